Background: an optimization exercise with open tools, aiming at small area. Do not read the settings as production practice.
The RTL was checked by simulation tests, not by an equivalence proof against the original design.
Order is by start time. A run may have started before the one above it ended, and the first run may already hold edits.
Some runs may be left out. An edit can pass the tests and still lose a function that they never use.
Power and IR drop assume default switching activity.

[flow/run.sh]
#!/bin/bash
# synth_recipe.tcl (not shown) runs the flow's synth.tcl, then flattens the netlist and writes it again
# the make line also repeats each setting of config.mk as NAME=value (left out here)
make -C /OpenROAD-flow-scripts/flow DESIGN_CONFIG=/design/flow/config.mk WORK_HOME=/design/flow/orfs CLKGATE_MAP_FILE= SYNTH_SCRIPT=/design/flow/synth_recipe.tcl finish
[flow/config.mk]
export PLATFORM = sky130hd
export DESIGN_NAME = regfile_ext_sb
export DESIGN_NICKNAME = regfile_ext_sb
export VERILOG_FILES = /design/flow/design.v
export SDC_FILE = /design/flow/constraint.sdc
export NUM_CORES = 4
export LEC_CHECK = 0
export CAP_MARGIN = 20
export CORE_MARGIN = 2
export CORE_UTILIZATION = 25
export SLEW_MARGIN = 20
[flow/constraint.sdc]
create_clock -name core_clock -period 10.0 [get_ports {clk}]
set_input_delay 2.0000 -clock core_clock [delete_from_list [all_inputs] [get_ports {clk}]]
set_output_delay 2.0000 -clock core_clock [all_outputs]
set_load 0.01 [all_outputs]
[flow/design.v]
module regfile_ext_sb #(
    parameter int unsigned DW     = 32,
    parameter int unsigned NREG   = 32,
    parameter int unsigned AW     = 5,
    parameter int unsigned NRP    = 2,
    parameter bit          BYPASS = 1'b1
) (
    input  logic              clk,
    input  logic              rst_n,
    input  logic              we,
    input  logic [2:0]        wmode,
    input  logic [AW-1:0]     waddr,
    input  logic [DW-1:0]     wdata,
    input  logic [1:0]        byte_off,
    input  logic [DW-1:0]     pc,
    input  logic [NRP*AW-1:0] raddr,
    output logic [NRP*DW-1:0] rdata,
    input  logic              issue_ld,
    input  logic [AW-1:0]     ld_rd,
    output logic [NREG-1:0]   busy,
    output logic              stall,
    output logic              misalign
);
    localparam logic [2:0] ModeWord = 3'd0;
    localparam logic [2:0] ModeLb   = 3'd1;
    localparam logic [2:0] ModeLbu  = 3'd2;
    localparam logic [2:0] ModeLh   = 3'd3;
    localparam logic [2:0] ModeLhu  = 3'd4;
    localparam logic [2:0] ModeLink = 3'd5;
    logic [DW-1:0]   regs_q [NREG];
    logic [NREG-1:0] busy_q, busy_d;
    logic            misalign_q;
    logic [7:0]    wbyte;
    logic [15:0]   whalf;
    logic [DW-1:0] wv;
    logic          legal;
    logic          misal;
    logic          do_write;
    assign wbyte = wdata[8*byte_off +: 8];
    assign whalf = wdata[16*byte_off[1] +: 16];
    always_comb begin
        wv    = '0;
        legal = 1'b0;
        misal = 1'b0;
        case (wmode)
            ModeWord: begin
                wv    = wdata;
                legal = (byte_off == 2'd0);
                misal = !legal;
            end
            ModeLb: begin
                wv    = {{(DW-8){wbyte[7]}}, wbyte};
                legal = 1'b1;
            end
            ModeLbu: begin
                wv    = {{(DW-8){1'b0}}, wbyte};
                legal = 1'b1;
            end
            ModeLh: begin
                wv    = {{(DW-16){whalf[15]}}, whalf};
                legal = !byte_off[0];
                misal = byte_off[0];
            end
            ModeLhu: begin
                wv    = {{(DW-16){1'b0}}, whalf};
                legal = !byte_off[0];
                misal = byte_off[0];
            end
            ModeLink: begin
                wv    = pc + DW'(4);
                legal = 1'b1;
            end
            default: ;
        endcase
    end
    assign do_write = we && legal && (waddr != '0) && (32'(waddr) < NREG);
    always_comb begin
        busy_d = busy_q;
        if (do_write) begin
            busy_d[waddr] = 1'b0;
        end
        if (issue_ld && (ld_rd != '0) && (32'(ld_rd) < NREG)) begin
            busy_d[ld_rd] = 1'b1;
        end
        busy_d[0] = 1'b0;
    end
    always_ff @(posedge clk) begin
        if (!rst_n) begin
            for (int i = 0; i < NREG; i++) begin
                regs_q[i] <= '0;
            end
            busy_q     <= '0;
            misalign_q <= 1'b0;
        end else begin
            if (do_write) begin
                regs_q[waddr] <= wv;
            end
            busy_q     <= busy_d;
            misalign_q <= we && misal;
        end
    end
    always_comb begin
        logic [AW-1:0] ra;
        ra    = '0;
        rdata = '0;
        stall = 1'b0;
        for (int k = 0; k < NRP; k++) begin
            ra = raddr[k*AW +: AW];
            if ((ra != '0) && (32'(ra) < NREG)) begin
                if (BYPASS && do_write && (waddr == ra)) begin
                    rdata[k*DW +: DW] = wv;
                end else begin
                    rdata[k*DW +: DW] = regs_q[ra];
                end
                if (busy_q[ra]) begin
                    stall = 1'b1;
                end
            end
        end
    end
    assign busy     = busy_q;
    assign misalign = misalign_q;
endmodule
==> run notes, run 1 <==
- Die area: 0.231 mm2
- Post-place setup slack: 1.21 ns
- Hold Path Class: reg -> reg
- Power share of the clock group: 0.374
- Filler cells: 22,700
- Sw Pwr: 0.00301 W
- Crit path buffers/inverters: 4
- Hold Vio Cnt, Final: 0
- Worst-Margin Slew: 1.16 ns
- Netlist Area Pre-Place: 0.0567 mm2
- Clock sink count: 1,056
- Worst Path Max Fanout: 37
- Core Area: 0.225 mm2
- Maximum buffer depth of the clock tree: 3
- Post-synthesis cell type count: 66
- Mapped Cells: 4,385
- Setup tns final: 0 ns
- Seq/Total Area, Yosys: 0.553
- Root Buffer: clkbuf_16
- Setup violations, final: 0
- Reg power frac: 0.472
- WHS Path Cells: 2
- Placer Congestion: 0.883
- EDFF count, synth: 1,024
- Top_reg_cell synth: edfxtp_1
- Area occupied by multi-input gates: 0.0239 mm2
- Final Non-Filler Cells: 7,504
- Final max-slew violation count: 0
- Area growth, synth to finish: 16.2%
- Startpoint types: input port
- Crit path kind: in -> out
- Critical path capture point type: primary output
- Pwr Density: 167 mW/mm2
- CTS Buf Count: 108
- Setup repair after global routing missed its margin: false
- R2r setup slk: 9.19 ns
- NumNets Final: 4,517
- CTS-repair resized insts: 0
- Syn_nets: 4,489
- Post-synth top area share: 0.542
- Slew headroom: 0.226
- F_max: 111 MHz
- Detailed Route WL: 229 mm
- Int Power: 0.00800 W
- Most numerous cell in the Yosys netlist: nor2_1
- Worst skew pair latency: 0.73 ns
- # Post-CTS Setup Buffers: 0
- Global-route wire length before repair: 317 mm
- First-pass DRT Iterations: 6
- Vias per std cell: 5.66
- DR WL/cell: 30.5 um
- Starting Density: 0.252
- Die Ht: 480 um
- Worst path cell trace: clkdlybuf4s50_1 > inv_1 > ha_1 > nor3b_1 > ha_1 > and4b_1 > and4_4 > buf_4 > nor3_1 > a211oi_1 > clkdlybuf4s50_1
- Drt initial violations: 6,906
- Top cells by area, synth: edfxtp_1 (54%), mux4_2 (16%), nor2_1 (7.3%)
- Worst EP required: 8.00 ns
- Dpl hpwl: 142 mm
- Mean Syn Cell Area: 12.9 um2
- Crit path largest cell delay: 0.77 ns
- Syn. warnings: 1
- Max Clock Skew: 0 ns
- Arrival time worst endpoint: 7.01 ns
- # IOs: 191
- CTS tree: done
- Path length in cells of the critical path: 11
- Die X: 480 um
- Final Cycle Share: 0.901
- IO buf count: 189
- Initial antenna violation count: 15
- Storage element area: 0.0314 mm2
- Lkg Pwr: 21.7 nW
- Worst setup margin: 0.989 ns
- CP max-delay cell: and4_4
- Max cap viols: 0
- Share of cells above drive strength 1: 0.190
- Fraction of registers with async set/reset: 0
- Final min period: 9.01 ns
- Largest area contributor in the netlist: edfxtp_1
- Comb power frac: 0.154
- Layout Utilization: 0.293
- Worst IR drop on VDD: 0.139 mV
- Vias in the first global route: 41,000
- Top cells by count, synth: nor2_1 (1,104), edfxtp_1 (1,024), mux4_2 (402)
- Status: finished clean
- GRT Util Overall: 0.192
- Routed vias: 42,400
- Placed Instances: 7,295
- Total grt overflow: 0
- Final antenna-violating net count: 0
- Switching share of power: 0.274
- Clock slew at reported path FFs: 0.06 ns
- Htree depth: 3
- Post-cts hold buffer count: 0
- FP Rows: 174
- DRC Markers: 0
- Largest net degree at the start of global routing: 116
- Reg2reg path depth: 2
- #FFs+latches synth: 1,056
- Delay-heaviest family, CP: buffers and inverters
path summary, 6_finish.rpt:
| path | from | endpoint |
|---|---|---|
| hold reg to reg | busy_q[8] | busy_q[8] |
| setup reg to reg | busy_q[16] | busy_q[16] |
| hold / removal | busy_q[8] | busy_q[8] |
| setup / recovery | waddr[1] | rdata[50] |
cell usage in the layout, fill, tap and decap left out, types with 24 or more instances in the layout:
| cell | n |
|---|---|
| nor2_1 | 1099 |
| edfxtp_1 | 1024 |
| mux4_2 | 402 |
| mux2i_1 | 390 |
| clkdlybuf4s50_1 | 180 |
| buf_4 | 173 |
| a22oi_1 | 159 |
| clkbuf_16 | 110 |
| nand2_1 | 106 |
| a211oi_1 | 90 |
| o21ai_0 | 61 |
| nand3_1 | 58 |
| nand2_2 | 50 |
| nor3_1 | 46 |
| a21oi_1 | 45 |
| a21boi_0 | 32 |
| and3_1 | 32 |
| dfxtp_1 | 32 |
| nor4_1 | 31 |
| nor2b_1 | 30 |
| o22ai_1 | 28 |
| clkbuf_1 | 24 |
| clkinv_1 | 24 |
layer usage:
metal	part of all wire	track usage
met2	0.45	0.300
met4	0.058	0.0959
met3	0.12	0.0463
met5	0.00024	0
met1	0.37	0.246
sequential cells by signal (all words and copies together) (netlist names):
register and flops:
misalign_q 1, busy_q 31, regs_q 1024
power by group through the flow:
| stage | sequential [W] | combinational [W] | clock, W |
|---|---|---|---|
| 3_5_place_dp | 0.00528 | 0.00167 | 0 |
| 4_1_cts | 0.00519 | 0.00168 | 0.00412 |
| 3_3_place_gp | 0.00526 | 0.00167 | 0 |
| 2_1_floorplan | 0.00524 | 0.000944 | 0 |
| 6_report | 0.00519 | 0.00169 | 0.00412 |
| 5_1_grt | 0.00521 | 0.00175 | 0.00428 |
worst register-to-register path: cells and delay by family (launching register included):
kind | cells | cell delay, ns
flip-flops | 1 | 0.44
AO/OA/AOI/OAI | 2 | 0.30
stage by stage:
stage	hold slack (ns)	instance area [um2]	total power (W)
after floorplan	0.520	56700	0.00618
after global placement	0.512	62400	0.00693
after detailed placement	0.514	62400	0.00695
after CTS	0.523	65900	0.0110
after global routing	0.559	65900	0.0112
final	0.518	65900	0.0110
area by class of cell:
type	instances	area share
antenna	11	0.000418
clock buffer	134	0.0431
clock inverter	64	0.00932
inverter	11	0.000626
multi-input combinational	2869	0.363
sequential	1056	0.476
tap	2992	0.0568
timing repair buffer	367	0.0504
kinds of logic (layout without fill, tap and decap cells):
logic type      after synthesis  count (layout)  synth area share
simple gates               1529            1529             0.112
flops                      1056            1056             0.553
mux                         800             800             0.230
compound gates              490             490            0.0625
buf+inv                     460             576            0.0338
xor+xnor                     38              38           0.00587
fa+ha+maj                    11              11           0.00243
other cells                   1              12         0.0000661
==> run 2: changes to the inputs <==
==> flow/design.v (replaced) <==
module regfile_ext_sb (
    input  logic        clk,
    input  logic        rst_n,
    input  logic        we,
    input  logic [2:0]  wmode,
    input  logic [4:0]  waddr,
    input  logic [31:0] wdata,
    input  logic [1:0]  byte_off,
    input  logic [31:0] pc,
    input  logic [9:0]  raddr,
    output logic [63:0] rdata,
    input  logic        issue_ld,
    input  logic [4:0]  ld_rd,
    output logic [31:0] busy,
    output logic        stall,
    output logic        misalign
);
    logic [31:0] regs_q [1:31];
    logic [31:1] busy_q;
    logic        misalign_q;
    logic m0, m1, m2, m3, m4, m5, mh;
    assign m0 = (wmode == 3'd0);
    assign m1 = (wmode == 3'd1);
    assign m2 = (wmode == 3'd2);
    assign m3 = (wmode == 3'd3);
    assign m4 = (wmode == 3'd4);
    assign m5 = (wmode == 3'd5);
    assign mh = m3 | m4;
    logic legal, misal;
    assign legal = (m0 && byte_off == 2'd0) || m1 || m2 || (mh && !byte_off[0]) || m5;
    assign misal = (m0 && byte_off != 2'd0) || (mh && byte_off[0]);
    logic [31:0] pc4;
    assign pc4 = {pc[31:2] + 30'd1, pc[1:0]};
    logic [3:0] lane;
    logic       mw, ma, mb;
    logic       sign8, sign16, ext8, ext16;
    assign lane   = {4{!m5}} & (4'b0001 << byte_off);
    assign mw     = m0 | mh;
    assign ma     = mw & !byte_off[1];
    assign mb     = mw & byte_off[1];
    assign sign8  = wdata[8*byte_off + 7];
    assign sign16 = wdata[16*byte_off[1] + 15];
    assign ext8   = m1 & sign8;
    assign ext16  = ext8 | (m3 & sign16);
    logic [31:0] wv;
    always_comb begin
        for (int b = 0; b < 8; b++) begin
            wv[b] = (lane[0] & wdata[b]) | (lane[1] & wdata[b+8]) |
                    (lane[2] & wdata[b+16]) | (lane[3] & wdata[b+24]) |
                    (m5 & pc4[b]);
        end
        for (int b = 8; b < 16; b++) begin
            wv[b] = (ma & wdata[b]) | (mb & wdata[b+16]) | ext8 | (m5 & pc4[b]);
        end
        for (int b = 16; b < 32; b++) begin
            wv[b] = (m0 & wdata[b]) | ext16 | (m5 & pc4[b]);
        end
    end
    logic        wok;
    logic [31:1] wrow, hrow;
    assign wok = we && legal && rst_n;
    always_comb begin
        for (int i = 1; i < 32; i++) begin
            wrow[i] = wok && (waddr == 5'(i));
        end
    end
    assign hrow = ~(wrow | {31{~rst_n}});
    for (genvar i = 1; i < 32; i++) begin : g_reg
        logic [31:0] nxt;
        for (genvar b = 0; b < 32; b++) begin : g_bit
            rf_hold u_hold (.q(regs_q[i][b]), .h(hrow[i]), .d(wv[b]), .w(wrow[i]), .y(nxt[b]));
        end
        always_ff @(posedge clk) begin
            regs_q[i] <= nxt;
        end
    end
    logic [31:1] lrow;
    always_comb begin
        for (int i = 1; i < 32; i++) begin
            lrow[i] = issue_ld && rst_n && (ld_rd == 5'(i));
        end
    end
    always_ff @(posedge clk) begin
        busy_q     <= (busy_q & hrow) | lrow;
        misalign_q <= rst_n && we && misal;
    end
    logic [1:0] byp;
    logic [1:0] st;
    logic [31:0] busy_v;
    assign busy_v = {busy_q, 1'b0};
    for (genvar k = 0; k < 2; k++) begin : g_port
        logic [4:0]  ra;
        logic [31:0] s;
        assign ra     = raddr[5*k +: 5];
        assign byp[k] = we && legal && (ra != 5'd0) && (waddr == ra);
        assign s[0]   = byp[k];
        for (genvar i = 1; i < 32; i++) begin : g_sel
            assign s[i] = !byp[k] && (ra == 5'(i));
        end
        assign st[k] = busy_v[ra];
        for (genvar b = 0; b < 32; b++) begin : g_bit
            logic [31:0] d;
            assign d[0] = wv[b];
            for (genvar i = 1; i < 32; i++) begin : g_d
                assign d[i] = regs_q[i][b];
            end
            rf_sel32 u_sel (.d(d), .s(s), .y(rdata[32*k+b]));
        end
    end
    assign stall    = |st;
    assign busy     = busy_v;
    assign misalign = misalign_q;
endmodule
module rf_hold (
    input  logic q,
    input  logic h,
    input  logic d,
    input  logic w,
    output logic y
);
    assign y = (q & h) | (d & w);
endmodule
module rf_sel32 (
    input  logic [31:0] d,
    input  logic [31:0] s,
    output logic        y
);
    logic [9:0] t;
    for (genvar g = 0; g < 10; g++) begin : g_aoi
        rf_aoi222 u_aoi (.d(d[3*g +: 3]), .s(s[3*g +: 3]), .y(t[g]));
    end
    rf_tail u_tail (.t(t), .d(d[31:30]), .s(s[31:30]), .y(y));
endmodule
module rf_aoi222 (
    input  logic [2:0] d,
    input  logic [2:0] s,
    output logic       y
);
    assign y = ~|(d & s);
endmodule
module rf_tail (
    input  logic [9:0] t,
    input  logic [1:0] d,
    input  logic [1:0] s,
    output logic       y
);
    assign y = ~&t | (|(d & s));
endmodule
--- a/flow/config.mk
+++ b/flow/config.mk
@@ -7,5 +7,7 @@
 export LEC_CHECK = 0
 export CAP_MARGIN = 20
 export CORE_MARGIN = 2
-export CORE_UTILIZATION = 25
+export CORE_UTILIZATION = 50
 export SLEW_MARGIN = 20
+export SYNTH_HIERARCHICAL = 1
+export SYNTH_MINIMUM_KEEP_SIZE = 0
==> run 2 against run 1 <==
  * Flip-flop and latch count decreased by 32
  * Register-to-register slack about the same
  * Global-route usage increased by 28 points
  * Combinational power decreased by 61%
  * Setup slack got worse by 0.095 ns
  * Clock skew unchanged
  * Sequential share of layout area decreased by 6.7 points
  * Clock power decreased by 3%
  * Highest routed layer unchanged
  * Critical path type unchanged
  * Worst hold slack got worse by 0.0055 ns
  * First-iteration DRC count increased by 54%
  * Critical endpoint is now rdata[24]
  * Die area decreased by 63%
  * Area after synthesis decreased by 27%
==> run notes, run 2 <==
- Status: finished clean (unchanged)
- Commonest non-fill, non-tap cell in the layout: a22o_1 (was nor2_1)
- Pwr Density: 175 mW/mm2 (was 167 mW/mm2)
- Hold Startpoint: regs_q[31][30] (was busy_q[8])
- Final antenna-violating net count: 0 (unchanged)
- GRT Util Overall: 0.471 (was 0.192)
- CTS Buf Count: 105 (was 108)
- Die X: 291 um (was 480 um)
- Seq/Total Area, Yosys: 0.496 (was 0.553)
- Final min period: 9.11 ns (was 9.01 ns)
- Dpl hpwl: 122 mm (was 142 mm)
- Comb power frac: 0.075 (was 0.154)
- Maximum buffer depth of the clock tree: 3 (unchanged)
- Syn_nets: 3,620 (was 4,489)
- Arrival time worst endpoint: 7.11 ns (was 7.01 ns)
- Worst reg2reg endpoint: busy_q[3] (was busy_q[16])
- DRC Markers: 0 (unchanged)
- Largest area contributor in the netlist: dfxtp_1 (was edfxtp_1)
- Worst skew pair latency: 0.68 ns (was 0.73 ns)
- Post-synth top area share: 0.496 (was 0.542)
- DR WL/cell: 41.4 um (was 30.5 um)
- Max Clock Skew: 0 ns (unchanged)
- Initial antenna violation count: 9 (was 15)
- Setup tns final: 0 ns (unchanged)
- Top cells by area, synth: dfxtp_1 (50%), a22o_1 (23%), a222oi_1 (16%) (was edfxtp_1 (54%), mux4_2 (16%), nor2_1 (7.3%))
- Reg with most FFs: regs_q (unchanged)
- CTS tree: done (unchanged)
- Die area: 0.0850 mm2 (was 0.231 mm2)
- Most frequent cells in the layout: a22o_1 (1,064), dfxtp_1 (1,024), a222oi_1 (641) (was nor2_1 (1,099), edfxtp_1 (1,024), mux4_2 (402))
- Top cells by count, synth: a22o_1 (1,064), dfxtp_1 (1,024), a222oi_1 (641) (was nor2_1 (1,104), edfxtp_1 (1,024), mux4_2 (402))
- Root Buffer: clkbuf_16 (unchanged)
- Detailed Route WL: 211 mm (was 229 mm)
- NumNets Final: 4,048 (was 4,517)
- Hold Vio Cnt, Final: 0 (unchanged)
- Setup violations, final: 0 (unchanged)
- Setup repair after global routing missed its margin: false (unchanged)
- Die Ht: 291 um (was 480 um)
- Switching share of power: 0.254 (was 0.274)
- Global-route wire length before repair: 296 mm (was 317 mm)
- EDFF count, synth: 0 (was 1,024)
- Crit path kind: in -> out (unchanged)
- Netlist Area Pre-Place: 0.0413 mm2 (was 0.0567 mm2)
- Mapped Cells: 3,526 (was 4,385)
- Crit path largest cell delay: 0.86 ns (was 0.77 ns)
- Max reg flops: 992 (was 1,024)
- Sw Pwr: 0.00223 W (was 0.00301 W)
- Crit path to: rdata[24] (was rdata[50])
- Final Non-Filler Cells: 5,106 (was 7,504)
- Drt initial violations: 10,600 (was 6,906)
- Largest net degree at the start of global routing: 60 (was 116)
- Worst IR drop on VDD: 0.158 mV (was 0.139 mV)
- Clock slew at reported path FFs: 0.06 ns (about the same)
- Crit. Startpoint: raddr[2] (was waddr[1])
- R2r setup slk: 9.18 ns (was 9.19 ns)
- F_max: 110 MHz (was 111 MHz)
- Largest regs: regs_q x992, busy_q x31, misalign_q x1 (was regs_q x1024, busy_q x31, misalign_q x1)
- First-pass DRT Iterations: 14 (was 6)
- Hold Path Class: reg -> reg (unchanged)
- Crit path buffers/inverters: 4 (unchanged)
- Delay-heaviest family, CP: buffers and inverters (unchanged)
- Worst path cell trace: clkdlybuf4s50_1 > xnor2_1 > nand4_1 > nor4_4 > buf_4 > or2_2 > nor2_2 > buf_4 > a222oi_1 > nand4_1 > or4_4 > clkdlybuf4s50_1 (was clkdlybuf4s50_1 > inv_1 > ha_1 > nor3b_1 > ha_1 > and4b_1 > and4_4 > buf_4 > nor3_1 > a211oi_1 > clkdlybuf4s50_1)
- Share of cells above drive strength 1: 0.139 (was 0.190)
- Routed vias: 43,800 (was 42,400)
- Syn. warnings: 9 (was 1)
- #FFs+latches synth: 1,024 (was 1,056)
- Starting Density: 0.504 (was 0.252)
- Slew headroom: 0.243 (was 0.226)
- Htree depth: 3 (unchanged)
- Fraction of registers with async set/reset: 0 (unchanged)
- Total grt overflow: 0 (unchanged)
- Final Cycle Share: 0.911 (was 0.901)
- Core Area: 0.0820 mm2 (was 0.225 mm2)
- Vias per std cell: 8.58 (was 5.66)
- Area growth, synth to finish: 21.1% (was 16.2%)
- Top_reg_cell synth: dfxtp_1 (was edfxtp_1)
- Max cap viols: 0 (unchanged)
- Power share of the clock group: 0.456 (was 0.374)
- Placer Congestion: 1.03 (was 0.883)
- Worst EP required: 8.00 ns (about the same)
- Reg-to-reg startpoint: busy_q[3] (was busy_q[16])
- Int Power: 0.00654 W (was 0.00800 W)
- Worst-Margin Slew: 1.13 ns (was 1.16 ns)
- Most numerous cell in the Yosys netlist: a22o_1 (was nor2_1)
- CTS-repair resized insts: 0 (unchanged)
- Final max-slew violation count: 0 (unchanged)
- IO buf count: 189 (unchanged)
- Startpoint types: input port (unchanged)
- Post-cts hold buffer count: 0 (unchanged)
- Vias in the first global route: 42,000 (was 41,000)
- Path length in cells of the critical path: 12 (was 11)
- # IOs: 191 (unchanged)
- # Post-CTS Setup Buffers: 0 (unchanged)
- Lkg Pwr: 17.9 nW (was 21.7 nW)
- Reg2reg path depth: 2 (unchanged)
- Worst Path Max Fanout: 33 (was 37)
- Clock sink count: 1,024 (was 1,056)
- Critical path capture point type: primary output (unchanged)
- Mean Syn Cell Area: 11.7 um2 (was 12.9 um2)
- FP Rows: 105 (was 174)
- Placed Instances: 4,916 (was 7,295)
- Reg power frac: 0.469 (was 0.472)
- CP max-delay cell: clkdlybuf4s50_1 (was and4_4)
- Post-synthesis cell type count: 50 (was 66)
==> run 2: per-stage QoR <==
stage / setup slack (ns) / utilization / total power (W) / area (um2) / hold WS (ns)
floorplan: 2.26 / - / 0.00445 / 41300 / 0.477
detailed placement: 0.926 / 0.568 / 0.00481 / 46600 / 0.494
global placement: 1.08 / 0.567 / 0.00480 / 46400 / 0.487
CTS: 0.909 / 0.610 / 0.00870 / 50000 / 0.510
finish: 0.895 / 0.610 / 0.00877 / 50000 / 0.513
global route: 0.897 / 0.610 / 0.00890 / 50000 / 0.523
==> run 2: worst min-delay path by stage <==
stage	cells past startpoint	slack, ns	to
after detailed placement	1	0.49	regs_q[24][17]
final	1	0.51	regs_q[31][30]
after floorplan	1	0.48	regs_q[12][0]
after CTS	1	0.51	regs_q[31][28]
after global routing	1	0.52	regs_q[20][31]
after global placement	1	0.49	regs_q[18][29]
==> run 2: power groups by stage <==
stage	Clock, W	Combinational [W]	Sequential, W
after floorplan	0	0.000254	0.00420
after global placement	0	0.000599	0.00420
after detailed placement	0	0.000614	0.00420
after CTS	0.00397	0.000615	0.00411
after global routing	0.00414	0.000651	0.00411
final	0.00400	0.000659	0.00411
==> run 2: cell families after synthesis <==
group           after synthesis  share of synthesized area
compound gates             1800                      0.397
flops                      1024                      0.496
simple gates                561                     0.0790
buf+inv                      63                    0.00615
mux                          41                     0.0139
xor+xnor                     35                    0.00742
fa+ha+maj                     1                   0.000303
other cells                   1                  0.0000908
==> run 2: layer usage <==
metal | track usage | wire [um] | vias up
met5 | 0.00227 | 40 | -
met4 | 0.349 | 18600 | 6
met3 | 0.191 | 35100 | 1144
met2 | 0.649 | 83600 | 4549
met1 | 0.586 | 74000 | 21200
li1 | - | - | 17000
==> run 2: layout make-up <==
class | instances | area (um2)
clock buffers | 158 | 3070
multi-input cells | 2439 | 21300
inverters | 16 | 60.1
diodes | 2 | 5.00
fillers | 6700 | 31900
well taps | 1070 | 1340
repair buffers | 368 | 3390
clock inverters | 29 | 375
flip-flops and latches | 1024 | 20500
==> run 2: worst register-to-register path: stages (launching register included) <==
cell and delay (ns):
dfxtp_1 0.50, nand2_1 0.08, o21ai_0 0.17
==> run 2: Yosys stat by module, one instance, submodules excluded, a selection <==
module          copies in the design  cell area, um2
rf_hold                          992            8.76
rf_tail                           64            36.3
rf_aoi222                        640            10.0
regfile_ext_sb                     1           23900
==> run 3: changes to the inputs <==
==> flow/design.v (replaced) <==
module regfile_ext_sb (
    input  logic        clk,
    input  logic        rst_n,
    input  logic        we,
    input  logic [2:0]  wmode,
    input  logic [4:0]  waddr,
    input  logic [31:0] wdata,
    input  logic [1:0]  byte_off,
    input  logic [31:0] pc,
    input  logic [9:0]  raddr,
    output logic [63:0] rdata,
    input  logic        issue_ld,
    input  logic [4:0]  ld_rd,
    output logic [31:0] busy,
    output logic        stall,
    output logic        misalign
);
    logic [31:0] regs_q [1:31];
    logic [31:1] busy_q;
    logic        misalign_q;
    logic [31:0] wv;
    logic        legal, misal;
    rf_wval u_wval (
        .wmode(wmode), .wdata(wdata), .byte_off(byte_off), .pc(pc),
        .wv(wv), .legal(legal), .misal(misal)
    );
    logic [31:1] wrow, hrow;
    rf_wdec u_wdec (
        .en(we & legal), .rst_n(rst_n), .a(waddr), .wrow(wrow), .hrow(hrow)
    );
    for (genvar i = 1; i < 32; i++) begin : g_reg
        logic [31:0] nxt;
        for (genvar b = 0; b < 32; b++) begin : g_bit
            rf_hold u_hold (.q(regs_q[i][b]), .h(hrow[i]), .d(wv[b]), .w(wrow[i]), .y(nxt[b]));
        end
        always_ff @(posedge clk) begin
            regs_q[i] <= nxt;
        end
    end
    logic [31:1] busy_d;
    rf_sb u_sb (
        .issue_ld(issue_ld), .rst_n(rst_n), .ld_rd(ld_rd), .busy_q(busy_q),
        .hrow(hrow), .busy_d(busy_d)
    );
    always_ff @(posedge clk) begin
        busy_q     <= busy_d;
        misalign_q <= rst_n && we && misal;
    end
    logic [1:0] st;
    for (genvar k = 0; k < 2; k++) begin : g_port
        logic [31:0] s;
        rf_rdec u_rdec (
            .en(we & legal), .a(raddr[5*k +: 5]), .waddr(waddr), .busy_q(busy_q),
            .s(s), .st(st[k])
        );
        for (genvar b = 0; b < 32; b++) begin : g_bit
            logic [31:0] d;
            assign d[0] = wv[b];
            for (genvar i = 1; i < 32; i++) begin : g_d
                assign d[i] = regs_q[i][b];
            end
            rf_sel32 u_sel (.d(d), .s(s), .y(rdata[32*k+b]));
        end
    end
    assign stall    = |st;
    assign busy     = {busy_q, 1'b0};
    assign misalign = misalign_q;
endmodule
module rf_wval (
    input  logic [2:0]  wmode,
    input  logic [31:0] wdata,
    input  logic [1:0]  byte_off,
    input  logic [31:0] pc,
    output logic [31:0] wv,
    output logic        legal,
    output logic        misal
);
    logic m0, m1, m3, m5, mh;
    assign m0 = (wmode == 3'd0);
    assign m1 = (wmode == 3'd1);
    assign m3 = (wmode == 3'd3);
    assign m5 = (wmode == 3'd5);
    assign mh = (wmode == 3'd3) || (wmode == 3'd4);
    assign legal = (m0 && byte_off == 2'd0) || (wmode == 3'd1) || (wmode == 3'd2) ||
                   (mh && !byte_off[0]) || m5;
    assign misal = (m0 && byte_off != 2'd0) || (mh && byte_off[0]);
    logic [31:2] pc4;
    rf_inc u_inc (.a(pc[31:2]), .y(pc4));
    logic [3:0] lane;
    logic       mw, ma, mb;
    logic       sign8, sign16, ext8_n, ext16;
    assign lane   = {4{!m5}} & (4'b0001 << byte_off);
    assign mw     = m0 | mh;
    assign ma     = mw & !byte_off[1];
    assign mb     = mw & byte_off[1];
    assign sign8  = wdata[8*byte_off + 7];
    assign sign16 = wdata[16*byte_off[1] + 15];
    assign ext8_n = !(m1 & sign8);
    assign ext16  = (m1 & sign8) | (m3 & sign16);
    for (genvar b = 0; b < 8; b++) begin : g_lo
        logic p;
        if (b < 2) begin : g_p
            assign p = pc[b];
        end else begin : g_p
            assign p = pc4[b];
        end
        rf_sel5 u_sel (
            .d({p, wdata[b+24], wdata[b+16], wdata[b+8], wdata[b]}),
            .s({m5, lane}), .y(wv[b])
        );
    end
    for (genvar b = 8; b < 16; b++) begin : g_mid
        rf_sel3e u_sel (
            .d({pc4[b], wdata[b+16], wdata[b]}), .s({m5, mb, ma}), .e_n(ext8_n), .y(wv[b])
        );
    end
    for (genvar b = 16; b < 32; b++) begin : g_hi
        rf_sel2e u_sel (
            .d({pc4[b], wdata[b]}), .s({m5, m0}), .e(ext16), .y(wv[b])
        );
    end
endmodule
module rf_inc (
    input  logic [29:0] a,
    output logic [29:0] y
);
    logic [16:0] c;
    assign c[0] = 1'b1;
    for (genvar j = 0; j < 16; j++) begin : g_lo
        assign y[j]   = a[j] ^ c[j];
        assign c[j+1] = a[j] & c[j];
    end
    logic [29:16] h;
    assign h[16] = 1'b1;
    for (genvar j = 16; j < 29; j++) begin : g_h
        assign h[j+1] = a[j] & h[j];
    end
    for (genvar j = 16; j < 30; j++) begin : g_hi
        assign y[j] = a[j] ^ (c[16] & h[j]);
    end
endmodule
module rf_sel5 (
    input  logic [4:0] d,
    input  logic [4:0] s,
    output logic       y
);
    assign y = |(d & s);
endmodule
module rf_sel3e (
    input  logic [2:0] d,
    input  logic [2:0] s,
    input  logic       e_n,
    output logic       y
);
    assign y = ~(~|(d & s) & e_n);
endmodule
module rf_sel2e (
    input  logic [1:0] d,
    input  logic [1:0] s,
    input  logic       e,
    output logic       y
);
    assign y = |(d & s) | e;
endmodule
module rf_pre2n (
    input  logic [1:0] a,
    output logic [3:0] y_n
);
    assign y_n = ~(4'b0001 << a);
endmodule
module rf_pre3n (
    input  logic [2:0] a,
    input  logic       en,
    output logic [7:0] y_n
);
    assign y_n = ~({7'd0, en} << a);
endmodule
module rf_nor2 (
    input  logic a,
    input  logic b,
    output logic y
);
    assign y = ~(a | b);
endmodule
module rf_wdec (
    input  logic        en,
    input  logic        rst_n,
    input  logic [4:0]  a,
    output logic [31:1] wrow,
    output logic [31:1] hrow
);
    logic [3:0] lo_n;
    logic [7:0] hi_n;
    rf_pre2n u_lo (.a(a[1:0]), .y_n(lo_n));
    rf_pre3n u_hi (.a(a[4:2]), .en(en & rst_n), .y_n(hi_n));
    for (genvar i = 1; i < 32; i++) begin : g_row
        rf_nor2 u_w (.a(lo_n[i%4]), .b(hi_n[i/4]), .y(wrow[i]));
        rf_nor2 u_h (.a(wrow[i]), .b(~rst_n), .y(hrow[i]));
    end
endmodule
module rf_pre2 (
    input  logic [1:0] a,
    output logic [3:0] y
);
    assign y = 4'b0001 << a;
endmodule
module rf_pre3 (
    input  logic [2:0] a,
    input  logic       en,
    output logic [7:0] y
);
    assign y = {7'd0, en} << a;
endmodule
module rf_sb (
    input  logic        issue_ld,
    input  logic        rst_n,
    input  logic [4:0]  ld_rd,
    input  logic [31:1] busy_q,
    input  logic [31:1] hrow,
    output logic [31:1] busy_d
);
    logic [3:0] lo;
    logic [7:0] hi;
    rf_pre2 u_lo (.a(ld_rd[1:0]), .y(lo));
    rf_pre3 u_hi (.a(ld_rd[4:2]), .en(issue_ld & rst_n), .y(hi));
    for (genvar i = 1; i < 32; i++) begin : g_row
        rf_hold u_b (.q(busy_q[i]), .h(hrow[i]), .d(lo[i%4]), .w(hi[i/4]), .y(busy_d[i]));
    end
endmodule
module rf_rdec (
    input  logic        en,
    input  logic [4:0]  a,
    input  logic [4:0]  waddr,
    input  logic [31:1] busy_q,
    output logic [31:0] s,
    output logic        st
);
    logic byp;
    assign byp  = en && (a != 5'd0) && (waddr == a);
    assign s[0] = byp;
    logic [3:0] lo_n, lo;
    logic [7:0] hi_n, hi;
    rf_pre2n u_lon (.a(a[1:0]), .y_n(lo_n));
    rf_pre3n u_hin (.a(a[4:2]), .en(!byp), .y_n(hi_n));
    for (genvar i = 1; i < 32; i++) begin : g_row
        rf_nor2 u_s (.a(lo_n[i%4]), .b(hi_n[i/4]), .y(s[i]));
    end
    rf_pre2 u_lo (.a(a[1:0]), .y(lo));
    assign hi = 8'b0000_0001 << a[4:2];
    logic [7:0] t;
    rf_sel3 u_t0 (.d(busy_q[3:1]), .s(lo[3:1]), .y(t[0]));
    for (genvar h = 1; h < 8; h++) begin : g_grp
        rf_sel4 u_t (.d(busy_q[4*h +: 4]), .s(lo), .y(t[h]));
    end
    rf_sel8 u_st (.d(t), .s(hi), .y(st));
endmodule
module rf_sel3 (
    input  logic [2:0] d,
    input  logic [2:0] s,
    output logic       y
);
    assign y = |(d & s);
endmodule
module rf_sel4 (
    input  logic [3:0] d,
    input  logic [3:0] s,
    output logic       y
);
    assign y = |(d & s);
endmodule
module rf_sel8 (
    input  logic [7:0] d,
    input  logic [7:0] s,
    output logic       y
);
    assign y = |(d & s);
endmodule
module rf_hold (
    input  logic q,
    input  logic h,
    input  logic d,
    input  logic w,
    output logic y
);
    assign y = (q & h) | (d & w);
endmodule
module rf_sel32 (
    input  logic [31:0] d,
    input  logic [31:0] s,
    output logic        y
);
    logic [9:0] t;
    for (genvar g = 0; g < 10; g++) begin : g_aoi
        rf_aoi222 u_aoi (.d(d[3*g +: 3]), .s(s[3*g +: 3]), .y(t[g]));
    end
    rf_tail u_tail (.t(t), .d(d[31:30]), .s(s[31:30]), .y(y));
endmodule
module rf_aoi222 (
    input  logic [2:0] d,
    input  logic [2:0] s,
    output logic       y
);
    assign y = ~|(d & s);
endmodule
module rf_tail (
    input  logic [9:0] t,
    input  logic [1:0] d,
    input  logic [1:0] s,
    output logic       y
);
    logic [2:0] n;
    rf_nand4 u_n0 (.a(t[3:0]), .y(n[0]));
    rf_nand4 u_n1 (.a(t[7:4]), .y(n[1]));
    rf_nand2aoi u_n2 (.t(t[9:8]), .d(d), .s(s), .y(n[2]));
    rf_or3 u_or (.a(n), .y(y));
endmodule
module rf_nand4 (
    input  logic [3:0] a,
    output logic       y
);
    assign y = ~&a;
endmodule
module rf_nand2aoi (
    input  logic [1:0] t,
    input  logic [1:0] d,
    input  logic [1:0] s,
    output logic       y
);
    assign y = ~(&t & ~|(d & s));
endmodule
module rf_or3 (
    input  logic [2:0] a,
    output logic       y
);
    assign y = |a;
endmodule
==> flow/flow/run.sh (new file) <==
#!/bin/bash
set -euo pipefail
cd "$(dirname "$0")/.."
export BUFFER_PORTS_ARGS="-buffer_cell sky130_fd_sc_hd__buf_1"
export CTS_ARGS="-sink_clustering_enable -repair_clock_nets -buf_list {sky130_fd_sc_hd__clkbuf_8 sky130_fd_sc_hd__clkbuf_16} -dont_use_dummy_load -sink_clustering_size 25 -sink_clustering_max_diameter 70"
bash standard.sh finish > flow_make.log 2>&1
==> flow/standard.sh (new file) <==
#!/bin/bash
# synth_recipe.tcl (not shown) runs the flow's synth.tcl, then flattens the netlist and writes it again
# the make line also repeats each setting of config.mk as NAME=value (left out here)
make -C /OpenROAD-flow-scripts/flow DESIGN_CONFIG=/design/flow/config.mk WORK_HOME=/design/flow/orfs CLKGATE_MAP_FILE= SYNTH_SCRIPT=/design/flow/synth_recipe.tcl "${@:-finish}"
--- a/flow/config.mk
+++ b/flow/config.mk
@@ -7,7 +7,7 @@
 export LEC_CHECK = 0
 export CAP_MARGIN = 20
 export CORE_MARGIN = 2
-export CORE_UTILIZATION = 50
+export CORE_UTILIZATION = 40
 export SLEW_MARGIN = 20
 export SYNTH_HIERARCHICAL = 1
 export SYNTH_MINIMUM_KEEP_SIZE = 0
removed: flow/run.sh
==> run 3 against run 2 <==
  * Still clean
  * Maximum frequency decreased by 0.46%
  * Utilization decreased by 15 points
  * Wire length down 0.73%
  * Critical endpoint is now rdata[29]
==> run notes, run 3 <==
- Largest regs: regs_q x992, busy_q x31, misalign_q x1 (unchanged)
- Fraction of registers with async set/reset: 0 (unchanged)
- Setup violations, final: 0 (unchanged)
- Arrival time worst endpoint: 7.15 ns (was 7.11 ns)
- Most used cell along the critical path: ha_1
- Slew headroom: 0.114 (was 0.243)
- Max Clock Skew: 0 ns (unchanged)
- DP Area: 0.0452 mm2 (was 0.0466 mm2)
- Die Ht: 323 um (was 291 um)
- Pwr Density: 152 mW/mm2 (was 175 mW/mm2)
- Max reg flops: 992 (unchanged)
- Reg-to-reg startpoint: busy_q[17] (was busy_q[3])
- CP max-delay cell: a221o_1 (was clkdlybuf4s50_1)
- Status: finished clean (unchanged)
- Die area: 0.104 mm2 (was 0.0850 mm2)
- R2r setup slk: 9.28 ns (was 9.18 ns)
- Largest area contributor in the netlist: dfxtp_1 (unchanged)
- Overall power: 0.00713 W (was 0.00877 W)
- Reg power frac: 0.576 (was 0.469)
- Hold Path Class: reg -> reg (unchanged)
- Syn. warnings: 9 (unchanged)
- Placer Congestion: 0.949 (was 1.03)
- Int Power: 0.00519 W (was 0.00654 W)
- Reg2reg path depth: 1 (was 2)
- Crit. Startpoint: pc[2] (was raddr[2])
- Switching share of power: 0.272 (was 0.254)
- Clock sink count: 1,024 (unchanged)
- Drt initial violations: 9,786 (was 10,600)
- Die X: 323 um (was 291 um)
- Crit path buffers/inverters: 2 (was 4)
- Seq/Total Area, Yosys: 0.503 (was 0.496)
- Global-route wire length before repair: 291 mm (was 296 mm)
- Startpoint types: input port (unchanged)
- Hold Vio Cnt, Final: 0 (unchanged)
- Crit path largest cell delay: 0.63 ns (was 0.86 ns)
- Syn_nets: 3,552 (was 3,620)
- Setup tns final: 0 ns (unchanged)
- Lkg Pwr: 16.4 nW (was 17.9 nW)
- Most numerous cell in the Yosys netlist: dfxtp_1 (was a22o_1)
- Worst IR drop on VDD: 0.111 mV (was 0.158 mV)
- Max cap viols: 0 (unchanged)
- Mean Syn Cell Area: 11.8 um2 (was 11.7 um2)
- Final antenna-violating net count: 0 (unchanged)
- Final Cycle Share: 0.915 (was 0.911)
- # Post-CTS Setup Buffers: 0 (unchanged)
- #FFs+latches synth: 1,024 (unchanged)
- Commonest non-fill, non-tap cell in the layout: dfxtp_1 (was a22o_1)
- EDFF count, synth: 0 (unchanged)
- Worst path cell trace: buf_1 > ha_1 > ha_1 > ha_1 > ha_1 > ha_1 > ha_1 > ha_1 > ha_1 > ha_1 > ha_1 > ha_1 > ha_1 > ha_1 > ha_1 > ha_1 > nand4_4 > nor4_1 > xor2_1 > a221o_1 > a222oi_1 > nand4_1 > or3_1 > buf_1 (was clkdlybuf4s50_1 > xnor2_1 > nand4_1 > nor4_4 > buf_4 > or2_2 > nor2_2 > buf_4 > a222oi_1 > nand4_1 > or4_4 > clkdlybuf4s50_1)
- Path length in cells of the critical path: 24 (was 12)
- Root Buffer: clkbuf_16 (unchanged)
- Dpl hpwl: 123 mm (was 122 mm)
- Filler cells: 9,418 (was 6,700)
- Worst skew pair latency: 0.71 ns (was 0.68 ns)
- # IOs: 191 (unchanged)
- Sw Pwr: 0.00194 W (was 0.00223 W)
- Top_reg_cell synth: dfxtp_1 (unchanged)
- DR WL/cell: 40.3 um (was 41.4 um)
- Comb power frac: 0.089 (was 0.075)
- CTS tree: done (unchanged)
- Mapped Cells: 3,443 (was 3,526)
- Worst EP required: 8.00 ns (about the same)
- Crit path to: rdata[29] (was rdata[24])
- IO buf count: 189 (unchanged)
- Worst Path Max Fanout: 15 (was 33)
- CTS-repair resized insts: 0 (unchanged)
- Final min period: 9.15 ns (was 9.11 ns)
- Area growth, synth to finish: 14.8% (was 21.1%)
- F_max: 109 MHz (was 110 MHz)
- Netlist Area Pre-Place: 0.0408 mm2 (was 0.0413 mm2)
- Htree depth: 2 (was 3)
- Reg with most FFs: regs_q (unchanged)
- Post-Route Hold Slack: 0.513 ns (about the same)
- First-pass DRT Iterations: 14 (unchanged)
- Crit path kind: in -> out (unchanged)
- Most frequent cells in the layout: dfxtp_1 (1,024), a22o_1 (1,023), a222oi_1 (650) (was a22o_1 (1,064), dfxtp_1 (1,024), a222oi_1 (641))
- Top cells by area, synth: dfxtp_1 (50%), a22o_1 (22%), a222oi_1 (16%) (was dfxtp_1 (50%), a22o_1 (23%), a222oi_1 (16%))
- CTS Buf Count: 56 (was 105)
- Worst-Margin Slew: 1.33 ns (was 1.13 ns)
- Delay-heaviest family, CP: adder cells (was buffers and inverters)
- Clock slew at reported path FFs: 0.06 ns (about the same)
- DRC Markers: 0 (unchanged)
- Largest net degree at the start of global routing: 37 (was 60)
- Starting Density: 0.402 (was 0.504)
- Final max-slew violation count: 0 (unchanged)
- Worst reg2reg endpoint: busy_q[17] (was busy_q[3])
- FP Rows: 117 (was 105)
- Critical path capture point type: primary output (unchanged)
- Core Area: 0.101 mm2 (was 0.0820 mm2)
- NumNets Final: 3,946 (was 4,048)
- GRT Util Overall: 0.383 (was 0.471)
- Routed vias: 42,400 (was 43,800)
- Total grt overflow: 0 (unchanged)
- Initial antenna violation count: 18 (was 9)
- Post-synthesis cell type count: 53 (was 50)
- Detailed Route WL: 210 mm (was 211 mm)
- Vias in the first global route: 38,800 (was 42,000)
- Share of cells above drive strength 1: 0.0973 (was 0.139)
- Top cells by count, synth: dfxtp_1 (1,024), a22o_1 (1,023), a222oi_1 (650) (was a22o_1 (1,064), dfxtp_1 (1,024), a222oi_1 (641))
- Vias per std cell: 8.14 (was 8.58)
- Post-cts hold buffer count: 0 (unchanged)
- Power share of the clock group: 0.335 (was 0.456)
- Setup repair after global routing missed its margin: false (unchanged)
- Maximum buffer depth of the clock tree: 3 (unchanged)
- Final instance area: 0.0468 mm2 (was 0.0500 mm2)
- Post-synth top area share: 0.503 (was 0.496)
run 3: cell count changes after synthesis, moves of 20 or more:
cell      delta
a22o_1      -41
o211ai_1    -20
or3_1       +61
a22oi_1    +116
nor2b_1     -30
nand3_1     +53
clkbuf_1    -36
or4_4       -64
nand2_1     -83
nor2_1      +25
run 3: worst min path at each step:
stage	from	slack, ns	cells past startpoint	end
floorplan	regs_q[12][0]	0.48	1	regs_q[12][0]
detailed placement	regs_q[12][17]	0.49	1	regs_q[12][17]
CTS	regs_q[27][1]	0.51	1	regs_q[27][1]
global placement	regs_q[15][1]	0.49	1	regs_q[15][1]
finish	regs_q[27][1]	0.51	1	regs_q[27][1]
global route	regs_q[10][24]	0.52	1	regs_q[10][24]
run 3: final cells by class:
| cell class | instances | area [um2] | share of cell area |
|---|---|---|---|
| Inverter | 6 | 22.5 | 0.000481 |
| Clock buffer | 56 | 1400 | 0.0299 |
| Antenna cell | 10 | 25.0 | 0.000535 |
| Timing Repair Buffer | 349 | 2060 | 0.0441 |
| Tap cell | 1368 | 1710 | 0.0366 |
| Multi-Input combinational cell | 2400 | 21100 | 0.450 |
| Sequential cell | 1024 | 20500 | 0.438 |
run 3: per-module statistics from Yosys, one instance, submodules excluded, excerpt:
module	times used	flip-flops and latches	area (um2)
rf_inc	1	0	443
rf_rdec	2	0	198
rf_pre2	3	0	26.3
rf_sel4	14	0	18.8
rf_hold	1023	0	8.76
rf_sel3e	8	0	16.3
rf_sel8	2	0	36.3
rf_nand4	128	0	6.26
rf_or3	64	0	6.26
rf_sel5	8	0	21.3
run 3: cell families after synthesis:
family / after synthesis / share of synthesized area
AND/OR/NAND/NOR: 544 / 0.0753
AO/OA/AOI/OAI: 1813 / 0.406
adder cells (fa/ha/maj): 16 / 0.00491
multiplexers: 2 / 0.000798
flip-flops: 1024 / 0.503
XOR/XNOR: 24 / 0.00589
buffers and inverters: 19 / 0.00368
other: 1 / 0.0000920
run 3: routing by layer:
metal,global-route usage,vias to the layer above,share of wire
li1,-,16700,-
met3,0.151,952,0.16
met2,0.544,3979,0.40
met1,0.493,20800,0.36
met5,0.00833,-,0.0012
met4,0.210,18,0.068
run 3: power by group through the flow:
stage | Combinational [W] | Clock, W | Sequential [W]
after floorplan | 0.000242 | 0 | 0.00419
after global placement | 0.000585 | 0 | 0.00420
after detailed placement | 0.000586 | 0 | 0.00420
after CTS | 0.000587 | 0.00238 | 0.00410
after global routing | 0.000625 | 0.00251 | 0.00410
final | 0.000634 | 0.00239 | 0.00410
run 3: through the flow:
step                instances  worst slack, ns   util
finish                   5213            0.853  0.461
CTS                      5197            0.894  0.460
global placement         5138            0.985  0.445
detailed placement       5141            0.895  0.446
floorplan                3443             1.46      -
global route             5204            0.673  0.461
==> run 4: changes to the inputs <==
--- a/flow/design.v
+++ b/flow/design.v
@@ -24,6 +24,14 @@
         .wmode(wmode), .wdata(wdata), .byte_off(byte_off), .pc(pc),
         .wv(wv), .legal(legal), .misal(misal)
     );
+    logic par_q;
+    always_ff @(posedge clk) begin
+        par_q <= rst_n && !par_q;
+    end
+    logic [31:0] wst;
+    for (genvar b = 0; b < 32; b++) begin : g_wst
+        rf_xor2s u_x (.a(wv[b]), .b(par_q), .y(wst[b]));
+    end
     logic [31:1] wrow, hrow;
     rf_wdec u_wdec (
         .en(we & legal), .rst_n(rst_n), .a(waddr), .wrow(wrow), .hrow(hrow)
@@ -31,7 +39,7 @@
     for (genvar i = 1; i < 32; i++) begin : g_reg
         logic [31:0] nxt;
         for (genvar b = 0; b < 32; b++) begin : g_bit
-            rf_hold u_hold (.q(regs_q[i][b]), .h(hrow[i]), .d(wv[b]), .w(wrow[i]), .y(nxt[b]));
+            rf_hold u_hold (.q(regs_q[i][b]), .w(wrow[i]), .d(wst[b]), .h(hrow[i]), .y(nxt[b]));
         end
         always_ff @(posedge clk) begin
             regs_q[i] <= nxt;
@@ -49,17 +57,18 @@
     logic [1:0] st;
     for (genvar k = 0; k < 2; k++) begin : g_port
         logic [31:0] s;
+        logic p;
         rf_rdec u_rdec (
             .en(we & legal), .a(raddr[5*k +: 5]), .waddr(waddr), .busy_q(busy_q),
-            .s(s), .st(st[k])
+            .par(par_q), .s(s), .p(p), .st(st[k])
         );
         for (genvar b = 0; b < 32; b++) begin : g_bit
             logic [31:0] d;
-            assign d[0] = wv[b];
+            assign d[0] = wst[b];
             for (genvar i = 1; i < 32; i++) begin : g_d
                 assign d[i] = regs_q[i][b];
             end
-            rf_sel32 u_sel (.d(d), .s(s), .y(rdata[32*k+b]));
+            rf_sel32 u_sel (.d(d), .s(s), .p(p), .y(rdata[32*k+b]));
         end
     end
     assign stall    = |st;
@@ -162,25 +171,34 @@
 );
     assign y = |(d & s) | e;
 endmodule
-module rf_pre2n (
-    input  logic [1:0] a,
-    output logic [3:0] y_n
+module rf_and2 (
+    input  logic a,
+    input  logic b,
+    output logic y
 );
-    assign y_n = ~(4'b0001 << a);
+    assign y = a & b;
 endmodule
-module rf_pre3n (
-    input  logic [2:0] a,
-    input  logic       en,
-    output logic [7:0] y_n
+module rf_xor2s (
+    input  logic a,
+    input  logic b,
+    output logic y
 );
-    assign y_n = ~({7'd0, en} << a);
+    logic x;
+    rf_xnor2 u_x (.a(a), .b(b), .y(x));
+    rf_inv u_i (.a(x), .y(y));
 endmodule
-module rf_nor2 (
+module rf_xnor2 (
     input  logic a,
     input  logic b,
     output logic y
 );
-    assign y = ~(a | b);
+    assign y = ~(a ^ b);
+endmodule
+module rf_inv (
+    input  logic a,
+    output logic y
+);
+    assign y = ~a;
 endmodule
 module rf_wdec (
     input  logic        en,
@@ -189,15 +207,25 @@
     output logic [31:1] wrow,
     output logic [31:1] hrow
 );
-    logic [3:0] lo_n;
-    logic [7:0] hi_n;
-    rf_pre2n u_lo (.a(a[1:0]), .y_n(lo_n));
-    rf_pre3n u_hi (.a(a[4:2]), .en(en & rst_n), .y_n(hi_n));
+    logic [3:0] lo;
+    logic [7:0] hie, hi;
+    rf_pre2 u_lo (.a(a[1:0]), .y(lo));
+    rf_pre3 u_hie (.a(a[4:2]), .en(en), .y(hie));
+    rf_pre3 u_hi (.a(a[4:2]), .en(en & rst_n), .y(hi));
     for (genvar i = 1; i < 32; i++) begin : g_row
-        rf_nor2 u_w (.a(lo_n[i%4]), .b(hi_n[i/4]), .y(wrow[i]));
-        rf_nor2 u_h (.a(wrow[i]), .b(~rst_n), .y(hrow[i]));
+        logic wn;
+        rf_nand2 u_wn (.a(lo[i%4]), .b(hie[i/4]), .y(wn));
+        rf_nand2 u_w (.a(wn), .b(rst_n), .y(wrow[i]));
+        rf_nand2 u_h (.a(lo[i%4]), .b(hi[i/4]), .y(hrow[i]));
     end
 endmodule
+module rf_nand2 (
+    input  logic a,
+    input  logic b,
+    output logic y
+);
+    assign y = ~(a & b);
+endmodule
 module rf_pre2 (
     input  logic [1:0] a,
     output logic [3:0] y
@@ -224,7 +252,7 @@
     rf_pre2 u_lo (.a(ld_rd[1:0]), .y(lo));
     rf_pre3 u_hi (.a(ld_rd[4:2]), .en(issue_ld & rst_n), .y(hi));
     for (genvar i = 1; i < 32; i++) begin : g_row
-        rf_hold u_b (.q(busy_q[i]), .h(hrow[i]), .d(lo[i%4]), .w(hi[i/4]), .y(busy_d[i]));
+        rf_busy u_b (.q(busy_q[i]), .h(hrow[i]), .r(rst_n), .d(lo[i%4]), .w(hi[i/4]), .y(busy_d[i]));
     end
 endmodule
 module rf_rdec (
@@ -232,20 +260,22 @@
     input  logic [4:0]  a,
     input  logic [4:0]  waddr,
     input  logic [31:1] busy_q,
+    input  logic        par,
     output logic [31:0] s,
+    output logic        p,
     output logic        st
 );
     logic byp;
     assign byp  = en && (a != 5'd0) && (waddr == a);
     assign s[0] = byp;
-    logic [3:0] lo_n, lo;
-    logic [7:0] hi_n, hi;
-    rf_pre2n u_lon (.a(a[1:0]), .y_n(lo_n));
-    rf_pre3n u_hin (.a(a[4:2]), .en(!byp), .y_n(hi_n));
+    assign p    = par && (a != 5'd0);
+    logic [3:0] lo;
+    logic [7:0] hib, hi;
+    rf_pre2 u_lo (.a(a[1:0]), .y(lo));
+    rf_pre3 u_hib (.a(a[4:2]), .en(!byp), .y(hib));
     for (genvar i = 1; i < 32; i++) begin : g_row
-        rf_nor2 u_s (.a(lo_n[i%4]), .b(hi_n[i/4]), .y(s[i]));
+        rf_and2 u_s (.a(lo[i%4]), .b(hib[i/4]), .y(s[i]));
     end
-    rf_pre2 u_lo (.a(a[1:0]), .y(lo));
     assign hi = 8'b0000_0001 << a[4:2];
     logic [7:0] t;
     rf_sel3 u_t0 (.d(busy_q[3:1]), .s(lo[3:1]), .y(t[0]));
@@ -277,23 +307,34 @@
 endmodule
 module rf_hold (
     input  logic q,
+    input  logic w,
+    input  logic d,
     input  logic h,
+    output logic y
+);
+    assign y = ~((q | w) & (d | h));
+endmodule
+module rf_busy (
+    input  logic q,
+    input  logic h,
+    input  logic r,
     input  logic d,
     input  logic w,
     output logic y
 );
-    assign y = (q & h) | (d & w);
+    assign y = (q & h & r) | (d & w);
 endmodule
 module rf_sel32 (
     input  logic [31:0] d,
     input  logic [31:0] s,
+    input  logic        p,
     output logic        y
 );
     logic [9:0] t;
     for (genvar g = 0; g < 10; g++) begin : g_aoi
         rf_aoi222 u_aoi (.d(d[3*g +: 3]), .s(s[3*g +: 3]), .y(t[g]));
     end
-    rf_tail u_tail (.t(t), .d(d[31:30]), .s(s[31:30]), .y(y));
+    rf_tail u_tail (.t(t), .d(d[31:30]), .s(s[31:30]), .p(p), .y(y));
 endmodule
 module rf_aoi222 (
     input  logic [2:0] d,
@@ -306,13 +347,14 @@
     input  logic [9:0] t,
     input  logic [1:0] d,
     input  logic [1:0] s,
+    input  logic       p,
     output logic       y
 );
     logic [2:0] n;
     rf_nand4 u_n0 (.a(t[3:0]), .y(n[0]));
     rf_nand4 u_n1 (.a(t[7:4]), .y(n[1]));
     rf_nand2aoi u_n2 (.t(t[9:8]), .d(d), .s(s), .y(n[2]));
-    rf_or3 u_or (.a(n), .y(y));
+    rf_or3x u_or (.a(n), .p(p), .y(y));
 endmodule
 module rf_nand4 (
     input  logic [3:0] a,
@@ -328,9 +370,25 @@
 );
     assign y = ~(&t & ~|(d & s));
 endmodule
+module rf_or3x (
+    input  logic [2:0] a,
+    input  logic       p,
+    output logic       y
+);
+    logic o;
+    rf_or3 u_or (.a(a), .y(o));
+    rf_xor2 u_xor (.a(o), .b(p), .y(y));
+endmodule
 module rf_or3 (
     input  logic [2:0] a,
     output logic       y
 );
     assign y = |a;
 endmodule
+module rf_xor2 (
+    input  logic a,
+    input  logic b,
+    output logic y
+);
+    assign y = a ^ b;
+endmodule
--- a/flow/config.mk
+++ b/flow/config.mk
@@ -7,7 +7,7 @@
 export LEC_CHECK = 0
 export CAP_MARGIN = 20
 export CORE_MARGIN = 2
-export CORE_UTILIZATION = 40
+export CORE_UTILIZATION = 30
 export SLEW_MARGIN = 20
 export SYNTH_HIERARCHICAL = 1
 export SYNTH_MINIMUM_KEEP_SIZE = 0
==> run 4 against run 3 <==
  * Still clean on timing, DRC and antenna
  * Wire length grew 5.1%
  * Synthesized cell count increased by 4.8%
  * Flip-flop and latch count up 1
  * First-iteration DRC count increased by 20%
  * Critical path depth increased by 3
==> run notes, run 4 <==
- Status: finished clean (unchanged)
- Final Cycle Share: 0.953 (was 0.915)
- Die Ht: 368 um (was 323 um)
- DR WL/cell: 38.2 um (was 40.3 um)
- DP Area: 0.0438 mm2 (was 0.0452 mm2)
- Max reg flops: 992 (unchanged)
- Final min period: 9.53 ns (was 9.15 ns)
- Post-synthesis cell type count: 51 (was 53)
- Setup tns final: 0 ns (unchanged)
- Placer Congestion: 0.976 (was 0.949)
- Initial antenna violation count: 31 (was 18)
- Starting Density: 0.302 (was 0.402)
- # IOs: 191 (unchanged)
- Final max-slew violation count: 0 (unchanged)
- Hold Vio Cnt, Final: 0 (unchanged)
- Most frequent cells in the layout: dfxtp_1 (1,024), o22ai_1 (992), a222oi_1 (650) (was dfxtp_1 (1,024), a22o_1 (1,023), a222oi_1 (650))
- Worst Path Max Fanout: 9 (was 15)
- Top cells by area, synth: dfxtp_1 (52%), a222oi_1 (16%), o22ai_1 (16%) (was dfxtp_1 (50%), a22o_1 (22%), a222oi_1 (16%))
- Reg with most FFs: regs_q (unchanged)
- R2r setup slk: 7.48 ns (was 9.28 ns)
- Seq/Total Area, Yosys: 0.518 (was 0.503)
- First-pass DRT Iterations: 14 (unchanged)
- FP Rows: 133 (was 117)
- Critical path capture point type: primary output (unchanged)
- #FFs+latches synth: 1,025 (was 1,024)
- Setup repair after global routing missed its margin: false (unchanged)
- Dpl hpwl: 133 mm (was 123 mm)
- Final Non-Filler Cells: 5,777 (was 5,213)
- CTS Buf Count: 51 (was 56)
- Crit path kind: in -> out (unchanged)
- Post-Route Hold Slack: 0.474 ns (was 0.513 ns)
- Worst EP required: 8.00 ns (about the same)
- Largest net degree at the start of global routing: 67 (was 37)
- Vias in the first global route: 40,900 (was 38,800)
- Clock slew at reported path FFs: 0.07 ns (was 0.06 ns)
- EDFF count, synth: 0 (unchanged)
- # Post-CTS Setup Buffers: 0 (unchanged)
- CTS-repair resized insts: 0 (unchanged)
- Drt initial violations: 11,700 (was 9,786)
- Routed vias: 44,800 (was 42,400)
- Vias per std cell: 7.76 (was 8.14)
- Hold Path Class: reg -> reg (unchanged)
- Total grt overflow: 0 (unchanged)
- Reg2reg path depth: 5 (was 1)
- Largest regs: regs_q x992, busy_q x31 (was regs_q x992, busy_q x31, misalign_q x1)
- GRT Util Overall: 0.306 (was 0.383)
- Global-route wire length before repair: 304 mm (was 291 mm)
- Most numerous cell in the Yosys netlist: dfxtp_1 (unchanged)
- Top Layer Used: met5 (unchanged)
- Syn. warnings: 9 (unchanged)
- Hold Startpoint: regs_q[4][20] (was regs_q[27][1])
- IO buf count: 189 (unchanged)
- Mean Syn Cell Area: 11.0 um2 (was 11.8 um2)
- F_max: 105 MHz (was 109 MHz)
- DRC Markers: 0 (unchanged)
- Detailed Route WL: 221 mm (was 210 mm)
- Crit path to: rdata[58] (was rdata[29])
- Setup violations, final: 0 (unchanged)
- Routed wl met2: 81.9 mm (was 84.7 mm)
- Worst reg2reg endpoint: regs_q[1][17] (was busy_q[17])
- Fraction of registers with async set/reset: 0 (unchanged)
- CTS tree: done (unchanged)
- Htree depth: 2 (unchanged)
- Reg-to-reg startpoint: par_q (was busy_q[17])
- Post-cts hold buffer count: 0 (unchanged)
- Max cap viols: 0 (unchanged)
- Worst IR drop on VDD: 0.142 mV (was 0.111 mV)
- Arrival time worst endpoint: 7.53 ns (was 7.15 ns)
- Layout Utilization: 0.344 (was 0.461)
- Worst-Margin Slew: 1.34 ns (was 1.33 ns)
- Root Buffer: clkbuf_16 (unchanged)
- NumNets Final: 4,122 (was 3,946)
- Final antenna-violating net count: 0 (unchanged)
- Crit. Startpoint: pc[2] (unchanged)
- Worst skew pair latency: 0.71 ns (about the same)
- Syn_nets: 3,716 (was 3,552)
- Die X: 368 um (was 323 um)
- Met3 wire length: 44.3 mm (was 34.4 mm)
- Top cells by count, synth: dfxtp_1 (1,025), o22ai_1 (992), a222oi_1 (650) (was dfxtp_1 (1,024), a22o_1 (1,023), a222oi_1 (650))
- Pwr Density: 185 mW/mm2 (was 152 mW/mm2)
- Die area: 0.135 mm2 (was 0.104 mm2)
- Area growth, synth to finish: 13.9% (was 14.8%)
- Startpoint types: input port (unchanged)
- Placed Instances: 5,714 (was 5,141)
- Lkg Pwr: 16.1 nW (was 16.4 nW)
- Maximum buffer depth of the clock tree: 3 (unchanged)
- Core Area: 0.131 mm2 (was 0.101 mm2)
- Largest area contributor in the netlist: dfxtp_1 (unchanged)
- Share of cells above drive strength 1: 0.0798 (was 0.0973)
- Clock sink count: 1,025 (was 1,024)
- Max Clock Skew: 0.0825 ns (was 0 ns)
- Commonest non-fill, non-tap cell in the layout: dfxtp_1 (unchanged)
- Final instance area: 0.0452 mm2 (was 0.0468 mm2)
- Post-synth top area share: 0.518 (was 0.503)
- Mapped Cells: 3,607 (was 3,443)
- Netlist Area Pre-Place: 0.0396 mm2 (was 0.0408 mm2)
- Slew headroom: 0.106 (was 0.114)
- Metal-1 WL: 79.7 mm (was 76.4 mm)
- Top_reg_cell synth: dfxtp_1 (unchanged)
==> run 4: changes by cell type after synthesis, moves of 64 or more <==
| cell | before | now |
|---|---|---|
| a22o_1 | 1023 | 0 |
| o22ai_1 | 0 | 992 |
| nor2_1 | 133 | 14 |
| nand2_1 | 41 | 133 |
| xor2_1 | 8 | 80 |
| and2_1 | 3 | 67 |
==> run 4: modules after synthesis (local to each module, per instance), excerpt <==
| module | flops+latches | area (um2) | copies in the design |
|---|---|---|---|
| rf_wval | 0 | 253 | 1 |
| rf_rdec | 0 | 176 | 2 |
| rf_pre3 | 0 | 96.3 | 5 |
| rf_pre2 | 0 | 26.3 | 4 |
| rf_sel3 | 0 | 13.8 | 2 |
| rf_aoi222 | 0 | 10.0 | 640 |
| rf_sel2e | 0 | 10.0 | 16 |
| rf_xor2 | 0 | 8.76 | 64 |
| rf_hold | 0 | 6.26 | 992 |
| rf_and2 | 0 | 6.26 | 62 |
==> run 4: power breakdown <==
group	switching [W]	internal (W)
clock network	0.00138	0.000911
logic	0.000999	0.000422
registers	0.000250	0.00440
total	0.00263	0.00573
==> run 4: worst max-delay path, cell delays in order <==
cell and delay [ns]:
buf_1 0.09, ha_1 0.19, ha_1 0.19, ha_1 0.18
ha_1 0.18, ha_1 0.18, ha_1 0.18, ha_1 0.18
ha_1 0.18, ha_1 0.18, ha_1 0.18, ha_1 0.18
ha_1 0.18, ha_1 0.31, ha_1 0.25, ha_1 0.26
nand4_4 0.22, nor3_1 0.09, xor2_1 0.15, a221o_1 0.36
xnor2_1 0.18, inv_1 0.16, a222oi_1 0.39, nand4_1 0.13
or3_1 0.43, xor2_1 0.15, buf_1 0.17
==> run 4: per-layer routing <==
layer  global-route usage  vias to the layer above
met4                0.158                       42
met3                0.176                     1105
met5               0.0139                        -
met2                0.397                     4694
li1                     -                    17300
met1                0.392                    21700
==> run 4: area by class of cell <==
type | instances | area, um2
clock buffer | 51 | 1280
sequential | 1025 | 20500
fill | 13300 | 86100
tap | 1755 | 2200
inverter | 37 | 139
multi-input combinational | 2532 | 19000
timing repair buffer | 366 | 2040
antenna | 11 | 27.5
==> run 4: cells by family (layout without fill, tap and decap cells) <==
group,after synthesis,count (layout),share of synthesized area
other,1,12,0.0000946
multiplexers,2,2,0.000820
AO/OA/AOI/OAI,1813,1813,0.356
buffers and inverters,50,454,0.00622
XOR/XNOR,120,120,0.0265
adder cells (fa/ha/maj),16,16,0.00505
flip-flops,1025,1025,0.518
AND/OR/NAND/NOR,580,580,0.0875
==> run 4: worst min path at each step <==
| stage | to | slack [ns] | cells past startpoint |
|---|---|---|---|
| 2_1_floorplan | regs_q[12][0] | 0.44 | 1 |
| 3_3_place_gp | regs_q[24][31] | 0.45 | 1 |
| 3_5_place_dp | regs_q[12][14] | 0.46 | 1 |
| 4_1_cts | regs_q[4][20] | 0.47 | 1 |
| 5_1_grt | regs_q[16][19] | 0.48 | 1 |
| 6_report | regs_q[4][20] | 0.47 | 1 |
==> run 4: stage by stage <==
| step | power, W | setup slack, ns |
|---|---|---|
| after CTS | 0.00822 | 0.542 |
| after detailed placement | 0.00605 | 0.539 |
| after global placement | 0.00603 | 0.634 |
| after floorplan | 0.00539 | 1.09 |
| final | 0.00836 | 0.474 |
| after global routing | 0.00852 | 0.209 |
==> run 5: changes to the inputs <==
--- a/flow/design.v
+++ b/flow/design.v
@@ -171,12 +171,19 @@
 );
     assign y = |(d & s) | e;
 endmodule
-module rf_and2 (
+module rf_and3 (
     input  logic a,
     input  logic b,
+    input  logic c,
     output logic y
 );
-    assign y = a & b;
+    assign y = a & b & c;
+endmodule
+module rf_dec3 (
+    input  logic [2:0] a,
+    output logic [7:0] y
+);
+    assign y = 8'b0000_0001 << a;
 endmodule
 module rf_xor2s (
     input  logic a,
@@ -270,13 +277,14 @@
     assign s[0] = byp;
     assign p    = par && (a != 5'd0);
     logic [3:0] lo;
-    logic [7:0] hib, hi;
+    logic [7:0] hi;
+    logic       nbyp;
+    assign nbyp = !byp;
     rf_pre2 u_lo (.a(a[1:0]), .y(lo));
-    rf_pre3 u_hib (.a(a[4:2]), .en(!byp), .y(hib));
+    rf_dec3 u_hi (.a(a[4:2]), .y(hi));
     for (genvar i = 1; i < 32; i++) begin : g_row
-        rf_and2 u_s (.a(lo[i%4]), .b(hib[i/4]), .y(s[i]));
+        rf_and3 u_s (.a(lo[i%4]), .b(hi[i/4]), .c(nbyp), .y(s[i]));
     end
-    assign hi = 8'b0000_0001 << a[4:2];
     logic [7:0] t;
     rf_sel3 u_t0 (.d(busy_q[3:1]), .s(lo[3:1]), .y(t[0]));
     for (genvar h = 1; h < 8; h++) begin : g_grp
==> run 5 against run 4 <==
  * First-iteration DRC count is 2.2% higher
  * Synthesized cell count is 0.67% lower
  * Design area shrank 0.66%
  * Non-clock buffer count shrank 30
  * Clock power shrank 2%
  * Register-to-register slack worse by 0.05 ns
  * Sequential share of layout area increased by 0.30 points
  * Worst hold slack gained 0.0029 ns
==> run notes, run 5 <==
- Fraction of registers with async set/reset: 0 (unchanged)
- Maximum buffer depth of the clock tree: 3 (unchanged)
- Final antenna-violating net count: 0 (unchanged)
- DRC Markers: 0 (unchanged)
- Pwr Density: 185 mW/mm2 (about the same)
- Top_reg_cell synth: dfxtp_1 (unchanged)
- Critical path capture point type: primary output (unchanged)
- F_max: 103 MHz (was 105 MHz)
- First-pass DRT Iterations: 14 (unchanged)
- Setup violations, final: 0 (unchanged)
- CTS Buf Count: 49 (was 51)
- Met1 usage: 0.393 (was 0.392)
- Root Buffer: clkbuf_16 (unchanged)
- EDFF count, synth: 0 (unchanged)
- Hold Vio Cnt, Final: 0 (unchanged)
- Detailed Route WL: 228 mm (was 221 mm)
- Drt initial violations: 12,000 (was 11,700)
- Slew headroom: 0.0788 (was 0.106)
- Post-synth top area share: 0.521 (was 0.518)
- #FFs+latches synth: 1,025 (unchanged)
- Syn_nets: 3,692 (was 3,716)
- Most frequent cells in the layout: dfxtp_1 (1,024), o22ai_1 (992), a222oi_1 (650) (unchanged)
- Area growth, synth to finish: 13.8% (was 13.9%)
- Clock sink count: 1,025 (unchanged)
- Mean Syn Cell Area: 11.0 um2 (about the same)
- Placed Instances: 5,667 (was 5,714)
- # IOs: 191 (unchanged)
- Vias in the first global route: 40,900 (about the same)
- DR WL/cell: 39.8 um (was 38.2 um)
- Power share of the clock group: 0.269 (was 0.274)
- Lkg Pwr: 16.1 nW (about the same)
- Final Non-Filler Cells: 5,733 (was 5,777)
- Xor/xnor share of the synthesized area: 0.0267 (was 0.0265)
- Post-cts hold buffer count: 0 (unchanged)
- IO buf count: 189 (unchanged)
- Total grt overflow: 0 (unchanged)
- Max Clock Skew: 0.0395 ns (was 0.0825 ns)
- Switching share of power: 0.313 (was 0.314)
- Reg with most FFs: regs_q (unchanged)
- Worst-Margin Slew: 1.38 ns (was 1.34 ns)
- Final Cycle Share: 0.969 (was 0.953)
- Final min period: 9.69 ns (was 9.53 ns)
- Post-synthesis mux area share: 0.000825 (was 0.000820)
- Int Power: 0.00570 W (was 0.00573 W)
- Setup repair after global routing missed its margin: false (unchanged)
- Worst Path Max Fanout: 4 (was 9)
- Crit path kind: in -> out (unchanged)
- Die area: 0.134 mm2 (was 0.135 mm2)
- Max reg flops: 992 (unchanged)
- Netlist Area Pre-Place: 0.0394 mm2 (was 0.0396 mm2)
- Share of cells above drive strength 1: 0.0785 (was 0.0798)
- Top cells by count, synth: dfxtp_1 (1,025), o22ai_1 (992), a222oi_1 (650) (unchanged)
- Largest net degree at the start of global routing: 67 (unchanged)
- Arrival time worst endpoint: 7.69 ns (was 7.53 ns)
- Largest regs: regs_q x992, busy_q x31 (unchanged)
- Most numerous cell in the Yosys netlist: dfxtp_1 (unchanged)
- Die Ht: 366 um (was 368 um)
- Placer Congestion: 0.996 (was 0.976)
- Final max-slew violation count: 0 (unchanged)
- Largest family of logic cells by synthesized area: compound AO/OA/AOI/OAI gates (unchanged)
- Max cap viols: 0 (unchanged)
- GR met2 Demand/Resource: 0.404 (was 0.397)
- Startpoint types: input port (unchanged)
- Hold Path Class: reg -> reg (unchanged)
- Commonest non-fill, non-tap cell in the layout: dfxtp_1 (unchanged)
- Seq/Total Area, Yosys: 0.521 (was 0.518)
- Comb power frac: 0.170 (about the same)
- Die X: 366 um (was 368 um)
- Top cells by area, synth: dfxtp_1 (52%), a222oi_1 (17%), o22ai_1 (16%) (was dfxtp_1 (52%), a222oi_1 (16%), o22ai_1 (16%))
- Syn. warnings: 9 (unchanged)
- Core Area: 0.131 mm2 (about the same)
- Post-synthesis cell type count: 50 (was 51)
- NumNets Final: 4,072 (was 4,122)
- Starting Density: 0.301 (was 0.302)
- GRT Util Overall: 0.317 (was 0.306)
- # Post-CTS Setup Buffers: 0 (unchanged)
- Sw Pwr: 0.00260 W (was 0.00263 W)
- Worst skew pair latency: 0.67 ns (was 0.71 ns)
- Setup tns final: 0 ns (unchanged)
- FP Rows: 133 (unchanged)
- Worst IR drop on VDD: 0.121 mV (was 0.142 mV)
- Clock slew at reported path FFs: 0.09 ns (was 0.07 ns)
- Dpl hpwl: 131 mm (was 133 mm)
- Adder-cell share of the synthesized area: 0.00508 (was 0.00505)
- Htree depth: 2 (unchanged)
- Reg power frac: 0.560 (was 0.556)
- Post-synthesis compound-gate area fraction: 0.358 (was 0.356)
- Met3 Use GR: 0.195 (was 0.176)
- Vias per std cell: 7.91 (was 7.76)
- Simple-gate share of the synthesized area: 0.0834 (was 0.0875)
- Largest area contributor in the netlist: dfxtp_1 (unchanged)
- GR peak layer: met2 (unchanged)
- Status: finished clean (unchanged)
- CTS tree: done (unchanged)
- Worst EP required: 8.00 ns (about the same)
- Global-route wire length before repair: 310 mm (was 304 mm)
- Routed vias: 45,300 (was 44,800)
- Initial antenna violation count: 26 (was 31)
- CTS-repair resized insts: 0 (unchanged)
- Mapped Cells: 3,583 (was 3,607)
[run 5: cell count changes in the layout (fill, tap and decap cells not counted), moves of 8 or more]
cell / previous run / this run
and2_1: 56 / 3
xnor2_1: 40 / 48
buf_4: 176 / 145
nand2_1: 115 / 105
and2_2: 15 / 4
xor2_1: 80 / 72
and3_1: 1 / 27
and3_2: 3 / 35
[run 5: layout make-up]
type                       count  area, um2
timing repair buffer         336       1850
inverter                      37        139
tap                         1755       2200
fill                       13300      86100
sequential                  1025      20500
multi-input combinational   2514      18900
antenna                       17       42.5
clock buffer                  49       1230
[run 5: per-module statistics from Yosys, one instance, submodules excluded, excerpt]
module	flops+latches	cells inside
rf_pre3	0	8
rf_sb	0	1
rf_pre2	0	4
rf_dec3	0	8
rf_wval	0	31
regfile_ext_sb	1025	1031
rf_xnor2	0	1
rf_and3	0	1
rf_inc	0	51
rf_sel8	0	5
[run 5: path summary, 6_finish.rpt]
| check | startpoint | endpoint | slack [ns] | depth (start not counted) |
|---|---|---|---|---|
| setup / recovery | pc[2] | rdata[55] | 0.31 | 27 |
| setup reg to reg | par_q | regs_q[24][5] | 7.43 | 5 |
| hold reg to reg | regs_q[30][8] | regs_q[30][8] | 0.48 | 1 |
| hold / removal | regs_q[30][8] | regs_q[30][8] | 0.48 | 1 |
[run 5: power by group through the flow]
stage                     clock (W)  sequential (W)  combinational, W
after floorplan                   0         0.00467          0.000711
after global placement            0         0.00472           0.00130
after detailed placement          0         0.00473           0.00131
after CTS                   0.00221         0.00464           0.00131
after global routing        0.00235         0.00469           0.00142
final                       0.00224         0.00465           0.00141
[run 5: kinds of logic after synthesis]
logic type,after synthesis
XOR/XNOR,120
AND/OR/NAND/NOR,562
adder cells (fa/ha/maj),16
multiplexers,2
other,1
buffers and inverters,44
flip-flops,1025
AO/OA/AOI/OAI,1813
[run 5: stage by stage]
stage                     hold WS [ns]  utilization  total power [W]  instance area (um2)  setup slack (ns)
after floorplan                  0.443            -          0.00539                39400              1.09
after global placement           0.450        0.332          0.00601                43500             0.604
after detailed placement         0.459        0.332          0.00604                43500             0.486
after CTS                        0.475        0.342          0.00816                44800             0.500
after global routing             0.485        0.342          0.00845                44800             0.100
final                            0.477        0.343          0.00830                44900             0.310
[run 5: critical path, stage by stage]
cell	delay (ns)
buf_1	0.09
ha_1	0.19
ha_1	0.19
ha_1	0.20
ha_1	0.18
ha_1	0.17
ha_1	0.18
ha_1	0.18
ha_1	0.17
ha_1	0.18
ha_1	0.18
ha_1	0.18
ha_1	0.18
ha_1	0.37
ha_1	0.28
ha_1	0.24
and4_2	0.26
nand3_1	0.10
xnor2_1	0.16
a221o_1	0.37
xnor2_1	0.14
inv_1	0.11
a222oi_1	0.33
nand4_1	0.14
or3_1	0.53
xor2_1	0.19
buf_1	0.17
[run 5: layer usage]
layer  part of all wire  up-vias
met5             0.0041        -
met4              0.077       38
met3               0.21     1229
met2               0.36     5021
met1               0.35    21900
li1                   -    17200
==> run 6: changes to the inputs <==
--- a/flow/design.v
+++ b/flow/design.v
@@ -64,7 +64,7 @@
         );
         for (genvar b = 0; b < 32; b++) begin : g_bit
             logic [31:0] d;
-            assign d[0] = wst[b];
+            assign d[0] = wv[b];
             for (genvar i = 1; i < 32; i++) begin : g_d
                 assign d[i] = regs_q[i][b];
             end
@@ -185,28 +185,6 @@
 );
     assign y = 8'b0000_0001 << a;
 endmodule
-module rf_xor2s (
-    input  logic a,
-    input  logic b,
-    output logic y
-);
-    logic x;
-    rf_xnor2 u_x (.a(a), .b(b), .y(x));
-    rf_inv u_i (.a(x), .y(y));
-endmodule
-module rf_xnor2 (
-    input  logic a,
-    input  logic b,
-    output logic y
-);
-    assign y = ~(a ^ b);
-endmodule
-module rf_inv (
-    input  logic a,
-    output logic y
-);
-    assign y = ~a;
-endmodule
 module rf_wdec (
     input  logic        en,
     input  logic        rst_n,
@@ -275,7 +253,7 @@
     logic byp;
     assign byp  = en && (a != 5'd0) && (waddr == a);
     assign s[0] = byp;
-    assign p    = par && (a != 5'd0);
+    assign p    = par && (a != 5'd0) && !byp;
     logic [3:0] lo;
     logic [7:0] hi;
     logic       nbyp;
@@ -393,6 +371,28 @@
 );
     assign y = |a;
 endmodule
+module rf_xor2s (
+    input  logic a,
+    input  logic b,
+    output logic y
+);
+    logic x;
+    rf_xnor2 u_x (.a(a), .b(b), .y(x));
+    rf_inv u_i (.a(x), .y(y));
+endmodule
+module rf_xnor2 (
+    input  logic a,
+    input  logic b,
+    output logic y
+);
+    assign y = ~(a ^ b);
+endmodule
+module rf_inv (
+    input  logic a,
+    output logic y
+);
+    assign y = ~a;
+endmodule
 module rf_xor2 (
     input  logic a,
     input  logic b,
==> run 6 against run 5 <==
  * Largest cell class unchanged
  * Critical path type unchanged
  * Flip-flop and latch count is the same
  * Utilization rose by 0.31 points
  * Still clean
  * Maximum frequency up 1.2%
  * Wire length is 6.0% lower
  * Final cell count decreased by 0.10%
  * Largest power group unchanged
==> run notes, run 6 <==
- Core Area: 0.131 mm2 (unchanged)
- Largest regs: regs_q x992, busy_q x31 (unchanged)
- Arrival time worst endpoint: 7.57 ns (was 7.69 ns)
- Max cap viols: 0 (unchanged)
- Reg with most FFs: regs_q (unchanged)
- Drt initial violations: 10,500 (was 12,000)
- #FFs+latches synth: 1,025 (unchanged)
- CTS Buf Count: 61 (was 49)
- Setup repair after global routing missed its margin: false (unchanged)
- Syn_nets: 3,694 (was 3,692)
- Status: finished clean (unchanged)
- Startpoint types: input port (unchanged)
- GRT Util Overall: 0.300 (was 0.317)
- Final max-slew violation count: 0 (unchanged)
- Xor/xnor share of the synthesized area: 0.0266 (was 0.0267)
- Starting Density: 0.301 (about the same)
- Hold Vio Cnt, Final: 0 (unchanged)
- Slew headroom: 0.107 (was 0.0788)
- F_max: 104 MHz (was 103 MHz)
- Adder-cell share of the synthesized area: 0.00507 (was 0.00508)
- DRC Markers: 0 (unchanged)
- Commonest non-fill, non-tap cell in the layout: dfxtp_1 (unchanged)
- Most numerous cell in the Yosys netlist: dfxtp_1 (unchanged)
- Total grt overflow: 0 (unchanged)
- Crit path kind: in -> out (unchanged)
- Lkg Pwr: 16.1 nW (about the same)
- DR WL/cell: 37.5 um (was 39.8 um)
- Max Clock Skew: 0.0613 ns (was 0.0395 ns)
- First-pass DRT Iterations: 20 (was 14)
- Top cells by area, synth: dfxtp_1 (52%), a222oi_1 (16%), o22ai_1 (16%) (was dfxtp_1 (52%), a222oi_1 (17%), o22ai_1 (16%))
- Post-synthesis cell type count: 52 (was 50)
- Post-place setup slack: 0.594 ns (was 0.486 ns)
- Post-synthesis compound-gate area fraction: 0.359 (was 0.358)
- Die X: 367 um (was 366 um)
- Post-synthesis mux area share: 0.000825 (about the same)
- Area growth, synth to finish: 14.7% (was 13.8%)
- R2r setup slk: 7.37 ns (was 7.43 ns)
- Final min period: 9.57 ns (was 9.69 ns)
- Simple-gate share of the synthesized area: 0.0833 (was 0.0834)
- Largest net degree at the start of global routing: 67 (unchanged)
- Final Cycle Share: 0.957 (was 0.969)
- Routed vias: 43,700 (was 45,300)
- Post-cts hold buffer count: 0 (unchanged)
- Detailed Route WL: 215 mm (was 228 mm)
- Htree depth: 2 (unchanged)
- Max reg flops: 992 (unchanged)
- Post-synth top area share: 0.520 (was 0.521)
- Most frequent cells in the layout: dfxtp_1 (1,024), o22ai_1 (992), a222oi_1 (650) (unchanged)
- Setup tns final: 0 ns (unchanged)
- Mean Syn Cell Area: 11.0 um2 (about the same)
- Placed Instances: 5,624 (was 5,667)
- Die area: 0.134 mm2 (about the same)
- Largest family of logic cells by synthesized area: compound AO/OA/AOI/OAI gates (unchanged)
- IO buf count: 189 (unchanged)
- Seq/Total Area, Yosys: 0.520 (was 0.521)
- Final antenna-violating net count: 0 (unchanged)
- Initial antenna violation count: 32 (was 26)
- Worst IR drop on VDD: 0.137 mV (was 0.121 mV)
- Root Buffer: clkbuf_16 (unchanged)
- Netlist Area Pre-Place: 0.0394 mm2 (about the same)
- Placer Congestion: 0.895 (was 0.996)
- Hold Path Class: reg -> reg (unchanged)
- Worst EP required: 8.00 ns (about the same)
- Syn. warnings: 9 (unchanged)
- NumNets Final: 4,058 (was 4,072)
- Dpl hpwl: 121 mm (was 131 mm)
- Worst skew pair latency: 0.74 ns (was 0.67 ns)
- Vias in the first global route: 41,100 (was 40,900)
- Global-route wire length before repair: 298 mm (was 310 mm)
- FP Rows: 133 (unchanged)
- # IOs: 191 (unchanged)
- CTS-repair resized insts: 0 (unchanged)
- EDFF count, synth: 0 (unchanged)
- Final Non-Filler Cells: 5,727 (was 5,733)
- CTS tree: done (unchanged)
- Top cells by count, synth: dfxtp_1 (1,025), o22ai_1 (992), a222oi_1 (650) (unchanged)
- Worst setup margin: 0.428 ns (was 0.310 ns)
- Setup violations, final: 0 (unchanged)
- Worst Path Max Fanout: 9 (was 4)
- Worst-Margin Slew: 1.34 ns (was 1.38 ns)
- Top_reg_cell synth: dfxtp_1 (unchanged)
- Mapped Cells: 3,585 (was 3,583)
- Clock slew at reported path FFs: 0.06 ns (was 0.09 ns)
- Share of cells above drive strength 1: 0.0788 (was 0.0785)
- Fraction of registers with async set/reset: 0 (unchanged)
- Vias per std cell: 7.63 (was 7.91)
- Maximum buffer depth of the clock tree: 3 (unchanged)
- Critical path capture point type: primary output (unchanged)
- Largest area contributor in the netlist: dfxtp_1 (unchanged)
- Clock sink count: 1,025 (unchanged)
- # Post-CTS Setup Buffers: 0 (unchanged)
- Die Ht: 367 um (was 366 um)
- Pwr Density: 187 mW/mm2 (was 185 mW/mm2)
## run 6: cell types whose count changed after synthesis
cell     change
a21bo_2      +2
a31oi_1      +2
and4_1       +2
nor2_1       +2
nor2_2       -2
nor2b_1      -2
nor4_2       +2
or3_1        -2
or4_1        -2
xnor2_1      -8
xor2_1       +8
## run 6: critical path, stage by stage
cell	delay [ns]
buf_1	0.09
ha_1	0.20
ha_1	0.18
ha_1	0.18
ha_1	0.18
ha_1	0.18
ha_1	0.18
ha_1	0.18
ha_1	0.18
ha_1	0.18
ha_1	0.18
ha_1	0.18
ha_1	0.18
ha_1	0.26
ha_1	0.22
ha_1	0.25
nand4_4	0.20
nor3_1	0.12
xor2_1	0.17
a221o_1	0.47
a222oi_1	0.37
nand4_1	0.16
or3_1	0.40
xor2_1	0.48
buf_1	0.21
## run 6: where the power goes
part / switching (W) / internal (W)
clock: 0.00141 / 0.00107
sequential: 0.000242 / 0.00440
combinational: 0.000924 / 0.000431
total: 0.00257 / 0.00591
## run 6: final cells by class
cell class / instances / area [um2]
diodes: 25 / 62.6
clock buffers: 61 / 1530
fillers: 13400 / 85700
inverters: 37 / 139
multi-input cells: 2516 / 18900
flip-flops and latches: 1025 / 20500
well taps: 1755 / 2200
repair buffers: 308 / 1890
## run 6: final timing paths
path / from / endpoint / depth (start not counted)
min: regs_q[30][8] / regs_q[30][8] / 1
min reg2reg: regs_q[30][8] / regs_q[30][8] / 1
max: pc[2] / rdata[59] / 25
max reg2reg: par_q / regs_q[23][25] / 4
## run 6: cell families (layout without fill, tap and decap cells)
family,Yosys count,count (layout)
flops,1025,1025
compound gates,1817,1817
simple gates,560,560
mux,2,2
buf+inv,44,406
fa+ha+maj,16,16
other cells,1,26
xor+xnor,120,120
## run 6: per-stage QoR
stage	hold WS, ns	power [W]	area (um2)	utilization
6_report	0.469	0.00848	45300	0.346
5_1_grt	0.481	0.00868	45200	0.345
4_1_cts	0.471	0.00835	44800	0.342
3_5_place_dp	0.459	0.00598	43200	0.330
3_3_place_gp	0.451	0.00594	43200	0.330
2_1_floorplan	0.443	0.00538	39400	-
## run 6: metal layers
layer | vias to the layer above | GRT usage | part of all wire
li1 | 17200 | - | -
met1 | 21200 | 0.375 | 0.36
met2 | 4262 | 0.409 | 0.39
met3 | 1017 | 0.130 | 0.16
met4 | 20 | 0.207 | 0.083
met5 | - | 0.0114 | 0.0021
## run 6: Yosys stat by module, one instance, submodules excluded, a selection
module | cells | area (um2) | flops+latches
rf_wdec | 1 | 6.26 | 0
rf_rdec | 14 | 108 | 0
rf_inc | 51 | 443 | 0
rf_dec3 | 8 | 65.1 | 0
rf_sel4 | 3 | 18.8 | 0
rf_sel8 | 5 | 36.3 | 0
rf_wval | 31 | 253 | 0
rf_inv | 1 | 3.75 | 0
rf_hold | 1 | 6.26 | 0
rf_sel3e | 3 | 16.3 | 0
rf_xnor2 | 1 | 8.76 | 0

[static timing again, ports no longer ideal]
The results above use ideal ports. As a check the final layouts listed here were re-extracted and re-timed, cells and wires unchanged. Step 1: set_driving_cell puts a clkbuf_16 on clk and a buf_2 on each other input, an assumption about the parent block. Step 2 moves the port delays by t, midway between the first and last clock arrival at a register: inputs arrive t later, outputs are due t later. That takes back most of the time a late clock gives input paths. a / b / c = ideal ports / drivers / drivers and shift; a / b = the first two.
run	shift t [ns]	slack for setup (ns)	latest minus earliest clock arrival (ns)	worst data-port slew with drivers (ns)
run 1	0.824	0.989 / 0.927 / 0.927	0.042 / 0.042	0.20
run 2	0.735	0.895 / 0.839 / 0.839	0.053 / 0.052	0.08
run 3	0.748	0.853 / 0.829 / 0.829	0.097 / 0.096	0.15
run 4	0.750	0.474 / 0.452 / 0.452	0.091 / 0.091	0.27
run 5	0.746	0.310 / 0.287 / 0.287	0.049 / 0.050	0.30
run 6	0.762	0.428 / 0.405 / 0.405	0.087 / 0.086	0.21
After both steps every run listed still meets setup and hold. The setup slack of run 1, which loses most, moves by -0.062 ns with the drivers and by -0.062 ns with both steps.
